Context: an optimization exercise on an open-source flow, tuned for small area. The choices shown serve that exercise and are no tape-out recipe.
The RTL was checked by simulation tests, not by an equivalence proof against the original design.
The runs stand in the order in which they began. Some may have run side by side, so a run need not build on the results above it, and the first need not be the original design.
The series may have gaps, and a smaller design here may also do less where the tests do not look.
Power is estimated from default activity; no workload was simulated.

**flow/run.sh**
```bash
#!/bin/bash
# synth_recipe.tcl (not shown) runs the flow's synth.tcl, then flattens the netlist and writes it again
# the make line also repeats each setting of config.mk as NAME=value (left out here)
make -C /OpenROAD-flow-scripts/flow DESIGN_CONFIG=/design/flow/config.mk WORK_HOME=/design/flow/orfs CLKGATE_MAP_FILE= SYNTH_SCRIPT=/design/flow/synth_recipe.tcl finish
```
**flow/config.mk**
```make
export PLATFORM = sky130hd
export DESIGN_NAME = bp_top
export DESIGN_NICKNAME = bp_top
export VERILOG_FILES = /design/flow/design.v
export SDC_FILE = /design/flow/constraint.sdc
export NUM_CORES = 4
export LEC_CHECK = 0
export CAP_MARGIN = 20
export CELL_PAD_IN_SITES_DETAIL_PLACEMENT = 1
export CELL_PAD_IN_SITES_GLOBAL_PLACEMENT = 2
export CORE_MARGIN = 2
export CORE_UTILIZATION = 25
export PLACE_DENSITY = 0.4
export SLEW_MARGIN = 20
```
**flow/constraint.sdc**
```tcl
create_clock -name core_clock -period 6.0 [get_ports {clk}]
set_input_delay 1.2000 -clock core_clock [delete_from_list [all_inputs] [get_ports {clk}]]
set_output_delay 1.2000 -clock core_clock [all_outputs]
set_load 0.01 [all_outputs]
```
**flow/design.v**
```verilog
`timescale 1ns/1ns
package bp_pkg;
  typedef logic [31:0] pc_t;   
  typedef enum logic [1:0] {
    CTR_SNT = 2'b00,   
    CTR_WNT = 2'b01,   
    CTR_WT  = 2'b10,   
    CTR_ST  = 2'b11    
  } ctr_t;
  typedef struct packed {
    logic valid;    
    pc_t  src_pc;   
    pc_t  target;   
  } btb_entry_t;
  localparam int ENTRY_W = 65;   
  localparam int CTR_W   = 2;    
  localparam btb_entry_t ENTRY_RESET = '0;        
  localparam ctr_t       CTR_RESET   = CTR_SNT;   
endpackage
`timescale 1ns/1ns
module bp_entry_ram #(
  parameter int  NUM_ENTRIES = 64,
  parameter int  WIDTH       = 1,       
  parameter logic [WIDTH-1:0] RESET_VALUE = '0,   
  localparam int IDX_W       = $clog2(NUM_ENTRIES)
) (
  input  logic             clk,
  input  logic             rst_n,
  input  logic             rd_en,         
  input  logic [IDX_W-1:0] rd_idx,
  output logic [WIDTH-1:0] rd_data,       
  input  logic             rd2_en,        
  input  logic [IDX_W-1:0] rd2_idx,
  output logic [WIDTH-1:0] rd2_data,
  input  logic             wr_en,
  input  logic [IDX_W-1:0] wr_idx,
  input  logic [WIDTH-1:0] wr_data
);
  logic [WIDTH-1:0] mem [NUM_ENTRIES];   
  always_ff @(posedge clk or negedge rst_n) begin
    if (!rst_n) begin
      for (int i = 0; i < NUM_ENTRIES; i++) begin
        mem[i] <= RESET_VALUE;   
      end
    end else if (wr_en) begin
      mem[wr_idx] <= wr_data;
    end
  end
  always_ff @(posedge clk) begin
    if (rd_en) rd_data <= mem[rd_idx];
    if (rd2_en) rd2_data <= mem[rd2_idx];
  end
endmodule
`timescale 1ns/1ns
module bp_update_slave (
  input  logic        clk,
  input  logic        rst_n,
  input  logic        wb_cyc,
  input  logic        wb_stb,
  input  logic        wb_we,
  input  bp_pkg::pc_t wb_adr,       
  input  bp_pkg::pc_t wb_dat_i,     
  input  logic        wb_tgd_i,     
  output logic        wb_ack,
  output logic        wb_err,
  output logic        upd_valid,    
  output bp_pkg::pc_t upd_pc,
  output bp_pkg::pc_t upd_target,
  output logic        upd_taken
);
  logic req;            
  logic ack_q;
  logic err_q;
  bp_pkg::pc_t  adr_q;          
  bp_pkg::pc_t  dat_q;          
  logic tgd_q;          
  assign req = wb_cyc && wb_stb && !ack_q && !err_q;
  always_ff @(posedge clk or negedge rst_n) begin
    if (!rst_n) begin
      ack_q <= 1'b0;
      err_q <= 1'b0;
    end else begin
      ack_q <= req && wb_we;    
      err_q <= req && !wb_we;   
    end
  end
  always_ff @(posedge clk) begin
    if (req && wb_we) begin
      adr_q <= wb_adr;
      dat_q <= wb_dat_i;
      tgd_q <= wb_tgd_i;
    end
  end
  assign wb_ack     = ack_q;
  assign wb_err     = err_q;
  assign upd_valid  = ack_q;   
  assign upd_pc     = adr_q;
  assign upd_target = dat_q;
  assign upd_taken  = tgd_q;
endmodule
`timescale 1ns/1ns
module bp_predict_core #(
  parameter int  NUM_ENTRIES = 64,
  localparam int IDX_W       = $clog2(NUM_ENTRIES)
) (
  input  logic        clk,
  input  logic        rst_n,
  input  logic        fetch_valid,
  input  bp_pkg::pc_t fetch_pc,
  input  logic        upd_valid,
  input  bp_pkg::pc_t upd_pc,
  input  bp_pkg::pc_t upd_target,
  input  logic        upd_taken,
  output logic        look_valid,    
  output bp_pkg::pc_t look_pc,
  output logic        look_hit,
  output bp_pkg::pc_t look_target
);
  logic       f_valid_q;     
  bp_pkg::pc_t        f_pc_q;
  logic       l_valid_q;     
  bp_pkg::pc_t        l_pc_q;
  bp_pkg::btb_entry_t ent_rd;        
  bp_pkg::ctr_t       ctr_rd;
  logic       u_valid_q;     
  bp_pkg::pc_t        u_pc_q;
  bp_pkg::pc_t        u_target_q;
  logic       u_taken_q;
  bp_pkg::btb_entry_t u_ent;         
  bp_pkg::ctr_t       u_ctr;
  logic       tag_match;
  bp_pkg::btb_entry_t ent_next;
  logic [1:0]         ctr_next;
  logic       wr_en;
  function automatic logic [1:0] ctr_move(logic [1:0] c, logic up);
    logic [1:0] r;
    r = c;
    if (up && c != bp_pkg::CTR_ST) r = c + 2'd1;        
    else if (!up && c != bp_pkg::CTR_SNT) r = c - 2'd1;   
    ctr_move = r;
  endfunction
  always_ff @(posedge clk or negedge rst_n) begin
    if (!rst_n) begin
      f_valid_q <= 1'b0;
      l_valid_q <= 1'b0;
      u_valid_q <= 1'b0;
    end else begin
      f_valid_q <= fetch_valid;
      l_valid_q <= f_valid_q;
      u_valid_q <= upd_valid;
    end
  end
  always_ff @(posedge clk) begin
    f_pc_q     <= fetch_pc;
    l_pc_q     <= f_pc_q;
    u_pc_q     <= upd_pc;
    u_target_q <= upd_target;
    u_taken_q  <= upd_taken;
  end
  bp_entry_ram #(.NUM_ENTRIES(NUM_ENTRIES), .WIDTH(bp_pkg::ENTRY_W),
                .RESET_VALUE(bp_pkg::ENTRY_RESET)) entry_ram_i (
    .clk(clk), .rst_n(rst_n),
    .rd_en(f_valid_q), .rd_idx(f_pc_q[IDX_W+1:2]), .rd_data(ent_rd),
    .rd2_en(upd_valid), .rd2_idx(upd_pc[IDX_W+1:2]), .rd2_data(u_ent),
    .wr_en(wr_en), .wr_idx(u_pc_q[IDX_W+1:2]), .wr_data(ent_next)
  );
  bp_entry_ram #(.NUM_ENTRIES(NUM_ENTRIES), .WIDTH(bp_pkg::CTR_W),
                .RESET_VALUE(bp_pkg::CTR_RESET)) ctr_ram_i (
    .clk(clk), .rst_n(rst_n),
    .rd_en(f_valid_q), .rd_idx(f_pc_q[IDX_W+1:2]), .rd_data(ctr_rd),
    .rd2_en(upd_valid), .rd2_idx(upd_pc[IDX_W+1:2]), .rd2_data(u_ctr),
    .wr_en(wr_en), .wr_idx(u_pc_q[IDX_W+1:2]), .wr_data(ctr_next)
  );
  assign tag_match = u_ent.valid && (u_ent.src_pc == u_pc_q);
  assign wr_en     = u_valid_q && (tag_match || u_taken_q);   
  always_comb begin
    ent_next = u_ent;
    ctr_next = u_ctr;
    if (tag_match) begin
      ctr_next = ctr_move(u_ctr, u_taken_q);
      if (u_taken_q) ent_next.target = u_target_q;   
    end else begin
      ent_next = {1'b1, u_pc_q, u_target_q};   
      ctr_next = bp_pkg::CTR_WT;
    end
  end
  assign look_valid  = l_valid_q;
  assign look_pc     = l_pc_q;
  assign look_hit    = l_valid_q && ent_rd.valid && (ent_rd.src_pc == l_pc_q) && ctr_rd[1];
  assign look_target = ent_rd.target;
endmodule
`timescale 1ns/1ns
module bp_next_pc (
  input  logic        clk,
  input  logic        rst_n,
  input  logic        look_valid,
  input  bp_pkg::pc_t look_pc,
  input  logic        look_hit,
  input  bp_pkg::pc_t look_target,
  output logic        pred_valid,
  output logic        pred_hit,
  output bp_pkg::pc_t pred_next_pc
);
  bp_pkg::pc_t next_pc;   
  assign next_pc = look_hit ? look_target : look_pc + 32'd4;   
  always_ff @(posedge clk or negedge rst_n) begin
    if (!rst_n) begin
      pred_valid <= 1'b0;
      pred_hit   <= 1'b0;
    end else begin
      pred_valid <= look_valid;
      pred_hit   <= look_hit;   
    end
  end
  always_ff @(posedge clk) begin
    if (look_valid) pred_next_pc <= next_pc;   
  end
endmodule
`timescale 1ns/1ns
module bp_top #(
  parameter int NUM_ENTRIES = 32   
) (
  input  logic        clk,
  input  logic        rst_n,
  input  logic        fetch_valid,
  input  bp_pkg::pc_t fetch_pc,
  output logic        pred_valid,
  output logic        pred_hit,
  output bp_pkg::pc_t pred_next_pc,
  input  logic        wb_cyc,
  input  logic        wb_stb,
  input  logic        wb_we,
  input  bp_pkg::pc_t wb_adr,       
  input  bp_pkg::pc_t wb_dat_i,     
  input  logic        wb_tgd_i,     
  output logic        wb_ack,
  output logic        wb_err
);
  logic upd_valid;     
  bp_pkg::pc_t  upd_pc;
  bp_pkg::pc_t  upd_target;
  logic upd_taken;
  logic look_valid;    
  bp_pkg::pc_t  look_pc;
  logic look_hit;
  bp_pkg::pc_t  look_target;
  bp_update_slave update_slave_i (
    .clk(clk), .rst_n(rst_n),
    .wb_cyc(wb_cyc), .wb_stb(wb_stb), .wb_we(wb_we),
    .wb_adr(wb_adr), .wb_dat_i(wb_dat_i), .wb_tgd_i(wb_tgd_i),
    .wb_ack(wb_ack), .wb_err(wb_err),
    .upd_valid(upd_valid), .upd_pc(upd_pc),
    .upd_target(upd_target), .upd_taken(upd_taken)
  );
  bp_predict_core #(.NUM_ENTRIES(NUM_ENTRIES)) predict_core_i (
    .clk(clk), .rst_n(rst_n),
    .fetch_valid(fetch_valid), .fetch_pc(fetch_pc),
    .upd_valid(upd_valid), .upd_pc(upd_pc),
    .upd_target(upd_target), .upd_taken(upd_taken),
    .look_valid(look_valid), .look_pc(look_pc),
    .look_hit(look_hit), .look_target(look_target)
  );
  bp_next_pc next_pc_i (
    .clk(clk), .rst_n(rst_n),
    .look_valid(look_valid), .look_pc(look_pc),
    .look_hit(look_hit), .look_target(look_target),
    .pred_valid(pred_valid), .pred_hit(pred_hit),
    .pred_next_pc(pred_next_pc)
  );
endmodule
```
==> impl_metrics.ini, run 1 <==
[synthesis]
synth.avg_cell_area_um2 = 12.0
yosys_warnings = 7
seq_area_frac_synth = 0.549
synth_cell_type_count = 47
syn-num-nets = 9707
syn-cell-area_mm2 = 0.115
synth_edf_count = 230
synthArstFlopShare = 0.857
synthFlopType = dfrtp_1
syn_inst = 9601
synth-seq-cells = 2510

[cells_and_area]
final_common_cell = dfrtp_1
drive_gt1_frac = 0.318
final_cell_mix = dfrtp_1 (2,148), a22oi_1 (1,995), mux2_2 (1,951)
nets = 9747
syn_to_final_growth_pct = 19.8

[clocking]
root_buffer = clkbuf_16
cts_htree_levels = 5
post_cts_buffers = 0
clk-insertion-delay-late_ns = 1.00
cts-hold-fix-buffers = 0
clk_pin_slew_ns = 0.06
cts_resized = 0
clock_path_buffers = 4
clock-sinks = 2510
cts_tree = built
cts_inserted_buffers = 330

[route]
first_iter_violations = 10319
num_vias = 94489
wl_per_cell_um = 48.8
drc = 0
dr.pass1.iters = 6
viasPerCell = 5.87
wl_um = 785000
ant_nets = 0

[global_routing]
gr-total-overflow = 0
grt_pass1_vias = 96869
grt_first_pass_wirelength_um = 1020000
grtUsageTotal = 0.327
antenna_found_initial = 102
grt_max_degree = 153

[critical_path]
arrival_ns = 5.80
crit_top_cell = buf_4
critical_path_required_ns = 6.85
end_kind = flop
critPathLaunchType = flop
crit_fanout = 33
cp_slowest_stage_delay_ns = 0.95
critPathSlowestCell = xnor2_1
cp_cell_sequence = buf_4 > xnor2_1 > nand4_1 > nor4b_2 > a31oi_4 > buf_4 > nor3b_4 > buf_12 > mux2_2
crit_type = flop to flop

[timing]
fin_crit_ns = 4.95
hold_viol = 0
fin_crit_sh = 0.825
fmaxAchievable_mhz = 202
setup_violations = 0
finalClockSkew_ns = 0.0623
final.setup.tns_ns = 0
rsz0062_at_grt = false
max_slew_margin = 0.129
drv_slew = 0
tightestPinTransition_ns = 1.31

[power_and_ir_drop]
p_leak_nw = 63.5
vdd_drop_max_uv = 200
total_power_mw = 40.4
p_per_area_mw_per_mm2 = 292

[placement]
io_buffers = 138
place.gp.congestion = 0.813
dp_hpwl_um = 448000

[flow_run]
cap_violations = 0

[die]
fp.dieW_um = 683
rows = 249
dieArea_mm2 = 0.467
pin_count = 139
die_h_um = 683
core_area_mm2 = 0.460
initial_utilization = 0.251

[hold_path]
hold_path.class = input port to asynchronous set/reset pin

[run_status]
outcome = complete, no violations
## cell usage after synthesis, drive strengths merged (62+ instances only)
library cell / instances / area, um^2
a21oi: 296 / 1480
a22oi: 1995 / 15000
buf: 323 / 1490
clkbuf: 588 / 2210
dfrtp: 2151 / 53800
dfxtp: 129 / 2580
edfxtp: 230 / 6910
mux2: 1987 / 22500
nand2: 821 / 3080
nand2b: 65 / 407
nand4: 154 / 963
nor2: 233 / 875
nor2b: 62 / 388
nor3: 147 / 741
nor4: 154 / 988
xnor2: 71 / 637
## registers in the layout, indices dropped and copies added (netlist names), 2 cells and up
| name | cells |
|---|---|
| predict_core_i.u_pc_q | 32 |
| predict_core_i.ctr_ram_i.rd2_data | 2 |
| update_slave_i.dat_q | 32 |
| predict_core_i.entry_ram_i.mem | 2080 |
| predict_core_i.f_pc_q | 32 |
| predict_core_i.entry_ram_i.rd2_data | 65 |
| predict_core_i.l_pc_q | 32 |
| predict_core_i.u_target_q | 32 |
| predict_core_i.entry_ram_i.rd_data | 65 |
| next_pc_i.pred_next_pc | 32 |
| update_slave_i.adr_q | 32 |
| predict_core_i.ctr_ram_i.mem | 64 |
## layer usage
metal  vias to the layer above  track usage  routed length [um]
li1                      36149            -                   -
met3                      1114       0.0400               42700
met5                         -            0                  57
met1                     52929        0.459              356000
met2                      4289        0.521              359000
met4                         8        0.106               27900
## cells by family after synthesis
family | share of synthesized area
AO/OA/AOI/OAI | 0.143
XOR/XNOR | 0.00734
adder cells (fa/ha/maj) | 0.000325
buffers and inverters | 0.0323
flip-flops | 0.549
multiplexers | 0.195
AND/OR/NAND/NOR | 0.0739
## worst max-delay path: cells and delay by family, from the launching register on
kind | cells | cell delay [ns]
xor+xnor | 1 | 0.95
flops | 1 | 0.30
mux | 1 | 0.38
buf+inv | 3 | 0.99
compound gates | 1 | 0.47
simple gates | 3 | 1.59
## power by group
part	internal (mW)	total [mW]	switching [mW]
clock	11.8	20.3	8.54
sequential	17.7	18.2	0.500
combinational	0.600	1.93	1.34
total	30.0	40.4	10.4
## final timing paths
kind                            cells past startpoint  slack, ns                 startpoint                                endpoint
worst min-delay path                                1       0.11                      rst_n   predict_core_i.entry_ram_i.mem[3][23]
max in group asynchronous                           3       4.13                      rst_n  predict_core_i.entry_ram_i.mem[20][45]
worst max-delay path                                9       1.05  predict_core_i.u_pc_q[30]   predict_core_i.entry_ram_i.mem[4][26]
worst max register to register                      9       1.05  predict_core_i.u_pc_q[30]   predict_core_i.entry_ram_i.mem[4][26]
min in group core_clock                             0       0.32   update_slave_i.adr_q[12]               predict_core_i.u_pc_q[12]
worst min register to register                      0       0.32   update_slave_i.adr_q[12]               predict_core_i.u_pc_q[12]
## through the flow
step | setup WS [ns] | utilization | std cells | instance area (um^2) | hold WS, ns
6_report | 1.05 | 0.301 | 16085 | 138000 | 0.114
5_1_grt | 1.08 | 0.301 | 16061 | 138000 | 0.118
4_1_cts | 0.946 | 0.300 | 16060 | 138000 | 0.0825
3_5_place_dp | 0.971 | 0.277 | 15458 | 127000 | 0.313
3_3_place_gp | 0.882 | 0.277 | 15453 | 127000 | 0.313
2_1_floorplan | 0.550 | - | 9601 | 115000 | 0.310
## cell type report
cell class	instances	area [um^2]
antenna	25	62.6
clock buffer	489	9540
clock inverter	113	1170
fill	49067	322000
inverter	8	30.0
multi-input combinational	6172	49100
sequential	2510	63300
tap	6149	7690
timing repair buffer	619	7260
==> inputs of run 2 (changes only) <==
==> flow/design.v (replaced) <==
`timescale 1ns/1ns
package bp_pkg;
  typedef logic [31:0] pc_t;   
  localparam logic [1:0] CTR_SNT = 2'b00;   
  localparam logic [1:0] CTR_WNT = 2'b01;   
  localparam logic [1:0] CTR_WT  = 2'b10;   
  localparam logic [1:0] CTR_ST  = 2'b11;   
  localparam int TAG_W = 27;
endpackage
`timescale 1ns/1ns
module bp_entry_ram #(
  parameter int  NUM_ENTRIES = 32,
  localparam int IDX_W       = $clog2(NUM_ENTRIES),
  localparam int TAG_W       = bp_pkg::TAG_W
) (
  input  logic             clk,
  input  logic             rst_n,
  input  logic [IDX_W-1:0] f_idx,
  output logic             f_valid,
  output logic [TAG_W-1:0] f_tag,
  output logic             f_taken,     
  output bp_pkg::pc_t      f_target,
  input  logic [IDX_W-1:0] u_idx,
  output logic             u_valid,
  output logic [TAG_W-1:0] u_tag,
  output logic [1:0]       u_ctr,
  input  logic             wr_ent,      
  input  logic [TAG_W-1:0] wr_tag,
  input  bp_pkg::pc_t      wr_target,
  input  logic             wr_ctr,      
  input  logic [1:0]       wr_ctr_val
);
  logic             valid  [NUM_ENTRIES];
  logic [TAG_W-1:0] tag    [NUM_ENTRIES];
  bp_pkg::pc_t      target [NUM_ENTRIES];
  logic [1:0]       ctr    [NUM_ENTRIES];
  logic [NUM_ENTRIES-1:0] f_sel, u_sel;
  logic [NUM_ENTRIES-1:0] ctr_msb;
  for (genvar i = 0; i < NUM_ENTRIES; i++) begin : g_msb
    assign ctr_msb[i] = ctr[i][1];
  end
  always_comb begin
    for (int i = 0; i < NUM_ENTRIES; i++) begin
      f_sel[i] = (f_idx == IDX_W'(i));
      u_sel[i] = (u_idx == IDX_W'(i));
    end
  end
  always_ff @(posedge clk or negedge rst_n) begin
    if (!rst_n) begin
      for (int i = 0; i < NUM_ENTRIES; i++) valid[i] <= 1'b0;
    end else begin
      for (int i = 0; i < NUM_ENTRIES; i++)
        if (wr_ent && u_sel[i]) valid[i] <= 1'b1;
    end
  end
  always_ff @(posedge clk) begin
    for (int i = 0; i < NUM_ENTRIES; i++) begin
      if (wr_ent && u_sel[i]) begin
        tag[i]    <= wr_tag;
        target[i] <= wr_target;
      end
      if (wr_ctr && u_sel[i]) ctr[i] <= wr_ctr_val;
    end
  end
  always_comb begin
    f_valid  = 1'b0;
    f_tag    = '0;
    f_taken  = 1'b0;
    f_target = '0;
    u_valid  = 1'b0;
    u_tag    = '0;
    u_ctr    = '0;
    for (int i = 0; i < NUM_ENTRIES; i++) begin
      f_valid  = f_valid  | (f_sel[i] & valid[i]);
      f_tag    = f_tag    | ({TAG_W{f_sel[i]}} & tag[i]);
      f_taken  = f_taken  | (f_sel[i] & ctr_msb[i]);
      f_target = f_target | ({32{f_sel[i]}} & target[i]);
      u_valid  = u_valid  | (u_sel[i] & valid[i]);
      u_tag    = u_tag    | ({TAG_W{u_sel[i]}} & tag[i]);
      u_ctr    = u_ctr    | ({2{u_sel[i]}} & ctr[i]);
    end
  end
endmodule
`timescale 1ns/1ns
module bp_update_slave (
  input  logic        clk,
  input  logic        rst_n,
  input  logic        wb_cyc,
  input  logic        wb_stb,
  input  logic        wb_we,
  input  bp_pkg::pc_t wb_adr,       
  input  bp_pkg::pc_t wb_dat_i,     
  input  logic        wb_tgd_i,     
  output logic        wb_ack,
  output logic        wb_err,
  output logic        upd_valid,    
  output bp_pkg::pc_t upd_pc,
  output bp_pkg::pc_t upd_target,
  output logic        upd_taken
);
  logic req;            
  logic ack_q;
  logic err_q;
  bp_pkg::pc_t adr_q;   
  bp_pkg::pc_t dat_q;
  logic tgd_q;
  assign req = wb_cyc && wb_stb && !ack_q && !err_q;
  always_ff @(posedge clk or negedge rst_n) begin
    if (!rst_n) begin
      ack_q <= 1'b0;
      err_q <= 1'b0;
    end else begin
      ack_q <= req && wb_we;    
      err_q <= req && !wb_we;   
    end
  end
  always_ff @(posedge clk) begin
    adr_q <= wb_adr;
    dat_q <= wb_dat_i;
    tgd_q <= wb_tgd_i;
  end
  assign wb_ack     = ack_q;
  assign wb_err     = err_q;
  assign upd_valid  = ack_q;   
  assign upd_pc     = adr_q;
  assign upd_target = dat_q;
  assign upd_taken  = tgd_q;
endmodule
`timescale 1ns/1ns
module bp_predict_core #(
  parameter int  NUM_ENTRIES = 32,
  localparam int IDX_W       = $clog2(NUM_ENTRIES),
  localparam int TAG_W       = bp_pkg::TAG_W
) (
  input  logic        clk,
  input  logic        rst_n,
  input  logic        fetch_valid,
  input  bp_pkg::pc_t fetch_pc,
  input  logic        upd_valid,
  input  bp_pkg::pc_t upd_pc,
  input  bp_pkg::pc_t upd_target,
  input  logic        upd_taken,
  output logic        look_valid,    
  output logic        look_hit,
  output bp_pkg::pc_t look_next_pc
);
  logic             f_valid, f_taken, u_valid;
  logic [TAG_W-1:0] f_tag, u_tag;
  bp_pkg::pc_t      f_target;
  logic [1:0]       u_ctr;
  logic             hit, tag_match;
  logic [1:0]       ctr_next;
  function automatic logic [TAG_W-1:0] pc_tag(bp_pkg::pc_t pc);
    pc_tag = {pc[31:IDX_W+2], pc[1:0]};
  endfunction
  bp_entry_ram #(.NUM_ENTRIES(NUM_ENTRIES)) ram_i (
    .clk(clk), .rst_n(rst_n),
    .f_idx(fetch_pc[IDX_W+1:2]), .f_valid(f_valid), .f_tag(f_tag),
    .f_taken(f_taken), .f_target(f_target),
    .u_idx(upd_pc[IDX_W+1:2]), .u_valid(u_valid), .u_tag(u_tag), .u_ctr(u_ctr),
    .wr_ent(upd_valid && upd_taken), .wr_tag(pc_tag(upd_pc)), .wr_target(upd_target),
    .wr_ctr(upd_valid && (upd_taken || tag_match)), .wr_ctr_val(ctr_next)
  );
  assign tag_match = u_valid && (u_tag == pc_tag(upd_pc));
  always_comb begin
    if (!tag_match) ctr_next = bp_pkg::CTR_WT;
    else if (upd_taken) ctr_next = (u_ctr == bp_pkg::CTR_ST) ? u_ctr : u_ctr + 2'd1;
    else ctr_next = (u_ctr == bp_pkg::CTR_SNT) ? u_ctr : u_ctr - 2'd1;
  end
  assign hit = fetch_valid && f_valid && (f_tag == pc_tag(fetch_pc)) && f_taken;
  always_ff @(posedge clk or negedge rst_n) begin
    if (!rst_n) begin
      look_valid <= 1'b0;
      look_hit   <= 1'b0;
    end else begin
      look_valid <= fetch_valid;
      look_hit   <= hit;
    end
  end
  always_ff @(posedge clk) begin
    look_next_pc <= hit ? f_target : fetch_pc + 32'd4;
  end
endmodule
`timescale 1ns/1ns
module bp_next_pc (
  input  logic        clk,
  input  logic        rst_n,
  input  logic        look_valid,
  input  logic        look_hit,
  input  bp_pkg::pc_t look_next_pc,
  output logic        pred_valid,
  output logic        pred_hit,
  output bp_pkg::pc_t pred_next_pc
);
  logic        d_valid, d_hit;
  bp_pkg::pc_t d_next_pc;
  always_ff @(posedge clk or negedge rst_n) begin
    if (!rst_n) begin
      d_valid    <= 1'b0;
      d_hit      <= 1'b0;
      pred_valid <= 1'b0;
      pred_hit   <= 1'b0;
    end else begin
      d_valid    <= look_valid;
      d_hit      <= look_hit;
      pred_valid <= d_valid;
      pred_hit   <= d_hit;
    end
  end
  always_ff @(posedge clk) begin
    d_next_pc    <= look_next_pc;
    pred_next_pc <= d_next_pc;
  end
endmodule
`timescale 1ns/1ns
module bp_top #(
  parameter int NUM_ENTRIES = 32   
) (
  input  logic        clk,
  input  logic        rst_n,
  input  logic        fetch_valid,
  input  bp_pkg::pc_t fetch_pc,
  output logic        pred_valid,
  output logic        pred_hit,
  output bp_pkg::pc_t pred_next_pc,
  input  logic        wb_cyc,
  input  logic        wb_stb,
  input  logic        wb_we,
  input  bp_pkg::pc_t wb_adr,       
  input  bp_pkg::pc_t wb_dat_i,     
  input  logic        wb_tgd_i,     
  output logic        wb_ack,
  output logic        wb_err
);
  logic upd_valid;     
  bp_pkg::pc_t  upd_pc;
  bp_pkg::pc_t  upd_target;
  logic upd_taken;
  logic look_valid;    
  logic look_hit;
  bp_pkg::pc_t  look_next_pc;
  bp_update_slave update_slave_i (
    .clk(clk), .rst_n(rst_n),
    .wb_cyc(wb_cyc), .wb_stb(wb_stb), .wb_we(wb_we),
    .wb_adr(wb_adr), .wb_dat_i(wb_dat_i), .wb_tgd_i(wb_tgd_i),
    .wb_ack(wb_ack), .wb_err(wb_err),
    .upd_valid(upd_valid), .upd_pc(upd_pc),
    .upd_target(upd_target), .upd_taken(upd_taken)
  );
  bp_predict_core #(.NUM_ENTRIES(NUM_ENTRIES)) predict_core_i (
    .clk(clk), .rst_n(rst_n),
    .fetch_valid(fetch_valid), .fetch_pc(fetch_pc),
    .upd_valid(upd_valid), .upd_pc(upd_pc),
    .upd_target(upd_target), .upd_taken(upd_taken),
    .look_valid(look_valid), .look_hit(look_hit), .look_next_pc(look_next_pc)
  );
  bp_next_pc next_pc_i (
    .clk(clk), .rst_n(rst_n),
    .look_valid(look_valid), .look_hit(look_hit), .look_next_pc(look_next_pc),
    .pred_valid(pred_valid), .pred_hit(pred_hit), .pred_next_pc(pred_next_pc)
  );
endmodule
==> flow/config.mk (replaced) <==
export PLATFORM = sky130hd
export DESIGN_NAME = bp_top
export DESIGN_NICKNAME = bp_top
export VERILOG_FILES = /design/flow/design.v
export SDC_FILE = /design/flow/constraint.sdc
export NUM_CORES = 4
export LEC_CHECK = 0
export ABC_AREA = 1
export CAP_MARGIN = 20
export CELL_PAD_IN_SITES_DETAIL_PLACEMENT = 0
export CELL_PAD_IN_SITES_GLOBAL_PLACEMENT = 1
export CORE_MARGIN = 2
export CORE_UTILIZATION = 50
export PLACE_DENSITY = 0.62
export SLEW_MARGIN = 20
==> impl_metrics.ini, run 2 <==
[route]
drc = 0
dr.pass1.iters = 6
wl_per_cell_um = 37.9
viasPerCell = 6.45
num_vias = 69924
ant_nets = 0
first_iter_violations = 12971
wl_um = 411000

[synthesis]
synth_cell_type_count = 50
synth-seq-cells = 2153
yosysMostFrequentCell = nand2_1
synth_area_leader_cell = edfxtp_1
netlist.area_leader.share = 0.664
syn-num-nets = 7998
yosys_warnings = 8
seq_area_frac_synth = 0.712
synthArstFlopShare = 0.0186
syn_inst = 7889
syn-cell-area_mm2 = 0.0882
synthFlopType = edfxtp_1
synth.avg_cell_area_um2 = 11.2
synth_area_leaders = edfxtp_1 (66%), nand2_1 (13%), dfxtp_1 (3.7%)
synth.top_cells.by_count = nand2_1 (3,001), edfxtp_1 (1,952), nor2_1 (735)
synth_edf_count = 1952

[timing]
fin_crit_ns = 5.51
finalWorstSetupSlack_ns = 0.487
hold_viol = 0
final.setup.tns_ns = 0
setup_violations = 0
max_slew_margin = 0.159
drv_slew = 0
fin_crit_sh = 0.919
tightestPinTransition_ns = 1.26
rsz0062_at_grt = false
finalClockSkew_ns = 0.0720
whs_ns = 0.326
fmaxAchievable_mhz = 181

[cells_and_area]
largest-register = predict_core_i.ram_i.target
largest_register_ffs = 1024
final_common_cell = nand2_1
fillers = 14738
ff_latch_area_mm2 = 0.0629
reg_top3 = predict_core_i.ram_i.target x1024, predict_core_i.ram_i.tag x864, predict_core_i.ram_i.ctr x64
drive_gt1_frac = 0.103
multi_input_area_mm2 = 0.0234
nets = 8404
syn_to_final_growth_pct = 16.6
final_cell_mix = nand2_1 (3,000), edfxtp_1 (1,952), nor2_1 (684)
utilization = 0.585

[global_routing]
grtUsageTotal = 0.451
antenna_found_initial = 33
gr-total-overflow = 0
grt_first_pass_wirelength_um = 546000
grt_pass1_vias = 63881
grt_max_degree = 120

[run_status]
outcome = complete, no violations

[critical_path]
crit_top_cell = nand2_1
critical_path_required_ns = 6.53
crit_fanout = 32
cp_cell_sequence = inv_1 > nor2_4 > nand2_1 > nor2_2 > buf_4 > nand2_1 > nand2_1 > nor2_1 > nand2_1 > nor2_1 > nand3_1 > nand2_1 > nor2_1 > nand3_1 > nor2_1 > nand3_1 > buf_4 > a21oi_1
critPathLaunchType = flop
cp_slowest_stage_delay_ns = 0.79
end_kind = flop
arrival_ns = 6.05
critPathSlowestCell = nor2_2
r2r_slack_ns = 0.49
crit_type = flop to flop

[die]
initial_utilization = 0.502
fp.dieW_um = 424
pin_count = 139
dieArea_mm2 = 0.180
rows = 154
die_h_um = 424
core_area_mm2 = 0.176

[clocking]
post_cts_buffers = 0
clock_path_buffers = 3
root_buffer = clkbuf_16
cts_tree = built
clock-sinks = 2153
cts_htree_levels = 4
clk_pin_slew_ns = 0.06
cts-hold-fix-buffers = 0
cts_resized = 0
clk-insertion-delay-late_ns = 0.92
cts_inserted_buffers = 218

[power_and_ir_drop]
vdd_drop_max_uv = 298
p_leak_nw = 39.3
p_per_area_mw_per_mm2 = 313

[placement]
io_buffers = 138
place.gp.congestion = 1.05
post-place-ws_ns = 0.274
dp_hpwl_um = 252000

[hold_path]
hold_path.class = flop to flop

[flow_run]
cap_violations = 0
## run 2: worst paths after layout
| kind | depth (start not counted) | from | endpoint |
|---|---|---|---|
| setup / recovery | 18 | update_slave_i.adr_q[3] | predict_core_i.ram_i.ctr[16][1] |
| hold / removal | 0 | next_pc_i.d_next_pc[19] | next_pc_i.pred_next_pc[19] |
| setup reg to reg | 18 | update_slave_i.adr_q[3] | predict_core_i.ram_i.ctr[16][1] |
| hold reg to reg | 0 | next_pc_i.d_next_pc[19] | next_pc_i.pred_next_pc[19] |
| max in group asynchronous | 1 | rst_n | predict_core_i.ram_i.valid[27] |
| min in group asynchronous | 1 | rst_n | predict_core_i.look_hit |
## run 2: power by group
| group | total, mW | internal [mW] | switching, mW |
|---|---|---|---|
| Sequential | 16.6 | 16.4 | 0.156 |
| Clock | 14.0 | 7.84 | 6.13 |
| Combinational | 1.67 | 0.410 | 1.26 |
| Total | 32.2 | 24.7 | 7.55 |
## run 2: cell type report
type,count,share of cell area
diodes,16,0.000389
clock buffers,325,0.0617
clock inverters,92,0.00988
inverters,266,0.0101
multi-input cells,5123,0.227
flip-flops and latches,2153,0.611
well taps,2340,0.0285
repair buffers,533,0.0509
## run 2: layer usage
metal / part of all wire / vias to the layer above / GRT usage
met5: 0.00054 / - / 0
met4: 0.081 / 34 / 0.297
met3: 0.14 / 1464 / 0.126
met2: 0.43 / 5944 / 0.660
met1: 0.36 / 34157 / 0.590
li1: - / 28325 / -
## run 2: stage by stage
| stage | cells | area [um^2] | power, mW |
|---|---|---|---|
| 2_1_floorplan | 7889 | 88200 | 17.5 |
| 3_3_place_gp | 10406 | 95200 | 18.5 |
| 4_1_cts | 10832 | 103000 | 32.1 |
| 5_1_grt | 10837 | 103000 | 32.8 |
| 3_5_place_dp | 10415 | 95400 | 18.5 |
| 6_report | 10848 | 103000 | 32.2 |
## run 2: kinds of logic after synthesis
kind of cell    count (synthesis)  share of synthesized area
compound gates                554                     0.0446
fa+ha+maj                       6                   0.000851
simple gates                 4536                      0.211
xor+xnor                       27                    0.00268
flops                        2153                      0.712
buf+inv                       613                     0.0288
## run 2: worst max-delay path: cells and delay by family (launching register included)
kind | cells | cell delay [ns]
buffers and inverters | 3 | 0.99
AND/OR/NAND/NOR | 14 | 3.20
AO/OA/AOI/OAI | 1 | 0.34
flip-flops | 1 | 0.60
==> inputs of run 3 (changes only) <==
==> flow/config.mk (replaced) <==
export PLATFORM = sky130hd
export DESIGN_NAME = bp_top
export DESIGN_NICKNAME = bp_top
export VERILOG_FILES = /design/flow/design.v
export SDC_FILE = /design/flow/constraint.sdc
export NUM_CORES = 4
export LEC_CHECK = 0
export CAP_MARGIN = 20
export CELL_PAD_IN_SITES_DETAIL_PLACEMENT = 1
export CELL_PAD_IN_SITES_GLOBAL_PLACEMENT = 2
export CORE_MARGIN = 2
export CORE_UTILIZATION = 25
export PLACE_DENSITY = 0.4
export SLEW_MARGIN = 20
==> impl_metrics.ini, run 3 <==
[global_routing]
grt_max_degree = 62
grtUsageTotal = 0.313
grt_first_pass_wirelength_um = 705000
grt_pass1_vias = 62842
gr-total-overflow = 0
antenna_found_initial = 70

[timing]
finalWorstSetupSlack_ns = -0.131
setup_violations = 87
fin_crit_sh = 1.02
drv_slew = 0
finalClockSkew_ns = 0.0699
fin_crit_ns = 6.13
hold_viol = 0
tightestPinTransition_ns = 1.28
rsz0062_at_grt = false
fmaxAchievable_mhz = 163
max_slew_margin = 0.145

[synthesis]
seq_area_frac_synth = 0.739
netlist.area_leader.share = 0.690
synth-seq-cells = 2153
synthArstFlopShare = 0.0186
synthFlopType = edfxtp_1
syn-cell-area_mm2 = 0.0850
yosys_warnings = 8
syn_inst = 5327
synth_area_leaders = edfxtp_1 (69%), a22oi_1 (5.8%), dfxtp_1 (3.8%)
synth.avg_cell_area_um2 = 16.0
synth.top_cells.by_count = edfxtp_1 (1,952), a22oi_1 (652), nand4_1 (258)
syn-num-nets = 5436
synth_area_leader_cell = edfxtp_1
yosysMostFrequentCell = edfxtp_1
synth_edf_count = 1952
synth_cell_type_count = 92

[route]
wl_per_cell_um = 51.9
dr.pass1.iters = 6
first_iter_violations = 10223
ant_nets = 0
wl_um = 557000
viasPerCell = 6.00
num_vias = 64355
drc = 0

[critical_path]
critical_path_required_ns = 6.63
critPathLaunchType = flop
end_kind = flop
crit_type = flop to flop
arrival_ns = 6.76
crit_fanout = 32

[clocking]
clock-sinks = 2153
root_buffer = clkbuf_16
cts_resized = 0
clk_pin_slew_ns = 0.06
cts_htree_levels = 5
post_cts_buffers = 0
cts_tree = built
cts_inserted_buffers = 273
cts-hold-fix-buffers = 0
clock_path_buffers = 4
clk-insertion-delay-late_ns = 0.95

[power_and_ir_drop]
combPwrFrac = 0.059
p_per_area_mw_per_mm2 = 334
vdd_drop_max_uv = 195
p_int_mw = 26.7
seq_power_share = 0.470
sw_frac_of_total = 0.245
clkPwrFrac = 0.471
p_sw_mw = 8.68
p_leak_nw = 34.7

[cells_and_area]
fillers = 34974
largest_register_ffs = 1024
nets = 6073
final_cell_mix = edfxtp_1 (1,952), a22oi_1 (652), buf_4 (524)
largest-register = predict_core_i.ram_i.target
drive_gt1_frac = 0.211
reg_top3 = predict_core_i.ram_i.target x1024, predict_core_i.ram_i.tag x864, predict_core_i.ram_i.ctr x64
utilization = 0.312
syn_to_final_growth_pct = 24.6
final_common_cell = edfxtp_1

[run_status]
failed_checks = negative setup slack
outcome = complete, but fails checks

[die]
pin_count = 139
initial_utilization = 0.251
core_area_mm2 = 0.339
die_h_um = 587
rows = 214
dieArea_mm2 = 0.345
fp.dieW_um = 587

[placement]
io_buffers = 138
place.gp.congestion = 0.958
post-place-ws_ns = -0.743
dp_hpwl_um = 351000

[hold_path]
hold_path.class = input port to asynchronous set/reset pin

[flow_run]
cap_violations = 0
run 3: cell families after synthesis:
logic type                 after synthesis  share of synthesized area
AOI/OAI and AO/OA                     1318                      0.124
xor gates and xnor gates                46                    0.00474
adders and majority gates                8                    0.00112
buffers and inverters                  434                     0.0222
DFF                                   2153                      0.739
muxes                                  208                     0.0261
and+or+nand+nor                       1160                     0.0830
run 3: worst paths after layout:
path | start | endpoint | slack (ns) | depth (start not counted)
max reg2reg | update_slave_i.adr_q[5] | predict_core_i.ram_i.ctr[23][1] | -0.13 | 13
min in group core_clock | next_pc_i.d_next_pc[10] | next_pc_i.pred_next_pc[10] | 0.32 | 0
min reg2reg | next_pc_i.d_next_pc[10] | next_pc_i.pred_next_pc[10] | 0.32 | 0
max | update_slave_i.adr_q[5] | predict_core_i.ram_i.ctr[23][1] | -0.13 | 13
max in group asynchronous | rst_n | predict_core_i.ram_i.valid[31] | 5.04 | 2
min | rst_n | predict_core_i.look_valid | 0.11 | 1
run 3: power groups by stage:
stage	sequential [mW]	combinational, mW	clock, mW
after floorplan	16.9	0.672	0
after global placement	17.0	2.02	0
after detailed placement	17.0	2.01	0
after CTS	16.6	2.02	16.9
after global routing	16.6	2.06	17.5
final	16.6	2.08	16.7
run 3: worst max-delay path, stage by stage (launching register included):
cell       delay [ns]
dfxtp_4          0.82
or3b_2           0.76
nor2_4           0.35
a2111oi_0        0.93
and4_1           0.42
a21oi_1          0.24
nor4_1           0.78
buf_4            0.22
and4_1           0.27
buf_12           0.16
nand2_1          0.06
buf_4            0.16
or3_1            0.42
buf_12           0.19
run 3: metal layers:
metal  part of all wire  GRT usage  vias up
met2               0.45      0.489     4025
met5            0.00027          0        -
met3              0.075     0.0488      984
met4              0.050      0.133       22
met1               0.43      0.430    35555
li1                   -          -    23769
run 3: layout make-up:
class | count | area (um^2) | area share
multi-input combinational | 2740 | 20900 | 0.198
sequential | 2153 | 62900 | 0.594
inverter | 28 | 130 | 0.00123
clock buffer | 377 | 7640 | 0.0722
clock inverter | 114 | 1170 | 0.0110
antenna | 18 | 45.0 | 0.000425
tap | 4536 | 5680 | 0.0536
timing repair buffer | 768 | 7440 | 0.0702
run 3: metrics by stage:
stage / std cells / hold slack [ns] / instance area, um^2 / power, mW / setup TNS (ns)
global route: 10720 / 0.101 / 106000 / 36.2 / 0
floorplan: 5327 / 0.310 / 85000 / 17.5 / -0.805
detailed placement: 10225 / 0.313 / 97000 / 19.0 / -21.61
finish: 10734 / 0.112 / 106000 / 35.4 / -6.08
global placement: 10225 / 0.312 / 97000 / 19.0 / -33.68
CTS: 10716 / 0.0675 / 106000 / 35.6 / 0
==> inputs of run 4 (changes only) <==
--- a/flow/design.v
+++ b/flow/design.v
@@ -22,4 +22,5 @@
   output bp_pkg::pc_t      f_target,
   input  logic [IDX_W-1:0] u_idx,
+  input  logic [IDX_W-1:0] wr_idx,
   output logic             u_valid,
   output logic [TAG_W-1:0] u_tag,
@@ -35,5 +36,5 @@
   bp_pkg::pc_t      target [NUM_ENTRIES];
   logic [1:0]       ctr    [NUM_ENTRIES];
-  logic [NUM_ENTRIES-1:0] f_sel, u_sel;
+  logic [NUM_ENTRIES-1:0] f_sel, u_sel, w_sel;
   logic [NUM_ENTRIES-1:0] ctr_msb;
   for (genvar i = 0; i < NUM_ENTRIES; i++) begin : g_msb
@@ -44,4 +45,5 @@
       f_sel[i] = (f_idx == IDX_W'(i));
       u_sel[i] = (u_idx == IDX_W'(i));
+      w_sel[i] = (wr_idx == IDX_W'(i));
     end
   end
@@ -51,14 +53,14 @@
     end else begin
       for (int i = 0; i < NUM_ENTRIES; i++)
-        if (wr_ent && u_sel[i]) valid[i] <= 1'b1;
+        if (wr_ent && w_sel[i]) valid[i] <= 1'b1;
     end
   end
   always_ff @(posedge clk) begin
     for (int i = 0; i < NUM_ENTRIES; i++) begin
-      if (wr_ent && u_sel[i]) begin
+      if (wr_ent && w_sel[i]) begin
         tag[i]    <= wr_tag;
         target[i] <= wr_target;
       end
-      if (wr_ctr && u_sel[i]) ctr[i] <= wr_ctr_val;
+      if (wr_ctr && w_sel[i]) ctr[i] <= wr_ctr_val;
     end
   end
@@ -137,4 +139,5 @@
   input  logic        fetch_valid,
   input  bp_pkg::pc_t fetch_pc,
+  input  bp_pkg::pc_t bus_pc,        
   input  logic        upd_valid,
   input  bp_pkg::pc_t upd_pc,
@@ -149,5 +152,6 @@
   bp_pkg::pc_t      f_target;
   logic [1:0]       u_ctr;
-  logic             hit, tag_match;
+  logic             hit, tag_match, u_match;
+  logic [1:0]       u_ctr_q;
   logic [1:0]       ctr_next;
   function automatic logic [TAG_W-1:0] pc_tag(bp_pkg::pc_t pc);
@@ -158,13 +162,18 @@
     .f_idx(fetch_pc[IDX_W+1:2]), .f_valid(f_valid), .f_tag(f_tag),
     .f_taken(f_taken), .f_target(f_target),
-    .u_idx(upd_pc[IDX_W+1:2]), .u_valid(u_valid), .u_tag(u_tag), .u_ctr(u_ctr),
+    .u_idx(bus_pc[IDX_W+1:2]), .u_valid(u_valid), .u_tag(u_tag), .u_ctr(u_ctr),
+    .wr_idx(upd_pc[IDX_W+1:2]),
     .wr_ent(upd_valid && upd_taken), .wr_tag(pc_tag(upd_pc)), .wr_target(upd_target),
     .wr_ctr(upd_valid && (upd_taken || tag_match)), .wr_ctr_val(ctr_next)
   );
-  assign tag_match = u_valid && (u_tag == pc_tag(upd_pc));
+  assign u_match = u_valid && (u_tag == pc_tag(bus_pc));
+  always_ff @(posedge clk) begin
+    tag_match <= u_match;
+    u_ctr_q   <= u_ctr;
+  end
   always_comb begin
     if (!tag_match) ctr_next = bp_pkg::CTR_WT;
-    else if (upd_taken) ctr_next = (u_ctr == bp_pkg::CTR_ST) ? u_ctr : u_ctr + 2'd1;
-    else ctr_next = (u_ctr == bp_pkg::CTR_SNT) ? u_ctr : u_ctr - 2'd1;
+    else if (upd_taken) ctr_next = (u_ctr_q == bp_pkg::CTR_ST) ? u_ctr_q : u_ctr_q + 2'd1;
+    else ctr_next = (u_ctr_q == bp_pkg::CTR_SNT) ? u_ctr_q : u_ctr_q - 2'd1;
   end
   assign hit = fetch_valid && f_valid && (f_tag == pc_tag(fetch_pc)) && f_taken;
@@ -251,5 +260,5 @@
     .clk(clk), .rst_n(rst_n),
     .fetch_valid(fetch_valid), .fetch_pc(fetch_pc),
-    .upd_valid(upd_valid), .upd_pc(upd_pc),
+    .bus_pc(wb_adr), .upd_valid(upd_valid), .upd_pc(upd_pc),
     .upd_target(upd_target), .upd_taken(upd_taken),
     .look_valid(look_valid), .look_hit(look_hit), .look_next_pc(look_next_pc)
==> flow/config.mk (replaced) <==
export PLATFORM = sky130hd
export DESIGN_NAME = bp_top
export DESIGN_NICKNAME = bp_top
export VERILOG_FILES = /design/flow/design.v
export SDC_FILE = /design/flow/constraint.sdc
export NUM_CORES = 4
export LEC_CHECK = 0
export CAP_MARGIN = 20
export CELL_PAD_IN_SITES_DETAIL_PLACEMENT = 0
export CELL_PAD_IN_SITES_GLOBAL_PLACEMENT = 1
export CORE_MARGIN = 2
export CORE_UTILIZATION = 50
export CTS_BUF_LIST = sky130_fd_sc_hd__clkbuf_4 sky130_fd_sc_hd__clkbuf_8
export PLACE_DENSITY = 0.6
export SETUP_SLACK_MARGIN = 0.1
export SLEW_MARGIN = 20
==> impl_metrics.ini, run 4 <==
[die]
rows = 150
initial_utilization = 0.503
fp.dieW_um = 414
core_area_mm2 = 0.167
die_h_um = 414
pin_count = 139
dieArea_mm2 = 0.171

[route]
drc = 0
wl_per_cell_um = 50.9
drt-met1-wl_um = 144000
met2WireLength_um = 175000
dr.pass1.iters = 10
top_layer = met5
num_vias = 63915
met3_wirelength_um = 65700
first_iter_violations = 15335
wl_um = 422000
viasPerCell = 7.70
ant_nets = 0

[clocking]
cts_htree_levels = 5
clk_pin_slew_ns = 0.06
post_cts_buffers = 0
cts_resized = 0
clk-insertion-delay-late_ns = 1.18
cts_tree = built
clock-sinks = 2156
root_buffer = clkbuf_8
cts_inserted_buffers = 363
clock_path_buffers = 4

[synthesis]
yosys.area_share.simple = 0.0749
netlist.area_leader.share = 0.699
synthFlopType = edfxtp_1
yosys_warnings = 8
synth.avg_cell_area_um2 = 16.1
muxShareOfSynthArea = 0.0234
synth.top_cells.by_count = edfxtp_1 (1,952), a22oi_1 (780), clkbuf_1 (269)
syn_inst = 5225
synth-seq-cells = 2156
syn-num-nets = 5334
seq_area_frac_synth = 0.750
syn-cell-area_mm2 = 0.0839
synthArstFlopShare = 0.0186
yosys.area_share.adder = 0.000895
synth_compound_area_frac = 0.124
synth_xor_xnor_area_share = 0.00710
synth_comb_area_leader = compound AO/OA/AOI/OAI gates
synth_cell_type_count = 81
synth_area_leaders = edfxtp_1 (70%), a22oi_1 (7.0%), dfxtp_1 (3.9%)
synth_edf_count = 1952
synth_area_leader_cell = edfxtp_1
yosysMostFrequentCell = edfxtp_1

[critical_path]
end_kind = flop
worstRegToRegCells = 13
r2r-start = predict_core_i.ram_i.tag[6][23]
crit_type = input port to flop
critical_path_required_ns = 7.05
crit_family = simple AND/OR/NAND/NOR gates
crit_fanout = 14
critPathLaunchType = input port
r2r-end = predict_core_i.look_next_pc[9]
cp.depth = 15
arrival_ns = 6.32
cp_num_buf_inv = 5
cp_slowest_stage_delay_ns = 0.86
r2r_slack_ns = 1.82
cp_cell_sequence = clkdlybuf4s50_1 > inv_1 > ha_2 > buf_4 > and3b_1 > a22oi_1 > nand4_1 > nor4_1 > xnor2_1 > nor3_1 > nand4_1 > nor4_4 > buf_12 > buf_4 > mux2i_1
critPathSlowestCell = clkdlybuf4s50_1

[power_and_ir_drop]
seq_power_share = 0.522
combPwrFrac = 0.054
total_power_mw = 32.0
clkPwrFrac = 0.424
p_sw_mw = 7.55
p_int_mw = 24.4
p_leak_nw = 32.4
p_per_area_mw_per_mm2 = 324
sw_frac_of_total = 0.236
vdd_drop_max_uv = 284

[cells_and_area]
largest_register_ffs = 1024
nets = 5902
reg_top3 = predict_core_i.ram_i.target x1024, predict_core_i.ram_i.tag x864, predict_core_i.ram_i.ctr x64
drive_gt1_frac = 0.213
finalInstanceArea_mm2 = 0.0987
largest-register = predict_core_i.ram_i.target
final_cell_mix = edfxtp_1 (1,952), a22oi_1 (780), clkbuf_8 (396)
syn_to_final_growth_pct = 17.6
final_common_cell = edfxtp_1

[placement]
io_buffers = 138
post-place-ws_ns = -0.124
place.gp.congestion = 1.06
dp_hpwl_um = 257000
placed_area_mm2 = 0.0912

[global_routing]
grt_first_pass_wirelength_um = 549000
grt_pass1_vias = 58928
gr-total-overflow = 0
grtUsageTotal = 0.488
grt_max_degree = 65
antenna_found_initial = 36

[timing]
finalWorstSetupSlack_ns = 0.734
drv_slew = 0
fin_crit_sh = 0.878
fmaxAchievable_mhz = 190
tightestPinTransition_ns = 1.29
setup_violations = 0
max_slew_margin = 0.138
hold_viol = 0
fin_crit_ns = 5.27
finalClockSkew_ns = 0.108
rsz0062_at_grt = false

[flow_run]
cap_violations = 0

[hold_path]
holdPathStages = 0
hold_path_end = next_pc_i.pred_next_pc[5]
hold_start = next_pc_i.d_next_pc[5]
hold_path.class = flop to flop

[run_status]
outcome = complete, no violations
## run 4: cell count changes in the layout (fill, tap and decap cells not counted), sizes merged, moves of 24 or more
| cell | delta |
|---|---|
| and3 | -95 |
| clkbuf | +160 |
| nor2 | +76 |
| a22oi | +128 |
| nand2 | +61 |
| a2111oi | -25 |
| buf | -198 |
| nor3 | -29 |
| mux2i | -39 |
| and4 | -24 |
| nand4 | -35 |
| o21bai | -26 |
| nand3 | +24 |
## run 4: final cells by class
cell class / instances / area (um^2)
sequential: 2156 / 62900
multi-input combinational: 2693 / 20200
clock inverter: 107 / 837
fill: 12775 / 68200
timing repair buffer: 568 / 5400
inverter: 11 / 41.3
tap: 2204 / 2760
clock buffer: 536 / 6490
antenna: 25 / 62.6
## run 4: timing repair
action | 4_1_cts | 5_1_grt
hold buffers | 0 | 1
endpoints found under the setup margin | 0 | 0
endpoints found under the hold margin | 0 | 2
## run 4: power groups by stage
stage | clock network [mW] | registers, mW | logic, mW
after detailed placement | 0 | 17.0 | 1.61
after global placement | 0 | 17.0 | 1.61
after global routing | 14.1 | 16.7 | 1.69
after CTS | 13.5 | 16.7 | 1.61
final | 13.6 | 16.7 | 1.73
after floorplan | 0 | 16.9 | 0.645
## run 4: kinds of logic (layout without fill, tap and decap cells)
logic type	count (synthesis)	count (layout)
xor+xnor	68	68
fa+ha+maj	6	6
compound gates	1320	1320
simple gates	1123	1123
other cells	0	25
buf+inv	376	1222
flops	2156	2156
mux	176	176
## run 4: through the flow
stage / setup TNS (ns) / hold slack (ns) / std cells / utilization
global placement: -5.40 / 0.313 / 7626 / 0.546
CTS: 0 / 0.182 / 8271 / 0.591
floorplan: 0 / 0.310 / 5225 / -
global route: 0 / 0.307 / 8282 / 0.591
detailed placement: -2.18 / 0.312 / 7628 / 0.547
finish: 0 / 0.296 / 8300 / 0.591
## run 4: worst max-delay path by stage
| stage | end | slack, ns | from |
|---|---|---|---|
| 6_report | predict_core_i.look_next_pc[9] | 0.73 | fetch_pc[2] |
| 4_1_cts | predict_core_i.look_next_pc[9] | 1.03 | fetch_pc[2] |
| 3_5_place_dp | predict_core_i.look_next_pc[9] | -0.12 | fetch_pc[2] |
| 3_3_place_gp | predict_core_i.look_next_pc[14] | -0.21 | fetch_pc[2] |
| 5_1_grt | predict_core_i.look_next_pc[9] | 0.69 | fetch_pc[2] |
| 2_1_floorplan | predict_core_i.look_next_pc[0] | 1.21 | fetch_pc[4] |
## run 4: metal layers
metal / global-route usage / vias to the layer above
met1: 0.634 / 31780
met3: 0.168 / 1859
met5: 0.000283 / -
met4: 0.343 / 15
li1: - / 23133
met2: 0.687 / 7128
==> inputs of run 5 (changes only) <==
--- a/flow/design.v
+++ b/flow/design.v
@@ -56,12 +56,22 @@
     end
   end
-  always_ff @(posedge clk) begin
+  logic [NUM_ENTRIES-1:0] ent_load, ent_keep, ctr_load;
+  logic [NUM_ENTRIES*(TAG_W+32)-1:0] ent_q;
+  always_comb begin
     for (int i = 0; i < NUM_ENTRIES; i++) begin
-      if (wr_ent && w_sel[i]) begin
-        tag[i]    <= wr_tag;
-        target[i] <= wr_target;
-      end
-      if (wr_ctr && w_sel[i]) ctr[i] <= wr_ctr_val;
-    end
+      ent_load[i] = wr_ent && w_sel[i];
+      ent_keep[i] = !(wr_ent && w_sel[i]);
+      ctr_load[i] = wr_ctr && w_sel[i];
+    end
+  end
+  bp_store ent_store_i (
+    .clk(clk), .load(ent_load), .keep(ent_keep), .wdata({wr_tag, wr_target}), .q(ent_q)
+  );
+  always_ff @(posedge clk) begin
+    for (int i = 0; i < NUM_ENTRIES; i++)
+      if (ctr_load[i]) ctr[i] <= wr_ctr_val;
+  end
+  for (genvar i = 0; i < NUM_ENTRIES; i++) begin : g_row
+    assign {tag[i], target[i]} = ent_q[i*(TAG_W+32) +: TAG_W+32];
   end
   always_comb begin
@@ -84,4 +94,20 @@
   end
 endmodule
+module bp_store #(
+  localparam int ROWS  = 32,
+  localparam int WIDTH = bp_pkg::TAG_W + 32
+) (
+  input  logic                  clk,
+  input  logic [ROWS-1:0]       load,
+  input  logic [ROWS-1:0]       keep,
+  input  logic [WIDTH-1:0]      wdata,
+  output logic [ROWS*WIDTH-1:0] q
+);
+  always_ff @(posedge clk) begin
+    for (int i = 0; i < ROWS; i++)
+      q[i*WIDTH +: WIDTH] <= (q[i*WIDTH +: WIDTH] & {WIDTH{keep[i]}}) |
+                             (wdata & {WIDTH{load[i]}});
+  end
+endmodule
 `timescale 1ns/1ns
 module bp_update_slave (
@@ -158,5 +184,5 @@
     pc_tag = {pc[31:IDX_W+2], pc[1:0]};
   endfunction
-  bp_entry_ram #(.NUM_ENTRIES(NUM_ENTRIES)) ram_i (
+  bp_entry_ram ram_i (
     .clk(clk), .rst_n(rst_n),
     .f_idx(fetch_pc[IDX_W+1:2]), .f_valid(f_valid), .f_tag(f_tag),
@@ -257,5 +283,5 @@
     .upd_target(upd_target), .upd_taken(upd_taken)
   );
-  bp_predict_core #(.NUM_ENTRIES(NUM_ENTRIES)) predict_core_i (
+  bp_predict_core predict_core_i (
     .clk(clk), .rst_n(rst_n),
     .fetch_valid(fetch_valid), .fetch_pc(fetch_pc),
--- a/flow/config.mk
+++ b/flow/config.mk
@@ -15,2 +15,4 @@
 export SETUP_SLACK_MARGIN = 0.1
 export SLEW_MARGIN = 20
+export SYNTH_HIERARCHICAL = 1
+export SYNTH_MINIMUM_KEEP_SIZE = 7200
==> impl_metrics.ini, run 5 <==
[run_status]
outcome = complete, no violations

[synthesis]
netlist.area_leader.share = 0.479
synth.avg_cell_area_um2 = 11.1
synth-seq-cells = 2156
yosysMostFrequentCell = dfxtp_1
synth_cell_type_count = 81
syn_inst = 7737
seq_area_frac_synth = 0.513
syn-cell-area_mm2 = 0.0858
yosys_warnings = 15
synth_area_leaders = dfxtp_1 (48%), a22o_1 (20%), a22oi_1 (7.3%)
synth.top_cells.by_count = dfxtp_1 (2,052), a22o_1 (2,003), a22oi_1 (836)
synthFlopType = dfxtp_1
synthArstFlopShare = 0.0186
synth_area_leader_cell = dfxtp_1
syn-num-nets = 7846
synth_edf_count = 64

[clocking]
clk-insertion-delay-late_ns = 1.22
clk_pin_slew_ns = 0.07
cts_resized = 0
cts_inserted_buffers = 366
cts-hold-fix-buffers = 0
clock-sinks = 2156
clock_path_buffers = 4
post_cts_buffers = 0
cts_htree_levels = 5
root_buffer = clkbuf_8
cts_tree = built

[critical_path]
cp_num_buf_inv = 5
arrival_ns = 6.37
critical_path_required_ns = 7.06
crit_path_start = fetch_pc[4]
r2r_slack_ns = 1.60
crit_type = input port to flop
crit_top_cell = buf_4
cp_slowest_stage_delay_ns = 1.00
crit_family = simple AND/OR/NAND/NOR gates
r2r-start = update_slave_i.ack_q
r2r-end = predict_core_i.ram_i.ent_store_i.q[522]
critPathSlowestCell = nor4_1
crit_fanout = 49
end_kind = flop
critPathLaunchType = input port
worstRegToRegCells = 7
cp_cell_sequence = buf_6 > nor2_2 > buf_4 > a22oi_1 > o22ai_1 > nor4_1 > a21oi_1 > nor3_1 > buf_4 > nand4_1 > and4bb_4 > buf_12 > buf_4 > mux2i_1

[route]
dr.pass1.iters = 13
wl_per_cell_um = 53.2
ant_nets = 0
first_iter_violations = 21696
num_vias = 89011
wl_um = 552000
drc = 0
viasPerCell = 8.58

[placement]
dp_hpwl_um = 336000
post-place-ws_ns = -0.136
placed_area_mm2 = 0.0902
io_buffers = 138
place.gp.congestion = 1.15
dp.cells = 9681

[die]
pin_count = 139
rows = 151
die_h_um = 418
fp.dieW_um = 418
dieArea_mm2 = 0.175
initial_utilization = 0.505
core_area_mm2 = 0.170

[cells_and_area]
syn_to_final_growth_pct = 14.4
final_common_cell = dfxtp_1
reg_top3 = predict_core_i.ram_i.ent_store_i.q x1888, predict_core_i.ram_i.ctr x64
largest-register = predict_core_i.ram_i.ent_store_i.q
nets = 7940
final_cell_mix = dfxtp_1 (2,019), a22o_1 (2,003), a22oi_1 (836)
utilization = 0.577
fin_cells = 10378
drive_gt1_frac = 0.186
largest_register_ffs = 1888
finalInstanceArea_mm2 = 0.0981

[timing]
hold_viol = 0
rsz0062_at_grt = false
fmaxAchievable_mhz = 188
drv_slew = 0
fin_crit_ns = 5.31
finalClockSkew_ns = 0.152
whs_ns = 0.0876
max_slew_margin = 0.0895
fin_crit_sh = 0.885
final.setup.tns_ns = 0
setup_violations = 0
finalWorstSetupSlack_ns = 0.693
tightestPinTransition_ns = 1.37

[global_routing]
grt_pass1_vias = 80613
antenna_found_initial = 58
grt_max_degree = 62
grtUsageTotal = 0.608
gr-total-overflow = 0
grt_first_pass_wirelength_um = 724000

[power_and_ir_drop]
vdd_drop_max_uv = 257
p_leak_nw = 38.6
total_power_mw = 32.1
p_per_area_mw_per_mm2 = 328

[flow_run]
cap_violations = 0

[hold_path]
hold_path.class = input port to asynchronous set/reset pin
run 5: how the worst max path moves through the flow:
stage	slack [ns]	end	cells past startpoint
5_1_grt	0.92	predict_core_i.look_next_pc[11]	16
4_1_cts	1.04	predict_core_i.look_next_pc[11]	17
3_3_place_gp	-0.28	predict_core_i.look_next_pc[26]	15
2_1_floorplan	0.87	predict_core_i.look_next_pc[0]	19
6_report	0.69	predict_core_i.look_next_pc[11]	14
3_5_place_dp	-0.14	predict_core_i.look_next_pc[26]	17
run 5: cell type report:
class	count	area, um^2
antenna	72	180
clock buffer	556	6980
clock inverter	69	699
fill	14219	71800
inverter	43	244
multi-input combinational	4539	36600
sequential	2156	44000
tap	2218	2780
timing repair buffer	725	6580
run 5: logic make-up after synthesis:
family / synth area share
xor+xnor: 0.00705
buf+inv: 0.0692
mux: 0.0189
flops: 0.513
simple gates: 0.0697
compound gates: 0.321
fa+ha+maj: 0.000875
run 5: layer usage:
metal | vias up | track usage | wire length [um]
met5 | - | 0.0228 | 665
met4 | 44 | 0.541 | 63000
met3 | 3822 | 0.341 | 99800
met2 | 11506 | 0.782 | 204000
met1 | 42618 | 0.707 | 185000
li1 | 31021 | - | -
run 5: worst reg2reg max path, stage by stage (launching register included):
cell and delay [ns]:
dfrtp_1 0.70, nand2_1 0.16, nor2_2 0.57, buf_4 0.35, nand2_4 0.52, inv_4 1.10, buf_4 0.57, a22o_1 0.25
run 5: per-module statistics from Yosys, one instance, submodules excluded:
module | times used | cells | area [um^2] | flip-flops and latches
bp_store | 1 | 4401 | 58500 | 1888
bp_predict_core | 1 | 3198 | 24500 | 133
bp_top | 1 | 138 | 2760 | 135
run 5: report_power, final:
part           internal [mW]  switching [mW]
clock network           7.94            6.38
logic                  0.795            1.29
registers               15.0           0.693
total                   23.8            8.36
==> inputs of run 6 (changes only) <==
--- a/flow/design.v
+++ b/flow/design.v
@@ -22,8 +22,8 @@
   output bp_pkg::pc_t      f_target,
   input  logic [IDX_W-1:0] u_idx,
-  input  logic [IDX_W-1:0] wr_idx,
   output logic             u_valid,
   output logic [TAG_W-1:0] u_tag,
   output logic [1:0]       u_ctr,
+  input  logic [IDX_W-1:0] wr_idx,
   input  logic             wr_ent,      
   input  logic [TAG_W-1:0] wr_tag,
@@ -32,30 +32,22 @@
   input  logic [1:0]       wr_ctr_val
 );
-  logic             valid  [NUM_ENTRIES];
-  logic [TAG_W-1:0] tag    [NUM_ENTRIES];
-  bp_pkg::pc_t      target [NUM_ENTRIES];
-  logic [1:0]       ctr    [NUM_ENTRIES];
+  localparam int ENT_W = TAG_W + 32;
   logic [NUM_ENTRIES-1:0] f_sel, u_sel, w_sel;
-  logic [NUM_ENTRIES-1:0] ctr_msb;
-  for (genvar i = 0; i < NUM_ENTRIES; i++) begin : g_msb
-    assign ctr_msb[i] = ctr[i][1];
-  end
-  always_comb begin
-    for (int i = 0; i < NUM_ENTRIES; i++) begin
-      f_sel[i] = (f_idx == IDX_W'(i));
-      u_sel[i] = (u_idx == IDX_W'(i));
-      w_sel[i] = (wr_idx == IDX_W'(i));
-    end
-  end
+  logic [NUM_ENTRIES-1:0] valid;
+  logic [NUM_ENTRIES-1:0] ent_load, ent_keep, ctr_load, ctr_keep;
+  logic [NUM_ENTRIES*ENT_W-1:0] ent_q;    
+  logic [NUM_ENTRIES*2-1:0]     ctr_q;    
+  logic [NUM_ENTRIES*(ENT_W+2)-1:0] f_rows;
+  logic [NUM_ENTRIES*(TAG_W+3)-1:0] u_rows;
+  bp_decode #(.N(NUM_ENTRIES)) f_dec_i (.idx(f_idx),  .sel(f_sel));
+  bp_decode #(.N(NUM_ENTRIES)) u_dec_i (.idx(u_idx),  .sel(u_sel));
+  bp_decode #(.N(NUM_ENTRIES)) w_dec_i (.idx(wr_idx), .sel(w_sel));
   always_ff @(posedge clk or negedge rst_n) begin
     if (!rst_n) begin
-      for (int i = 0; i < NUM_ENTRIES; i++) valid[i] <= 1'b0;
+      valid <= '0;
     end else begin
-      for (int i = 0; i < NUM_ENTRIES; i++)
-        if (wr_ent && w_sel[i]) valid[i] <= 1'b1;
+      valid <= valid | ent_load;
     end
   end
-  logic [NUM_ENTRIES-1:0] ent_load, ent_keep, ctr_load;
-  logic [NUM_ENTRIES*(TAG_W+32)-1:0] ent_q;
   always_comb begin
     for (int i = 0; i < NUM_ENTRIES; i++) begin
@@ -63,38 +55,38 @@
       ent_keep[i] = !(wr_ent && w_sel[i]);
       ctr_load[i] = wr_ctr && w_sel[i];
+      ctr_keep[i] = !(wr_ctr && w_sel[i]);
     end
   end
-  bp_store ent_store_i (
+  bp_store #(.ROWS(NUM_ENTRIES), .WIDTH(ENT_W)) ent_store_i (
     .clk(clk), .load(ent_load), .keep(ent_keep), .wdata({wr_tag, wr_target}), .q(ent_q)
   );
-  always_ff @(posedge clk) begin
-    for (int i = 0; i < NUM_ENTRIES; i++)
-      if (ctr_load[i]) ctr[i] <= wr_ctr_val;
-  end
+  bp_store #(.ROWS(NUM_ENTRIES), .WIDTH(2)) ctr_store_i (
+    .clk(clk), .load(ctr_load), .keep(ctr_keep), .wdata(wr_ctr_val), .q(ctr_q)
+  );
   for (genvar i = 0; i < NUM_ENTRIES; i++) begin : g_row
-    assign {tag[i], target[i]} = ent_q[i*(TAG_W+32) +: TAG_W+32];
+    assign f_rows[i*(ENT_W+2) +: ENT_W+2] = {valid[i], ctr_q[2*i+1], ent_q[i*ENT_W +: ENT_W]};
+    assign u_rows[i*(TAG_W+3) +: TAG_W+3] = {valid[i], ctr_q[2*i +: 2], ent_q[i*ENT_W+32 +: TAG_W]};
   end
+  bp_read_port #(.ROWS(NUM_ENTRIES), .WIDTH(ENT_W+2)) f_port_i (
+    .sel(f_sel), .rows(f_rows), .data({f_valid, f_taken, f_tag, f_target})
+  );
+  bp_read_port #(.ROWS(NUM_ENTRIES), .WIDTH(TAG_W+3)) u_port_i (
+    .sel(u_sel), .rows(u_rows), .data({u_valid, u_ctr, u_tag})
+  );
+endmodule
+module bp_decode #(
+  parameter int  N = 32,
+  localparam int W = $clog2(N)
+) (
+  input  logic [W-1:0] idx,
+  output logic [N-1:0] sel
+);
   always_comb begin
-    f_valid  = 1'b0;
-    f_tag    = '0;
-    f_taken  = 1'b0;
-    f_target = '0;
-    u_valid  = 1'b0;
-    u_tag    = '0;
-    u_ctr    = '0;
-    for (int i = 0; i < NUM_ENTRIES; i++) begin
-      f_valid  = f_valid  | (f_sel[i] & valid[i]);
-      f_tag    = f_tag    | ({TAG_W{f_sel[i]}} & tag[i]);
-      f_taken  = f_taken  | (f_sel[i] & ctr_msb[i]);
-      f_target = f_target | ({32{f_sel[i]}} & target[i]);
-      u_valid  = u_valid  | (u_sel[i] & valid[i]);
-      u_tag    = u_tag    | ({TAG_W{u_sel[i]}} & tag[i]);
-      u_ctr    = u_ctr    | ({2{u_sel[i]}} & ctr[i]);
-    end
+    for (int i = 0; i < N; i++) sel[i] = (idx == W'(i));
   end
 endmodule
 module bp_store #(
-  localparam int ROWS  = 32,
-  localparam int WIDTH = bp_pkg::TAG_W + 32
+  parameter int ROWS  = 32,
+  parameter int WIDTH = 1
 ) (
   input  logic                  clk,
@@ -110,4 +102,48 @@
   end
 endmodule
+module bp_read_port #(
+  parameter int ROWS  = 32,
+  parameter int WIDTH = 1,
+  localparam int GROUPS = (ROWS + 2) / 3
+) (
+  input  logic [ROWS-1:0]       sel,
+  input  logic [ROWS*WIDTH-1:0] rows,
+  output logic [WIDTH-1:0]      data
+);
+  for (genvar b = 0; b < WIDTH; b++) begin : g_bit
+    logic [GROUPS-1:0] grp_n;   
+    for (genvar g = 0; g < GROUPS; g++) begin : g_grp
+      if (3 * g + 2 < ROWS) begin : g_three
+        bp_aoi3 aoi_i (
+          .s0(sel[3*g]),   .d0(rows[(3*g)*WIDTH + b]),
+          .s1(sel[3*g+1]), .d1(rows[(3*g+1)*WIDTH + b]),
+          .s2(sel[3*g+2]), .d2(rows[(3*g+2)*WIDTH + b]),
+          .y_n(grp_n[g])
+        );
+      end else if (3 * g + 1 < ROWS) begin : g_two
+        bp_aoi2 aoi_i (
+          .s0(sel[3*g]),   .d0(rows[(3*g)*WIDTH + b]),
+          .s1(sel[3*g+1]), .d1(rows[(3*g+1)*WIDTH + b]),
+          .y_n(grp_n[g])
+        );
+      end else begin : g_one
+        assign grp_n[g] = !(sel[3*g] && rows[(3*g)*WIDTH + b]);
+      end
+    end
+    assign data[b] = !(&grp_n);
+  end
+endmodule
+module bp_aoi3 (
+  input  logic s0, d0, s1, d1, s2, d2,
+  output logic y_n
+);
+  assign y_n = !((s0 && d0) || (s1 && d1) || (s2 && d2));
+endmodule
+module bp_aoi2 (
+  input  logic s0, d0, s1, d1,
+  output logic y_n
+);
+  assign y_n = !((s0 && d0) || (s1 && d1));
+endmodule
 `timescale 1ns/1ns
 module bp_update_slave (
@@ -184,5 +220,5 @@
     pc_tag = {pc[31:IDX_W+2], pc[1:0]};
   endfunction
-  bp_entry_ram ram_i (
+  bp_entry_ram #(.NUM_ENTRIES(NUM_ENTRIES)) ram_i (
     .clk(clk), .rst_n(rst_n),
     .f_idx(fetch_pc[IDX_W+1:2]), .f_valid(f_valid), .f_tag(f_tag),
@@ -283,5 +319,5 @@
     .upd_target(upd_target), .upd_taken(upd_taken)
   );
-  bp_predict_core predict_core_i (
+  bp_predict_core #(.NUM_ENTRIES(NUM_ENTRIES)) predict_core_i (
     .clk(clk), .rst_n(rst_n),
     .fetch_valid(fetch_valid), .fetch_pc(fetch_pc),
--- a/flow/config.mk
+++ b/flow/config.mk
@@ -16,3 +16,2 @@
 export SLEW_MARGIN = 20
 export SYNTH_HIERARCHICAL = 1
-export SYNTH_MINIMUM_KEEP_SIZE = 7200
==> impl_metrics.ini, run 6 <==
[run_status]
outcome = complete, no violations

[synthesis]
synth_compound_area_frac = 0.343
synth_area_leaders = dfxtp_1 (53%), a22o_1 (21%), a222oi_1 (11%)
synth-seq-cells = 2156
syn_inst = 6637
yosys_warnings = 13
synth.avg_cell_area_um2 = 12.1
syn-num-nets = 6741
yosysMostFrequentCell = dfxtp_1
synth_edf_count = 0
synth_area_leader_cell = dfxtp_1
yosys.area_share.simple = 0.0493
synth_cell_type_count = 44
muxShareOfSynthArea = 0.00581
synth_xor_xnor_area_share = 0.00892
syn-cell-area_mm2 = 0.0805
synth_comb_area_leader = compound AO/OA/AOI/OAI gates
yosys.area_share.adder = 0.000280
netlist.area_leader.share = 0.526
synthArstFlopShare = 0.0186
synth.top_cells.by_count = dfxtp_1 (2,116), a22o_1 (1,950), a222oi_1 (910)
synthFlopType = dfxtp_1
seq_area_frac_synth = 0.538

[clocking]
clock-sinks = 2156
cts_tree = built
clk-insertion-delay-late_ns = 1.10
cts-hold-fix-buffers = 0
clk_pin_slew_ns = 0.06
post_cts_buffers = 0
root_buffer = clkbuf_8
cts_htree_levels = 5
cts_resized = 0
clock_path_buffers = 4
cts_inserted_buffers = 364

[critical_path]
crit_path_start = fetch_pc[5]
cp_slowest_stage_delay_ns = 0.95
critical_path_required_ns = 6.96
crit_fanout = 31
end_kind = flop
crit_type = input port to flop
r2r-start = update_slave_i.ack_q
arrival_ns = 6.31
cp_cell_sequence = clkdlybuf4s50_1 > or3b_4 > nor2_4 > buf_4 > buf_4 > a222oi_1 > nand4_1 > or3_1 > xor2_1 > nor2_1 > nand4_1 > nor3_4 > buf_12 > mux2_2
critPathLaunchType = input port
critPathSlowestCell = nor2_4

[timing]
fin_crit_ns = 5.34
final.setup.tns_ns = 0
tightestPinTransition_ns = 1.31
max_slew_margin = 0.127
fmaxAchievable_mhz = 187
fin_crit_sh = 0.891
rsz0062_at_grt = false
finalClockSkew_ns = 0.0581
hold_viol = 0
setup_violations = 0
drv_slew = 0
whs_ns = 0.188

[cells_and_area]
multi_input_area_mm2 = 0.0336
largest_register_ffs = 1888
largest-register = predict_core_i.ram_i.ent_store_i.q
reg_top3 = predict_core_i.ram_i.ent_store_i.q x1888, predict_core_i.ram_i.ctr_store_i.q x64
ff_latch_area_mm2 = 0.0434
syn_to_final_growth_pct = 13.6
final_cell_mix = dfxtp_1 (2,090), a22o_1 (1,950), a222oi_1 (910)
fillers = 13429
drive_gt1_frac = 0.175
final_common_cell = dfxtp_1
nets = 6887

[route]
first_iter_violations = 17617
top_layer = met5
viasPerCell = 7.83
dr.pass1.iters = 15
wl_um = 378000
drt-met1-wl_um = 142000
drc = 0
met3_wirelength_um = 54600
num_vias = 72173
ant_nets = 0
met2WireLength_um = 153000
wl_per_cell_um = 41.0

[flow_run]
cap_violations = 0

[power_and_ir_drop]
seq_power_share = 0.504
p_int_mw = 23.4
clkPwrFrac = 0.448
p_sw_mw = 7.48
p_per_area_mw_per_mm2 = 337
combPwrFrac = 0.047
p_leak_nw = 35.7
sw_frac_of_total = 0.242
vdd_drop_max_uv = 266

[global_routing]
grt_first_pass_wirelength_um = 522000
grt_pass1_vias = 68321
grt_max_degree = 65
antenna_found_initial = 24
gr-total-overflow = 0
grtUsageTotal = 0.441

[die]
dieArea_mm2 = 0.164
fp.dieW_um = 405
die_h_um = 405
initial_utilization = 0.503
core_area_mm2 = 0.160
rows = 147
pin_count = 139

[placement]
io_buffers = 138
place.gp.congestion = 0.966
dp_hpwl_um = 228000

[hold_path]
hold_path.class = input port to asynchronous set/reset pin
run 6: cell types whose count changed in the layout (fill, tap and decap cells not counted), moves of 71 or more:
cell | before | now
or3_1 | 2 | 94
a221oi_1 | 104 | 0
a22oi_2 | 1 | 91
and3_1 | 154 | 4
dfxtp_1 | 2019 | 2090
a22oi_1 | 836 | 0
buf_4 | 522 | 269
mux2_2 | 73 | 2
nand2_1 | 136 | 46
a222oi_1 | 94 | 910
run 6: critical path: cells and delay by family:
kind	cells	cell delay, ns
AO/OA/AOI/OAI	1	0.17
multiplexers	1	0.38
buffers and inverters	4	1.81
XOR/XNOR	1	0.09
AND/OR/NAND/NOR	7	2.62
run 6: power by group through the flow:
| stage | Sequential (mW) | Combinational [mW] | Clock, mW |
|---|---|---|---|
| 3_5_place_dp | 15.8 | 1.40 | 0 |
| 5_1_grt | 15.6 | 1.50 | 14.5 |
| 6_report | 15.6 | 1.46 | 13.8 |
| 2_1_floorplan | 15.6 | 0.883 | 0 |
| 3_3_place_gp | 15.8 | 1.37 | 0 |
| 4_1_cts | 15.5 | 1.40 | 13.9 |
run 6: logic make-up (layout without fill, tap and decap cells):
kind of cell	Yosys count	in the layout
compound gates	2988	2988
xor+xnor	82	82
fa+ha+maj	2	2
buf+inv	669	1073
flops	2156	2156
mux	32	32
other cells	0	13
simple gates	708	708
run 6: worst paths after layout:
| path | depth (start not counted) | slack, ns | to |
|---|---|---|---|
| setup reg to reg | 5 | 2.27 | predict_core_i.ram_i.ent_store_i.q[44] |
| hold reg to reg | 0 | 0.32 | next_pc_i.d_next_pc[7] |
| hold / removal | 2 | 0.19 | update_slave_i.err_q |
| max in group asynchronous | 2 | 5.32 | predict_core_i.ram_i.valid[19] |
| setup / recovery | 14 | 0.66 | predict_core_i.look_next_pc[31] |
| min in group core_clock | 0 | 0.32 | next_pc_i.d_next_pc[7] |
run 6: layer usage:
| layer | vias to the layer above | global-route usage |
|---|---|---|
| met4 | 18 | 0.278 |
| met1 | 35416 | 0.572 |
| li1 | 28438 | - |
| met2 | 6687 | 0.626 |
| met3 | 1614 | 0.148 |
| met5 | - | 0.00149 |
run 6: per-stage QoR:
step | instance area, um^2 | cells | total power, mW | utilization | setup slack [ns]
after floorplan | 80600 | 6637 | 16.5 | - | 0.377
after global placement | 83700 | 8571 | 17.2 | 0.522 | 0.00341
after detailed placement | 83800 | 8575 | 17.2 | 0.523 | -0.0622
after CTS | 91400 | 9199 | 30.8 | 0.571 | 1.09
after global routing | 91500 | 9206 | 31.6 | 0.571 | 0.771
final | 91500 | 9214 | 30.9 | 0.571 | 0.657
run 6: layout make-up:
cell class,count,area share
multi-input cells,3812,0.367
inverters,5,0.000205
diodes,13,0.000356
well taps,2160,0.0295
repair buffers,444,0.0456
flip-flops and latches,2156,0.474
clock buffers,576,0.0797
clock inverters,48,0.00327
run 6: per-module statistics from Yosys, one instance, submodules excluded, excerpt:
module | times used | cells | cell area [um^2]
bp_update_slave | 1 | 71 | 1400
bp_next_pc | 1 | 68 | 1380
bp_aoi3 | 910 | 1 | 10.0
bp_aoi2 | 91 | 1 | 12.5
==> inputs of run 7 (changes only) <==
==> flow/flow/run.sh (new file) <==
#!/bin/bash
# The standard layout, with two changes: the clock tree is built from larger
# sink clusters of clkbuf_16 without dummy loads, and ports are buffered with buf_1.
set -euo pipefail
export CTS_ARGS="-sink_clustering_enable -repair_clock_nets -sink_clustering_size 30 -sink_clustering_max_diameter 60 -buf_list {sky130_fd_sc_hd__clkbuf_16} -dont_use_dummy_load"
export BUFFER_PORTS_ARGS="-buffer_cell sky130_fd_sc_hd__buf_1"
bash standard.sh > standard.log 2>&1
==> flow/standard.sh (new file) <==
#!/bin/bash
# synth_recipe.tcl (not shown) runs the flow's synth.tcl, then flattens the netlist and writes it again
# the make line also repeats each setting of config.mk as NAME=value (left out here)
make -C /OpenROAD-flow-scripts/flow DESIGN_CONFIG=/design/flow/config.mk WORK_HOME=/design/flow/orfs CLKGATE_MAP_FILE= SYNTH_SCRIPT=/design/flow/synth_recipe.tcl "${@:-finish}"
==> flow/config.mk (replaced) <==
export PLATFORM = sky130hd
export DESIGN_NAME = bp_top
export DESIGN_NICKNAME = bp_top
export VERILOG_FILES = /design/flow/design.v
export SDC_FILE = /design/flow/constraint.sdc
export NUM_CORES = 4
export LEC_CHECK = 0
export CAP_MARGIN = 10
export CELL_PAD_IN_SITES_DETAIL_PLACEMENT = 0
export CELL_PAD_IN_SITES_GLOBAL_PLACEMENT = 1
export CORE_MARGIN = 2
export CORE_UTILIZATION = 60
export CTS_BUF_LIST = sky130_fd_sc_hd__clkbuf_4 sky130_fd_sc_hd__clkbuf_8
export CTS_CLUSTER_DIAMETER = 80
export CTS_CLUSTER_SIZE = 24
export PLACE_DENSITY = 0.68
export SETUP_SLACK_MARGIN = 0.1
export SLEW_MARGIN = 10
export SYNTH_HIERARCHICAL = 1
removed: flow/run.sh
==> impl_metrics.ini, run 7 <==
[run_status]
outcome = complete, no violations

[timing]
hold_viol = 0
fin_crit_sh = 0.957
finalClockSkew_ns = 0.0438
setup_violations = 0
fin_crit_ns = 5.74
fmaxAchievable_mhz = 174
max_slew_margin = 0.0521
rsz0062_at_grt = false
drv_slew = 0
tightestPinTransition_ns = 1.42

[cells_and_area]
syn_to_final_growth_pct = 6.43
final_common_cell = dfxtp_1
reg_top3 = predict_core_i.ram_i.ent_store_i.q x1888, predict_core_i.ram_i.ctr_store_i.q x64
largest-register = predict_core_i.ram_i.ent_store_i.q
drive_gt1_frac = 0.109
fin_cells = 8306
largest_register_ffs = 1888
nets = 6634
final_cell_mix = dfxtp_1 (2,099), a22o_1 (1,950), a222oi_1 (910)
utilization = 0.643

[synthesis]
synth_area_leaders = dfxtp_1 (53%), a22o_1 (21%), a222oi_1 (11%)
synth.top_cells.by_count = dfxtp_1 (2,116), a22o_1 (1,950), a222oi_1 (910)
synth-seq-cells = 2156
syn_inst = 6637
netlist.area_leader.share = 0.526
seq_area_frac_synth = 0.538
syn-cell-area_mm2 = 0.0805
yosysMostFrequentCell = dfxtp_1
synthArstFlopShare = 0.0186
synth_area_leader_cell = dfxtp_1
yosys_warnings = 13
synthFlopType = dfxtp_1
syn-num-nets = 6741
synth_cell_type_count = 44
synth.avg_cell_area_um2 = 12.1
synth_edf_count = 0

[clocking]
cts_inserted_buffers = 144
cts_htree_levels = 4
cts_tree = built
clock-sinks = 2156
clock_path_buffers = 3
clk-insertion-delay-late_ns = 0.83
root_buffer = clkbuf_16
clk_pin_slew_ns = 0.08
post_cts_buffers = 0
cts_resized = 0
cts-hold-fix-buffers = 0

[critical_path]
critPathLaunchType = input port
critical_path_required_ns = 6.69
r2r_slack_ns = 2.11
end_kind = flop
crit_type = input port to flop
arrival_ns = 6.43
crit_fanout = 31

[placement]
dp_hpwl_um = 215000
io_buffers = 138
place.gp.congestion = 1.03
dp.cells = 8149

[route]
drc = 0
wl_um = 360000
ant_nets = 0
dr.pass1.iters = 22
num_vias = 72141
viasPerCell = 8.69
first_iter_violations = 19543
wl_per_cell_um = 43.3

[power_and_ir_drop]
vdd_drop_max_uv = 247
p_per_area_mw_per_mm2 = 304
p_leak_nw = 32.8

[die]
core_area_mm2 = 0.133
die_h_um = 370
initial_utilization = 0.604
fp.dieW_um = 370
dieArea_mm2 = 0.137
pin_count = 139
rows = 134

[flow_run]
cap_violations = 0

[hold_path]
hold_path.class = flop to flop

[global_routing]
antenna_found_initial = 22
grt_pass1_vias = 67161
grt_max_degree = 65
grt_first_pass_wirelength_um = 496000
gr-total-overflow = 0
grtUsageTotal = 0.501
[run 7: cell counts after synthesis]
No cell type changed its count.
[run 7: Yosys stat by module (local to each module, per instance), a selection]
module           area (um^2)  cells  copies in the design  flip-flops and latches
bp_aoi3                 10.0      1                   910                       0
bp_next_pc              1380     68                     1                      68
bp_aoi2                 12.5      1                    91                       0
bp_update_slave         1400     71                     1                      67
[run 7: path summary, 6_finish.rpt]
check	from	endpoint	cells after the start
max	fetch_pc[5]	predict_core_i.look_next_pc[31]	13
min	next_pc_i.d_next_pc[2]	next_pc_i.pred_next_pc[2]	0
max reg2reg	update_slave_i.tgd_q	predict_core_i.ram_i.ent_store_i.q[780]	5
min reg2reg	next_pc_i.d_next_pc[2]	next_pc_i.pred_next_pc[2]	0
max in group asynchronous	rst_n	predict_core_i.ram_i.valid[2]	2
min in group asynchronous	rst_n	update_slave_i.err_q	2
[run 7: metrics by stage]
| stage | setup slack (ns) | hold WS, ns | power [mW] | setup TNS [ns] | instance area (um^2) |
|---|---|---|---|---|---|
| 6_report | 0.255 | 0.310 | 26.0 | 0 | 85700 |
| 5_1_grt | 0.320 | 0.320 | 26.6 | 0 | 85700 |
| 4_1_cts | 0.757 | 0.312 | 25.8 | 0 | 85600 |
| 3_5_place_dp | -0.0225 | 0.312 | 17.1 | -0.0246 | 82000 |
| 3_3_place_gp | -0.00979 | 0.312 | 17.1 | -0.00979 | 82000 |
| 2_1_floorplan | 0.377 | 0.310 | 16.5 | 0 | 80600 |
[run 7: layout make-up]
| class | count | area, um^2 |
|---|---|---|
| Clock buffer | 144 | 3600 |
| Timing Repair Buffer | 411 | 2890 |
| Inverter | 5 | 18.8 |
| Sequential cell | 2156 | 43400 |
| Multi-Input combinational cell | 3812 | 33600 |
| Fill cell | 10367 | 47600 |
| Antenna cell | 10 | 25.0 |
| Tap cell | 1768 | 2210 |
[run 7: logic make-up (layout without fill, tap and decap cells)]
kind of cell / count (synthesis) / in the layout / synth area share
compound gates: 2988 / 2988 / 0.343
xor+xnor: 82 / 82 / 0.00892
fa+ha+maj: 2 / 2 / 0.000280
buf+inv: 669 / 560 / 0.0547
flops: 2156 / 2156 / 0.538
mux: 32 / 32 / 0.00581
other cells: 0 / 10 / 0
simple gates: 708 / 708 / 0.0493
[run 7: critical path, cell delays in order]
cell and delay (ns):
buf_1 0.45, nand3b_1 0.43, nor2_4 1.08, buf_4 0.53, a222oi_1 0.18, nand4_1 0.20, or3_1 0.26, xor2_1 0.11
nor4_1 0.78, nand2_1 0.22, nor3_4 0.25, buf_12 0.31, mux2_2 0.37
[run 7: metal layers]
metal | routed length [um] | GRT usage | part of all wire
met1 | 127000 | 0.631 | 0.35
met4 | 26900 | 0.295 | 0.075
met3 | 64900 | 0.248 | 0.18
met2 | 140000 | 0.682 | 0.39
met5 | 835 | 0.0367 | 0.0023
[run 7: where the power goes]
part           leakage, nW  switching [mW]  total [mW]  internal, mW
registers             17.7           0.605        15.6          15.0
clock network         1.77            4.84        9.09          4.25
logic                 13.3           0.792        1.37         0.580
total                 32.8            6.23        26.0          19.8
==> inputs of run 8 (changes only) <==
==> flow/flow/run.sh (replaced) <==
#!/bin/bash
# The standard layout, with two changes: the clock tree is built from larger
# sink clusters of clkbuf_8 without dummy loads, and ports are buffered with buf_1.
set -euo pipefail
export CTS_ARGS="-sink_clustering_enable -repair_clock_nets -sink_clustering_size 14 -sink_clustering_max_diameter 45 -buf_list {sky130_fd_sc_hd__clkbuf_8} -dont_use_dummy_load"
export BUFFER_PORTS_ARGS="-buffer_cell sky130_fd_sc_hd__buf_1"
bash standard.sh > standard.log 2>&1
==> impl_metrics.ini, run 8 <==
[run_status]
outcome = complete, no violations

[power_and_ir_drop]
p_leak_nw = 32.4
combPwrFrac = 0.056
clkPwrFrac = 0.314
p_sw_mw = 6.18
p_per_area_mw_per_mm2 = 291
total_power_mw = 24.7
p_int_mw = 18.5
seq_power_share = 0.631
vdd_drop_max_uv = 233
sw_frac_of_total = 0.251

[critical_path]
end_kind = flop
cp_slowest_stage_delay_ns = 1.09
critPathSlowestCell = nor2_4
cp_cell_sequence = buf_1 > nand3b_1 > nor2_4 > buf_4 > a222oi_1 > nand4_1 > or3_1 > xor2_1 > nor4_1 > nand2_1 > nor3_4 > buf_12 > mux2_2
crit_path_start = fetch_pc[2]
crit_fanout = 31
r2r-start = update_slave_i.tgd_q
cp_num_buf_inv = 3
crit_type = input port to flop
critPathLaunchType = input port
critical_path_required_ns = 6.84
arrival_ns = 6.47
crit_family = simple AND/OR/NAND/NOR gates

[hold_path]
hold_path.class = input port to flop
hold_start = wb_dat_i[20]

[synthesis]
synth_area_leaders = dfxtp_1 (53%), a22o_1 (21%), a222oi_1 (11%)
synth_area_leader_cell = dfxtp_1
netlist.area_leader.share = 0.526
synthFlopType = dfxtp_1
yosysMostFrequentCell = dfxtp_1
syn-cell-area_mm2 = 0.0805
synth-seq-cells = 2156
seq_area_frac_synth = 0.538
synth.top_cells.by_count = dfxtp_1 (2,116), a22o_1 (1,950), a222oi_1 (910)
syn-num-nets = 6741
synth.avg_cell_area_um2 = 12.1
yosys_warnings = 13
synthArstFlopShare = 0.0186
synth_cell_type_count = 44
synth_edf_count = 0
syn_inst = 6637

[global_routing]
grtUsageTotal = 0.501
grt_first_pass_wirelength_um = 497000
grt_max_degree = 65
gr-total-overflow = 0
grt_pass1_vias = 67430
antenna_found_initial = 27

[timing]
tightestPinTransition_ns = 1.36
fmaxAchievable_mhz = 177
setup_violations = 0
finalClockSkew_ns = 0.119
hold_viol = 0
rsz0062_at_grt = false
max_slew_margin = 0.0885
drv_slew = 0
fin_crit_ns = 5.63
fin_crit_sh = 0.939

[clocking]
cts_resized = 0
root_buffer = clkbuf_8
clock-sinks = 2156
cts-hold-fix-buffers = 0
clk-insertion-delay-late_ns = 1.02
post_cts_buffers = 0
cts_htree_levels = 4
clk_pin_slew_ns = 0.08
clock_path_buffers = 3
cts_tree = built
cts_inserted_buffers = 200

[route]
first_iter_violations = 19549
ant_nets = 0
dr.pass1.iters = 17
drc = 0
num_vias = 72262
wl_um = 360000
viasPerCell = 8.64
wl_per_cell_um = 43.1

[cells_and_area]
syn_to_final_growth_pct = 5.39
largest_register_ffs = 1888
reg_top3 = predict_core_i.ram_i.ent_store_i.q x1888, predict_core_i.ram_i.ctr_store_i.q x64
final_common_cell = dfxtp_1
largest-register = predict_core_i.ram_i.ent_store_i.q
drive_gt1_frac = 0.116
nets = 6690
final_cell_mix = dfxtp_1 (2,101), a22o_1 (1,950), a222oi_1 (910)
utilization = 0.637
fillers = 10496

[die]
rows = 134
dieArea_mm2 = 0.137
core_area_mm2 = 0.133
pin_count = 139
die_h_um = 370
initial_utilization = 0.604
fp.dieW_um = 370

[flow_run]
cap_violations = 0

[placement]
place.gp.congestion = 1.03
dp_hpwl_um = 215000
io_buffers = 138
[run 8: cell count changes in the layout (fill, tap and decap cells not counted), sizes merged]
cell / delta
clkbuf: +56
diode: +6
[run 8: Yosys stat by module (local to each module, per instance), excerpt]
module           times used  area, um^2
bp_update_slave           1        1400
bp_aoi2                  91        12.5
bp_aoi3                 910        10.0
bp_next_pc                1        1380
[run 8: metal layers]
layer	up-vias	wire length (um)	global-route usage
li1	27776	-	-
met2	7475	140000	0.679
met3	1961	65800	0.254
met5	-	595	0.0203
met1	35016	128000	0.631
met4	34	26500	0.296
[run 8: final timing paths]
| path | endpoint | slack (ns) | cells past startpoint |
|---|---|---|---|
| min reg2reg | next_pc_i.d_next_pc[17] | 0.31 | 0 |
| max | predict_core_i.look_next_pc[31] | 0.37 | 13 |
| min | update_slave_i.dat_q[20] | 0.28 | 1 |
| max in group asynchronous | predict_core_i.ram_i.valid[15] | 5.17 | 2 |
| max reg2reg | predict_core_i.ram_i.ent_store_i.q[1887] | 2.14 | 5 |
| min in group asynchronous | update_slave_i.ack_q | 0.32 | 2 |
[run 8: final cells by class]
type / count / area (um^2) / area share
multi-input combinational: 3812 / 33600 / 0.396
timing repair buffer: 411 / 2890 / 0.0341
sequential: 2156 / 43400 / 0.511
tap: 1768 / 2210 / 0.0261
clock buffer: 200 / 2750 / 0.0324
antenna: 16 / 40.0 / 0.000472
inverter: 5 / 18.8 / 0.000221
[run 8: power groups by stage]
| stage | Combinational, mW | Clock (mW) | Sequential [mW] |
|---|---|---|---|
| floorplan | 0.883 | 0 | 15.6 |
| global placement | 1.25 | 0 | 15.8 |
| detailed placement | 1.29 | 0 | 15.8 |
| CTS | 1.29 | 7.70 | 15.5 |
| global route | 1.40 | 8.22 | 15.6 |
| finish | 1.37 | 7.74 | 15.6 |
[run 8: stage by stage]
| stage | TNS, ns | hold WS [ns] | setup slack, ns | std cells | area, um^2 |
|---|---|---|---|---|---|
| floorplan | 0 | 0.310 | 0.377 | 6637 | 80600 |
| global placement | -0.00979 | 0.312 | -0.00979 | 8149 | 82000 |
| detailed placement | -0.0246 | 0.312 | -0.0225 | 8149 | 82000 |
| CTS | 0 | 0.266 | 0.908 | 8349 | 84800 |
| global route | 0 | 0.277 | 0.485 | 8358 | 84900 |
| finish | 0 | 0.285 | 0.366 | 8368 | 84900 |
[run 8: cell families after synthesis]
| logic type | share of synthesized area |
|---|---|
| compound gates | 0.343 |
| xor+xnor | 0.00892 |
| fa+ha+maj | 0.000280 |
| buf+inv | 0.0547 |
| flops | 0.538 |
| mux | 0.00581 |
| simple gates | 0.0493 |
==> inputs of run 9 (changes only) <==
--- a/flow/config.mk
+++ b/flow/config.mk
@@ -6,5 +6,5 @@
 export NUM_CORES = 4
 export LEC_CHECK = 0
-export CAP_MARGIN = 10
+export CAP_MARGIN = 0
 export CELL_PAD_IN_SITES_DETAIL_PLACEMENT = 0
 export CELL_PAD_IN_SITES_GLOBAL_PLACEMENT = 1
@@ -16,4 +16,4 @@
 export PLACE_DENSITY = 0.68
 export SETUP_SLACK_MARGIN = 0.1
-export SLEW_MARGIN = 10
+export SLEW_MARGIN = 0
 export SYNTH_HIERARCHICAL = 1
==> impl_metrics.ini, run 9 <==
[run_status]
outcome = complete, but fails checks
failed_checks = max-capacitance violations, max-slew violations

[synthesis]
synth.top_cells.by_count = dfxtp_1 (2,116), a22o_1 (1,950), a222oi_1 (910)
yosys_warnings = 13
netlist.area_leader.share = 0.526
synth_edf_count = 0
syn-cell-area_mm2 = 0.0805
synthFlopType = dfxtp_1
synth_cell_type_count = 44
seq_area_frac_synth = 0.538
synth_area_leader_cell = dfxtp_1
synth-seq-cells = 2156
syn-num-nets = 6741
synthArstFlopShare = 0.0186
yosysMostFrequentCell = dfxtp_1
syn_inst = 6637
synth_area_leaders = dfxtp_1 (53%), a22o_1 (21%), a222oi_1 (11%)
synth.avg_cell_area_um2 = 12.1

[cells_and_area]
drive_gt1_frac = 0.114
fin_cells = 8365
nets = 6687
final_common_cell = dfxtp_1
fillers = 10505
final_cell_mix = dfxtp_1 (2,114), a22o_1 (1,950), a222oi_1 (910)
reg_top3 = predict_core_i.ram_i.ent_store_i.q x1888, predict_core_i.ram_i.ctr_store_i.q x64
ff_latch_area_mm2 = 0.0434
largest_register_ffs = 1888
syn_to_final_growth_pct = 5.30
utilization = 0.636
multi_input_area_mm2 = 0.0336
largest-register = predict_core_i.ram_i.ent_store_i.q
finalInstanceArea_mm2 = 0.0848

[power_and_ir_drop]
vdd_drop_max_uv = 234
total_power_mw = 24.7
p_per_area_mw_per_mm2 = 291
p_leak_nw = 32.4

[timing]
drv_slew = 32
finalWorstSetupSlack_ns = 0.385
rsz0062_at_grt = false
max_slew_margin = -0.0753
final.setup.tns_ns = 0
tightestPinTransition_ns = 1.61
whs_ns = 0.282
setup_violations = 0
hold_viol = 0
finalClockSkew_ns = 0.105
fin_crit_sh = 0.936
fin_crit_ns = 5.62
fmaxAchievable_mhz = 178

[clocking]
clk-insertion-delay-late_ns = 1.01
clk_pin_slew_ns = 0.09
cts_inserted_buffers = 200
cts_resized = 0
cts-hold-fix-buffers = 0
clock_path_buffers = 3
post_cts_buffers = 0
cts_tree = built
root_buffer = clkbuf_8
clock-sinks = 2156
cts_htree_levels = 4

[die]
fp.dieW_um = 370
dieArea_mm2 = 0.137
pin_count = 139
die_h_um = 370
core_area_mm2 = 0.133
initial_utilization = 0.604
rows = 134

[placement]
dp_hpwl_um = 215000
post-place-ws_ns = -0.0225
dp.cells = 8149
placed_area_mm2 = 0.0820
io_buffers = 138
place.gp.congestion = 1.03

[critical_path]
r2r_slack_ns = 2.15
crit_fanout = 31
crit_path_start = fetch_pc[5]
critPathLaunchType = input port
arrival_ns = 6.47
end_kind = flop
crit_type = input port to flop
r2r-end = predict_core_i.ram_i.ent_store_i.q[1887]
worstRegToRegCells = 5
critical_path_required_ns = 6.85
r2r-start = update_slave_i.tgd_q
endpoint = predict_core_i.look_next_pc[31]

[route]
viasPerCell = 8.60
wl_per_cell_um = 43.0
wl_um = 360000
ant_nets = 0
num_vias = 71961
dr.pass1.iters = 17
drc = 0
first_iter_violations = 19250

[flow_run]
cap_violations = 1

[global_routing]
gr-total-overflow = 0
grt_max_degree = 65
grt_pass1_vias = 67430
antenna_found_initial = 27
grt_first_pass_wirelength_um = 497000
grtUsageTotal = 0.501

[hold_path]
hold_path.class = input port to flop
## run 9: cell types whose count changed in the layout (fill, tap and decap cells not counted)
cell,change
dfxtp_1,+13
dfxtp_2,-13
buf_8,-2
buf_16,-1
## run 9: worst min-delay path by stage
stage,from,end,cells past startpoint
floorplan,predict_core_i.look_next_pc[0],next_pc_i.d_next_pc[0],0
global placement,next_pc_i.d_next_pc[4],next_pc_i.pred_next_pc[4],0
detailed placement,next_pc_i.d_next_pc[19],next_pc_i.pred_next_pc[19],0
CTS,wb_dat_i[31],update_slave_i.dat_q[31],1
global route,wb_dat_i[30],update_slave_i.dat_q[30],1
finish,wb_dat_i[31],update_slave_i.dat_q[31],1
## run 9: per-layer routing
layer,share of wire,GRT usage
met3,0.18,0.254
met1,0.35,0.631
met4,0.074,0.296
met5,0.0019,0.0203
met2,0.39,0.679
## run 9: kinds of logic after synthesis
logic type / count (synthesis) / share of synthesized area
mux: 32 / 0.00581
fa+ha+maj: 2 / 0.000280
compound gates: 2988 / 0.343
xor+xnor: 82 / 0.00892
flops: 2156 / 0.538
simple gates: 708 / 0.0493
buf+inv: 669 / 0.0547
## run 9: critical path, cell delays in order
cell and delay, ns:
buf_1 0.48, nand3b_1 0.44, nor2_4 1.06, buf_4 0.51, a222oi_1 0.18, nand4_1 0.20
or3_1 0.25, xor2_1 0.11, nor4_1 0.82, nand2_1 0.22, nor3_4 0.25, buf_12 0.32
mux2_2 0.37
## run 9: where the power goes
group	switching, mW	internal [mW]	leakage, nW
Sequential	0.609	15.0	17.7
Clock	4.79	2.95	1.44
Combinational	0.785	0.578	13.2
## run 9: Yosys stat by module, one instance, submodules excluded, excerpt
| module | cell area, um^2 | copies in the design | cells inside | flops+latches |
|---|---|---|---|---|
| bp_update_slave | 1400 | 1 | 71 | 67 |
| bp_next_pc | 1380 | 1 | 68 | 68 |
| bp_aoi2 | 12.5 | 91 | 1 | 0 |
| bp_aoi3 | 10.0 | 910 | 1 | 0 |
## run 9: final cells by class
class | count | share of cell area
Sequential cell | 2156 | 0.511
Multi-Input combinational cell | 3812 | 0.396
Timing Repair Buffer | 408 | 0.0334
Clock buffer | 200 | 0.0325
Tap cell | 1768 | 0.0261
Antenna cell | 16 | 0.000472
Inverter | 5 | 0.000221

==> what the ideal ports hide <==
The flow's constraints put no driver on any port. The routed layouts listed below were extracted and timed again, unchanged, in two steps. Step 1 (the two cells are an assumption about what drives the block):
set clk [get_ports {clk}]
set_driving_cell -lib_cell sky130_fd_sc_hd__clkbuf_16 $clk
set_driving_cell -lib_cell sky130_fd_sc_hd__buf_2 [delete_from_list [all_inputs] $clk]
Step 2 also shifts input and output timing later by t, the mid clock arrival at the registers, as if the neighbouring blocks saw the same clock. Slacks: ideal ports / drivers / drivers and shift; pairs: ideal ports / drivers.
run	t, ns	setup slack, ns	hold WS [ns]
run 1	1.082	1.050 / 1.050 / 1.050	0.114 / 0.083 / 0.318
run 2	0.975	0.487 / 0.487 / -0.053	0.326 / 0.292 / 0.326
run 3	1.022	-0.131 / -0.131 / -0.851	0.112 / 0.029 / 0.324
run 4	1.210	0.734 / 0.797 / -0.414	0.296 / 0.296 / 0.296
run 5	1.230	0.693 / 0.741 / -0.489	0.088 / 0.020 / 0.307
run 6	1.160	0.657 / 0.639 / -0.521	0.188 / 0.118 / 0.323
run 7	0.888	0.255 / 0.306 / -0.582	0.310 / 0.310 / 0.310
run 8	1.050	0.366 / 0.420 / -0.630	0.285 / 0.227 / 0.308
run 9	1.052	0.385 / 0.433 / -0.619	0.282 / 0.220 / 0.317
For run 5, which loses most, drivers alone change the setup slack by +0.048 ns; drivers and shift together by -1.182 ns.
